Context: an optimization exercise on an open-source flow, tuned for small area, a short achievable clock period and few clock cycles per item. The choices shown serve that exercise and are no tape-out recipe. At most, simulation tests tie the RTL to the original design; equivalence was not proved. The runs stand in the order in which they began. Some may have run side by side, so a run need not build on the results above it, and the first need not be the original design. The series may have gaps, and a smaller design here may also do less where the tests do not look. Function not checked in run 6: the RTL went through the layout flow alone. No activity file was given, so power comes from the tool's default toggle rates.

--- flow/design.v ---
package sps_pkg;
	localparam int NUM_CHANNELS = 12;
	localparam int CNT_BITS     = 16;
	localparam int WIDTH_BITS   = 16;
	localparam int RATE_BITS    = 8;
	localparam int CH_BITS      = 4;
	localparam int USED_BITS    = 4;
	localparam int GUARD_BITS   = 8;
	localparam int SLOT_BITS    = (NUM_CHANNELS > 1) ? $clog2(NUM_CHANNELS) : 1;
	localparam int CFG_DATA_BITS = 16;
	localparam logic [WIDTH_BITS-1:0] DEFAULT_WIDTH = WIDTH_BITS'(3000);
	localparam logic [CNT_BITS-1:0]   REFRESH_RESET = CNT_BITS'(40000);
	localparam logic [GUARD_BITS-1:0] GUARD_RESET   = GUARD_BITS'(4);
	typedef enum logic [1:0] {
		ACT_TICK = 2'd0,
		ACT_SET  = 2'd1,
		ACT_MOVE = 2'd2
	} action_t;
	typedef enum logic [1:0] {
		REG_ACTIVE_MASK   = 2'd0,
		REG_CHANNELS_USED = 2'd1,
		REG_REFRESH_TICKS = 2'd2,
		REG_GUARD_TICKS   = 2'd3
	} cfg_reg_t;
	typedef struct packed {
		logic [1:0]            action;
		logic [CH_BITS-1:0]    channel;
		logic [WIDTH_BITS-1:0] position_ticks;
		logic [RATE_BITS-1:0]  speed;
	} req_t;
	typedef struct packed {
		logic [NUM_CHANNELS-1:0] pulse_levels;
		logic [WIDTH_BITS-1:0]   width_readback;
		logic                    moving;
	} rsp_t;
	typedef struct packed {
		logic [NUM_CHANNELS-1:0] active_mask;
		logic [USED_BITS-1:0]    channels_used;
		logic [CNT_BITS-1:0]     refresh_ticks;
		logic [GUARD_BITS-1:0]   guard_ticks;
	} cfg_t;
	typedef struct packed {
		logic                  start;
		logic                  load;
		logic                  set_now;
		logic [WIDTH_BITS-1:0] pos;
		logic [RATE_BITS-1:0]  spd;
	} lane_cmd_t;
	typedef struct packed {
		logic [WIDTH_BITS-1:0] width;
		logic                  moving;
	} lane_stat_t;
endpackage
import sps_pkg::*;
module sps_lane (
	input  logic       clk,
	input  logic       arst_n,
	input  sps_pkg::lane_cmd_t  cmd,
	output sps_pkg::lane_stat_t stat
);
	logic [WIDTH_BITS-1:0] width_q, target_q, width_n, target_n;
	logic [RATE_BITS-1:0]  rate_q, rate_n;
	logic [WIDTH_BITS-1:0] rate_ext;
	logic [WIDTH_BITS:0]   sum_up, sum_dn;
	assign rate_ext = WIDTH_BITS'(rate_q);
	assign sum_up   = {1'b0, width_q} + {1'b0, rate_ext};
	assign sum_dn   = {1'b0, target_q} + {1'b0, rate_ext};
	always_comb begin
		width_n  = width_q;
		target_n = target_q;
		rate_n   = rate_q;
		if (cmd.start && (rate_q != '0)) begin
			if (target_q > width_q) begin
				if ({1'b0, target_q} <= sum_up) begin
					width_n = target_q;
					rate_n  = '0;
				end else begin
					width_n = sum_up[WIDTH_BITS-1:0];
				end
			end else begin
				if ({1'b0, width_q} <= sum_dn) begin
					width_n = target_q;
					rate_n  = '0;
				end else begin
					width_n = width_q - rate_ext;
				end
			end
		end
		if (cmd.load) begin
			target_n = cmd.pos;
			if (cmd.set_now) begin
				width_n = cmd.pos;
				rate_n  = '0;
			end else begin
				rate_n = cmd.spd;
			end
		end
	end
	always_ff @(posedge clk or negedge arst_n) begin
		if (!arst_n) begin
			width_q  <= DEFAULT_WIDTH;
			target_q <= '0;
			rate_q   <= '0;
		end else begin
			width_q  <= width_n;
			target_q <= target_n;
			rate_q   <= rate_n;
		end
	end
	assign stat.width  = width_n;
	assign stat.moving = (rate_n != '0);
endmodule
import sps_pkg::*;
module sps_seq (
	input  logic                    clk,
	input  logic                    arst_n,
	input  logic                    step,
	input  sps_pkg::cfg_t                  cfg,
	input  logic [NUM_CHANNELS-1:0][WIDTH_BITS-1:0] lane_width,
	output logic [NUM_CHANNELS-1:0] start,
	output logic [NUM_CHANNELS-1:0] levels_nxt
);
	logic [CNT_BITS-1:0]     counter_q, compare_q, base, compare_nxt;
	logic [SLOT_BITS-1:0]    slot_q;
	logic                    idle_q;
	logic [NUM_CHANNELS-1:0] levels_q;
	logic [USED_BITS-1:0]    used;
	logic [SLOT_BITS:0]      nxt_slot;
	logic                    in_frame, fire;
	logic [WIDTH_BITS-1:0]   sel_width;
	logic [CNT_BITS:0]       ahead;
	assign used     = (cfg.channels_used > USED_BITS'(NUM_CHANNELS)) ?
		USED_BITS'(NUM_CHANNELS) : cfg.channels_used;
	assign base     = idle_q ? '0 : counter_q;
	assign nxt_slot = idle_q ? '0 : ({1'b0, slot_q} + (SLOT_BITS+1)'(1));
	assign in_frame = nxt_slot < (SLOT_BITS+1)'(used);
	assign fire     = step && (counter_q == compare_q);
	assign ahead    = {1'b0, base} + (CNT_BITS+1)'(cfg.guard_ticks);
	always_comb begin
		sel_width  = '0;
		levels_nxt = levels_q;
		for (int i = 0; i < NUM_CHANNELS; i++) begin
			start[i] = fire && in_frame && (nxt_slot == (SLOT_BITS+1)'(i));
			if (nxt_slot == (SLOT_BITS+1)'(i)) begin
				sel_width = lane_width[i];
			end
			if (fire && !idle_q && (slot_q == SLOT_BITS'(i))) begin
				levels_nxt[i] = 1'b0;
			end
		end
		for (int i = 0; i < NUM_CHANNELS; i++) begin
			if (start[i] && cfg.active_mask[i]) begin
				levels_nxt[i] = 1'b1;
			end
		end
		if (in_frame) begin
			compare_nxt = base + CNT_BITS'(sel_width);
		end else if (ahead < (CNT_BITS+1)'(cfg.refresh_ticks)) begin
			compare_nxt = cfg.refresh_ticks;
		end else begin
			compare_nxt = ahead[CNT_BITS-1:0];
		end
	end
	always_ff @(posedge clk or negedge arst_n) begin
		if (!arst_n) begin
			counter_q <= '0;
			compare_q <= '0;
			slot_q    <= '0;
			idle_q    <= 1'b1;
			levels_q  <= '0;
		end else if (step) begin
			levels_q <= levels_nxt;
			if (fire) begin
				counter_q <= base + CNT_BITS'(1);
				compare_q <= compare_nxt;
				if (in_frame) begin
					slot_q <= nxt_slot[SLOT_BITS-1:0];
					idle_q <= 1'b0;
				end else begin
					idle_q <= 1'b1;
				end
			end else begin
				counter_q <= counter_q + CNT_BITS'(1);
			end
		end
	end
endmodule
import sps_pkg::*;
module servo_pulse_sequencer_slew (
	input  logic                     clk,
	input  logic                     arst_n,
	input  logic                     req_valid,
	output logic                     req_stall,
	input  logic [1:0]               req_action,
	input  logic [CH_BITS-1:0]       req_channel,
	input  logic [WIDTH_BITS-1:0]    req_position,
	input  logic [RATE_BITS-1:0]     req_speed,
	output logic                     rsp_valid,
	input  logic                     rsp_stall,
	output logic [NUM_CHANNELS-1:0]  rsp_levels,
	output logic [WIDTH_BITS-1:0]    rsp_width,
	output logic                     rsp_moving,
	input  logic                     cfg_valid,
	output logic                     cfg_ready,
	input  logic [1:0]               cfg_index,
	input  logic [CFG_DATA_BITS-1:0] cfg_data
);
	sps_pkg::req_t                    req;
	sps_pkg::rsp_t                    rsp;
	sps_pkg::req_t                    req_s1;
	logic                    valid_s1;
	sps_pkg::rsp_t                    rsp_q, rsp_nxt;
	logic                    rsp_valid_q;
	logic                    rsp_free, adv, step, is_set, is_move, ch_ok;
	sps_pkg::cfg_t                    cfg_q;
	logic [NUM_CHANNELS-1:0] lane_moving;
	logic [NUM_CHANNELS-1:0][WIDTH_BITS-1:0] lane_width;
	logic [NUM_CHANNELS-1:0] start, levels_nxt;
	assign rsp_free  = !rsp_valid_q || !rsp_stall;
	assign adv       = valid_s1 && rsp_free;
	assign req_stall = valid_s1 && !rsp_free;
	assign cfg_ready = 1'b1;
	always_ff @(posedge clk or negedge arst_n) begin
		if (!arst_n) begin
			valid_s1    <= 1'b0;
			rsp_valid_q <= 1'b0;
		end else begin
			if (!req_stall) begin
				valid_s1 <= req_valid;
			end
			if (rsp_free) begin
				rsp_valid_q <= valid_s1;
			end
		end
	end
	always_ff @(posedge clk) begin
		if (req_valid && !req_stall) begin
			req_s1 <= req;
		end
		if (adv) begin
			rsp_q <= rsp_nxt;
		end
	end
	always_ff @(posedge clk or negedge arst_n) begin
		if (!arst_n) begin
			cfg_q.active_mask   <= '0;
			cfg_q.channels_used <= '0;
			cfg_q.refresh_ticks <= REFRESH_RESET;
			cfg_q.guard_ticks   <= GUARD_RESET;
		end else if (cfg_valid && cfg_ready) begin
			unique case (cfg_index)
				REG_ACTIVE_MASK:   cfg_q.active_mask   <= NUM_CHANNELS'(cfg_data);
				REG_CHANNELS_USED: cfg_q.channels_used <= cfg_data[USED_BITS-1:0];
				REG_REFRESH_TICKS: cfg_q.refresh_ticks <= CNT_BITS'(cfg_data);
				REG_GUARD_TICKS:   cfg_q.guard_ticks   <= cfg_data[GUARD_BITS-1:0];
				default: begin
				end
			endcase
		end
	end
	assign step    = adv && (req_s1.action == ACT_TICK);
	assign is_set  = (req_s1.action == ACT_SET) ||
		((req_s1.action == ACT_MOVE) && (req_s1.speed == '0));
	assign is_move = (req_s1.action == ACT_MOVE);
	assign ch_ok   = req_s1.channel < CH_BITS'(NUM_CHANNELS);
	for (genvar i = 0; i < NUM_CHANNELS; i++) begin : g_lane
		sps_pkg::lane_cmd_t  lane_cmd;
		sps_pkg::lane_stat_t lane_stat;
		assign lane_cmd.start   = start[i];
		assign lane_cmd.load    = adv && (is_set || is_move) &&
			(req_s1.channel == CH_BITS'(i));
		assign lane_cmd.set_now = is_set;
		assign lane_cmd.pos     = req_s1.position_ticks;
		assign lane_cmd.spd     = req_s1.speed;
		assign lane_width[i]    = lane_stat.width;
		assign lane_moving[i]   = lane_stat.moving;
		sps_lane u_lane (
			.clk    (clk),
			.arst_n (arst_n),
			.cmd    (lane_cmd),
			.stat   (lane_stat)
		);
	end
	sps_seq u_seq (
		.clk        (clk),
		.arst_n     (arst_n),
		.step       (step),
		.cfg        (cfg_q),
		.lane_width (lane_width),
		.start      (start),
		.levels_nxt (levels_nxt)
	);
	always_comb begin
		rsp_nxt.pulse_levels   = levels_nxt;
		rsp_nxt.width_readback = '0;
		rsp_nxt.moving         = 1'b0;
		for (int i = 0; i < NUM_CHANNELS; i++) begin
			if (ch_ok && (req_s1.channel == CH_BITS'(i))) begin
				rsp_nxt.width_readback = lane_width[i];
				rsp_nxt.moving         = lane_moving[i];
			end
		end
	end
	assign rsp_valid = rsp_valid_q;
	assign rsp       = rsp_q;
	assign req.action         = req_action;
	assign req.channel        = req_channel;
	assign req.position_ticks = req_position;
	assign req.speed          = req_speed;
	assign rsp_levels         = rsp.pulse_levels;
	assign rsp_width          = rsp.width_readback;
	assign rsp_moving         = rsp.moving;
endmodule
--- flow/run.sh ---
#!/bin/bash
# synth_recipe.tcl (not shown) runs the flow's synth.tcl, then flattens the netlist and writes it again
# the make line also repeats each setting of config.mk as NAME=value (left out here)
make -C /OpenROAD-flow-scripts/flow DESIGN_CONFIG=/design/flow/config.mk WORK_HOME=/design/flow/orfs CLKGATE_MAP_FILE= SYNTH_SCRIPT=/design/flow/synth_recipe.tcl finish
--- flow/config.mk ---
export PLATFORM = sky130hd
export DESIGN_NAME = servo_pulse_sequencer_slew
export DESIGN_NICKNAME = servo_pulse_sequencer_slew
export VERILOG_FILES = /design/flow/design.v
export SDC_FILE = /design/flow/constraint.sdc
export NUM_CORES = 4
export LEC_CHECK = 0
export CAP_MARGIN = 20
export CORE_MARGIN = 2
export CORE_UTILIZATION = 40
export PLACE_DENSITY = 0.6
export SLEW_MARGIN = 20
--- flow/constraint.sdc ---
create_clock -name core_clock -period 11.0 [get_ports {clk}]
set_input_delay 2.2000 -clock core_clock [delete_from_list [all_inputs] [get_ports {clk}]]
set_output_delay 2.2000 -clock core_clock [all_outputs]
set_load 0.01 [all_outputs]
==> summary.txt, run 1 <==
Detailed routing
  • Vias/cell: 6.36
  • DRT Pass-1 Iters: 8
  • Vias: 65,256
  • Drt total wl: 297,000 µm
  • DR iter-0 viols: 7,894
  • Avg WL per Cell: 29.0 µm
  • Antenna violation net count after detailed routing: 0
  • Drc violations: 0

Clock tree
  • CTS tree: done
  • Post-CTS Setup Repair Bufs: 0
  • CTS Buffer Depth: 3
  • Root Buffer: clkbuf_16
  • H-tree Lvls: 3
  • CTS clk-pin slew, worst paths: 0.07 ns
  • CTS sink cnt: 630
  • Hold-fix buffers, CTS: 0
  • Cts repair resizes: 0
  • Clk Latency, worst-skew pair: 0.74 ns
  • CTS Buf Count: 82

Synth
  • EDFF count, synth: 59
  • Syn Nets: 8,950
  • Mux contribution to synthesized area: 3.88%
  • Combinational family with the most area after synthesis: compound AO/OA/AOI/OAI gates
  • Sequential share of the synthesized area: 24.8%
  • Main synth FF type: dfrtp_1
  • Post-synthesis simple-gate area fraction: 18.4%
  • Synth top area share: 18.4%
  • Syn Area/Cell: 8.20 µm²
  • Area contributors post-synth: dfrtp_1 18%, ha_1 18%, a21oi_1 4.4%, nand2_1 4.3%, xnor2_1 4.3%
  • FF+latch count, synth: 630
  • YS warnings: 3
  • Ys async rst share: 90.6%
  • Post-synthesis xor/xnor area fraction: 5.73%
  • Adder-Cell Fraction of Synth Area: 18.7%
  • Post-synthesis compound-gate area fraction: 23.1%
  • Netlist Area Pre-Place: 0.0652 mm²
  • Cell taking the most area after synthesis: dfrtp_1
  • Unique masters post-synth: 103
  • Post-Syn Instances: 7,947

STA
  • Setup TNS: 0 ns
  • Measured slew at the worst slew-check pin: 1.14 ns
  • Hold Violations, Final: 0
  • RSZ-0062 raised after global routing: no
  • Crit share post-route: 88.0%
  • Peak Freq: 103 MHz
  • Final min period: 9.68 ns
  • Setup Viol. Count Final: 0
  • Final max-slew violation count: 0
  • Slew HR: 23.9%
  • Layout Skew: 0.0254 ns

GRT
  • Antenna violations before repair: 22
  • First-pass GRT wire length: 431,000 µm
  • Grt total ovfl: 0
  • Largest net degree at the start of global routing: 143
  • GRT Overall Usage: 34.6%
  • Vias in the first global route: 62,371

Setup path
  • Reg2Reg Launch Point: g_lane[2].u_lane.width_q[0]
  • CP endpoint kind: flip-flop
  • Crit path DAT: 10.29 ns
  • Max incr delay on CP: 0.76 ns
  • Critical path's slowest cell: a2111oi_0
  • Crit Path Category: reg2reg
  • Crit-path max FO: 13
  • RR Endpoint: u_seq.compare_q[14]
  • Crit path buf inv count: 1
  • Reg2Reg Setup Slack: 1.32 ns
  • Delay-heaviest family, CP: compound AO/OA/AOI/OAI gates
  • Most used cell, CP: a21oi_1
  • Req. time, crit path: 11.61 ns
  • Worst setup path start: g_lane[2].u_lane.width_q[0]
  • Critical Path Source Type: flip-flop
  • Worst r2r path cells: 35

Place
  • Placed Cells: 10,086
  • Placer Congestion: 1.05
  • PortBufs: 83
  • Final HPWL DP: 228,000 µm

Status
  • Outcome: complete, no violations

Cells and area
  • Commonest non-fill, non-tap cell in the layout: ha_1
  • Share of cells above drive strength 1: 9.51%
  • Final std cells w/o fill: 10,255
  • Most frequent cells in the layout: 912 x ha_1, 747 x nand2_1, 617 x nor2_1, 569 x a21oi_1, 556 x inv_1
  • Area Overhead vs Synth: 10.6%
  • Nets: 8,998

Floorplan
  • Io pins: 85
  • Vert. Die Dim: 408 µm
  • Die footprint: 0.166 mm²
  • Initial Util: 40.2%
  • Row count: 148
  • CORE AREA: 0.162 mm²
  • DIE WIDTH: 408 µm

Run
  • Max Cap Viol: 0

Power
  • Max VDD drop: 136 µV
  • Cell Pwr Density: 185 mW/mm²
  • Leakage: 0.0318 µW

Worst hold path
  • Worst Hold Path Cells: 2
  • Hold_sp: u_seq.levels_q[8]
  • Worst Hold End: u_seq.levels_q[8]
  • Hold WC Path Type: reg2reg
## final cells by class
class	instances	area (µm²)
fill	16226	90200
tap	2175	2720
sequential	630	16200
clock buffer	113	2340
inverter	562	2110
antenna	15	37.5
multi-input combinational	6408	45600
timing repair buffer	311	2560
clock inverter	41	500
## worst reg2reg max path, delay by kind of cell (launching register included)
kind | cells | cell delay (ns)
compound gates | 20 | 5.04
buf+inv | 1 | 0.19
xor+xnor | 2 | 0.25
fa+ha+maj | 4 | 1.52
flops | 1 | 0.45
simple gates | 8 | 2.10
## state kept, by name, indices dropped and copies added (netlist names)
name                    count
valid_s1                    1
g_lane.u_lane.width_q     192
rsp_q                      29
req_s1                     30
cfg_q                      40
g_lane.u_lane.target_q    192
u_seq.levels_q             12
u_seq.idle_q                1
g_lane.u_lane.rate_q       96
u_seq.compare_q            16
rsp_valid_q                 1
u_seq.slot_q                4
u_seq.counter_q            16
## logic make-up (layout without fill, tap and decap cells)
logic type               Yosys count  in the layout
AND/OR/NAND/NOR                 2520           2520
AO/OA/AOI/OAI                   2284           2284
adder cells (fa/ha/maj)          950            950
buffers and inverters            909           1027
flip-flops                       630            630
XOR/XNOR                         426            426
multiplexers                     227            227
other                              1             16
## worst max path at each step
stage	end	depth (start not counted)
after global routing	u_seq.compare_q[14]	41
after detailed placement	u_seq.compare_q[14]	29
after floorplan	u_seq.compare_q[14]	31
after CTS	u_seq.compare_q[14]	41
after global placement	u_seq.compare_q[14]	31
final	u_seq.compare_q[14]	35
## stage by stage
stage | hold slack [ns] | utilization (%) | worst slack (ns) | instance area, µm² | power [µW]
finish | 0.459 | 44.4 | 1.32 | 72000 | 13300
global route | 0.487 | 44.4 | 0.690 | 72000 | 14200
CTS | 0.467 | 44.4 | 1.48 | 72000 | 13200
detailed placement | 0.453 | 42.6 | 1.20 | 69200 | 10200
global placement | 0.443 | 42.6 | 1.21 | 69100 | 10100
floorplan | 0.432 | - | 2.87 | 65200 | 7870
## cell usage after synthesis, drive strengths merged (25+ instances only)
cell type / n
nand2b: 97
a21o: 110
xnor2: 319
a22oi: 41
o21ai: 515
and2: 29
edfxtp: 59
or2: 36
xor2: 107
buf: 48
a31oi: 58
a221oi: 66
o22ai: 90
nand4: 120
fa: 38
inv: 560
and4: 26
a221o: 30
nand3: 281
a211oi: 100
a211o: 31
o221ai: 69
nand2: 747
nor2: 624
ha: 912
clkbuf: 299
o31ai: 69
nor3: 188
and3: 68
o211ai: 90
o21bai: 64
a21oi: 569
nor4: 76
mux2i: 25
or3: 49
o21a: 84
dfstp: 91
o31a: 25
mux2: 202
dfrtp: 480
nor2b: 123
## metal layers
layer,share of wire (%),up-vias,global-route usage [%]
met5,0.0044,-,0
met4,5.6,2,16.2
met3,9.8,785,7.41
li1,-,29196,-
met1,42,31859,46.3
met2,43,3414,53.2
## where the power goes
part	total, µW	internal [µW]	switching [µW]
combinational	6760	2660	4100
sequential	3680	2760	912
clock	2880	1670	1210
Testbench counts, summed over its fixed seeds: cycles 24,112, items 24,096.
==> inputs of run 2 (changes only) <==
==> flow/design.v (replaced) <==
package sps_pkg;
	localparam int NUM_CHANNELS = 12;
	localparam int CNT_BITS     = 16;
	localparam int WIDTH_BITS   = 16;
	localparam int RATE_BITS    = 8;
	localparam int CH_BITS      = 4;
	localparam int USED_BITS    = 4;
	localparam int GUARD_BITS   = 8;
	localparam int SLOT_BITS    = (NUM_CHANNELS > 1) ? $clog2(NUM_CHANNELS) : 1;
	localparam int CFG_DATA_BITS = 16;
	localparam logic [WIDTH_BITS-1:0] DEFAULT_WIDTH = WIDTH_BITS'(3000);
	localparam logic [CNT_BITS-1:0]   REFRESH_RESET = CNT_BITS'(40000);
	localparam logic [GUARD_BITS-1:0] GUARD_RESET   = GUARD_BITS'(4);
	typedef enum logic [1:0] {
		ACT_TICK = 2'd0,
		ACT_SET  = 2'd1,
		ACT_MOVE = 2'd2
	} action_t;
	typedef enum logic [1:0] {
		REG_ACTIVE_MASK   = 2'd0,
		REG_CHANNELS_USED = 2'd1,
		REG_REFRESH_TICKS = 2'd2,
		REG_GUARD_TICKS   = 2'd3
	} cfg_reg_t;
	typedef struct packed {
		logic [1:0]            action;
		logic [CH_BITS-1:0]    channel;
		logic [WIDTH_BITS-1:0] position_ticks;
		logic [RATE_BITS-1:0]  speed;
	} req_t;
	typedef struct packed {
		logic [NUM_CHANNELS-1:0] pulse_levels;
		logic [WIDTH_BITS-1:0]   width_readback;
		logic                    moving;
	} rsp_t;
	typedef struct packed {
		logic [NUM_CHANNELS-1:0] active_mask;
		logic [USED_BITS-1:0]    channels_used;
		logic [CNT_BITS-1:0]     refresh_ticks;
		logic [GUARD_BITS-1:0]   guard_ticks;
	} cfg_t;
	typedef struct packed {
		logic                  start;
		logic                  load;
		logic                  set_now;
		logic [WIDTH_BITS-1:0] pos;
		logic [RATE_BITS-1:0]  spd;
	} lane_cmd_t;
	typedef struct packed {
		logic [WIDTH_BITS-1:0] width;
		logic                  moving;
	} lane_stat_t;
endpackage
import sps_pkg::*;
module sps_slew (
	input  logic [WIDTH_BITS-1:0] w,
	input  logic [WIDTH_BITS-1:0] g,
	input  logic [RATE_BITS-1:0]  r,
	output logic [WIDTH_BITS-1:0] w_n,
	output logic                  done
);
	logic                  up;
	logic [WIDTH_BITS:0]   sum_up, sum_dn;
	assign up     = g > w;
	assign sum_up = {1'b0, w} + (WIDTH_BITS+1)'(r);
	assign sum_dn = {1'b0, g} + (WIDTH_BITS+1)'(r);
	always_comb begin
		if (up) begin
			done = {1'b0, g} <= sum_up;
			w_n  = done ? g : sum_up[WIDTH_BITS-1:0];
		end else begin
			done = {1'b0, w} <= sum_dn;
			w_n  = done ? g : (w - WIDTH_BITS'(r));
		end
	end
endmodule
import sps_pkg::*;
module servo_pulse_sequencer_slew (
	input  logic                     clk,
	input  logic                     arst_n,
	input  logic                     req_valid,
	output logic                     req_stall,
	input  logic [1:0]               req_action,
	input  logic [CH_BITS-1:0]       req_channel,
	input  logic [WIDTH_BITS-1:0]    req_position,
	input  logic [RATE_BITS-1:0]     req_speed,
	output logic                     rsp_valid,
	input  logic                     rsp_stall,
	output logic [NUM_CHANNELS-1:0]  rsp_levels,
	output logic [WIDTH_BITS-1:0]    rsp_width,
	output logic                     rsp_moving,
	input  logic                     cfg_valid,
	output logic                     cfg_ready,
	input  logic [1:0]               cfg_index,
	input  logic [CFG_DATA_BITS-1:0] cfg_data
);
	localparam int N = NUM_CHANNELS;
	logic                    valid_s1, rsp_valid_q, rsp_free, adv;
	logic [1:0]              act_s1;
	logic [CH_BITS-1:0]      ch_s1;
	logic [WIDTH_BITS-1:0]   pos_s1;
	logic [RATE_BITS-1:0]    spd_s1;
	assign rsp_free  = !rsp_valid_q || !rsp_stall;
	assign adv       = valid_s1 && rsp_free;
	assign req_stall = valid_s1 && !rsp_free;
	assign cfg_ready = 1'b1;
	always_ff @(posedge clk or negedge arst_n) begin
		if (!arst_n) begin
			valid_s1    <= 1'b0;
			rsp_valid_q <= 1'b0;
		end else begin
			if (!req_stall)
				valid_s1 <= req_valid;
			if (rsp_free)
				rsp_valid_q <= valid_s1;
		end
	end
	always_ff @(posedge clk) begin
		if (req_valid && !req_stall) begin
			act_s1 <= req_action;
			ch_s1  <= req_channel;
			pos_s1 <= req_position;
			spd_s1 <= req_speed;
		end
	end
	logic [N-1:0]            cfg_mask;
	logic [USED_BITS-1:0]    cfg_used;
	logic [CNT_BITS-1:0]     cfg_refresh;
	logic [GUARD_BITS-1:0]   cfg_guard;
	always_ff @(posedge clk or negedge arst_n) begin
		if (!arst_n) begin
			cfg_mask    <= '0;
			cfg_used    <= '0;
			cfg_refresh <= REFRESH_RESET;
			cfg_guard   <= GUARD_RESET;
		end else if (cfg_valid) begin
			case (cfg_index)
				2'd0: cfg_mask    <= cfg_data[N-1:0];
				2'd1: cfg_used    <= cfg_data[USED_BITS-1:0];
				2'd2: cfg_refresh <= cfg_data[CNT_BITS-1:0];
				default: cfg_guard <= cfg_data[GUARD_BITS-1:0];
			endcase
		end
	end
	logic [N-1:0]                    lv;
	logic [N-1:0][WIDTH_BITS-1:0]    w_q, g_q;
	logic [N-1:0][RATE_BITS-1:0]     r_q;
	logic [CNT_BITS-1:0]     cnt_q, cmp_q;
	logic [3:0]              slot_q;
	logic                    idle_q;
	logic [N-1:0]            lev_q;
	logic                    is_tick, is_set, is_load, ch_ok;
	logic [WIDTH_BITS-1:0]   rd_w;
	logic [RATE_BITS-1:0]    rd_r;
	logic [3:0]              nxt;
	logic                    in_frame, fire, start;
	logic [WIDTH_BITS-1:0]   s_w, s_g, s_wn;
	logic [RATE_BITS-1:0]    s_r;
	logic                    s_done;
	logic [CNT_BITS-1:0]     base, cmp_nxt;
	logic [CNT_BITS:0]       ahead;
	logic [USED_BITS-1:0]    used;
	logic [N-1:0]            lev_nxt;
	logic [WIDTH_BITS-1:0]   bus_w;
	logic [RATE_BITS-1:0]    bus_r;
	logic [WIDTH_BITS-1:0]   out_w;
	logic                    out_m;
	assign is_tick = act_s1 == 2'd0;
	assign is_set  = (act_s1 == 2'd1) || ((act_s1 == 2'd2) && (spd_s1 == '0));
	assign is_load = (act_s1 == 2'd1) || (act_s1 == 2'd2);
	assign ch_ok   = ch_s1 < 4'(N);
	always_comb begin
		rd_w = DEFAULT_WIDTH;
		rd_r = '0;
		for (int i = 0; i < N; i++) begin
			if (ch_s1 == 4'(i)) begin
				rd_w = lv[i] ? w_q[i] : DEFAULT_WIDTH;
				rd_r = lv[i] ? r_q[i] : '0;
			end
		end
	end
	assign used     = (cfg_used > 4'(N)) ? 4'(N) : cfg_used;
	assign nxt      = idle_q ? 4'd0 : slot_q + 4'd1;
	assign in_frame = nxt < used;
	assign fire     = is_tick && (cnt_q == cmp_q);
	assign start    = fire && in_frame;
	assign base     = idle_q ? '0 : cnt_q;
	assign ahead    = {1'b0, base} + (CNT_BITS+1)'(cfg_guard);
	always_comb begin
		s_w = DEFAULT_WIDTH;
		s_g = '0;
		s_r = '0;
		for (int i = 0; i < N; i++) begin
			if (nxt == 4'(i) && lv[i]) begin
				s_w = w_q[i];
				s_g = g_q[i];
				s_r = r_q[i];
			end
		end
	end
	sps_slew u_slew (
		.w    (s_w),
		.g    (s_g),
		.r    (s_r),
		.w_n  (s_wn),
		.done (s_done)
	);
	always_comb begin
		if (in_frame)
			cmp_nxt = base + s_wn;
		else if (ahead < (CNT_BITS+1)'(cfg_refresh))
			cmp_nxt = cfg_refresh;
		else
			cmp_nxt = ahead[CNT_BITS-1:0];
	end
	always_comb begin
		lev_nxt = lev_q;
		for (int i = 0; i < N; i++) begin
			if (fire && !idle_q && slot_q == 4'(i))
				lev_nxt[i] = 1'b0;
			if (start && nxt == 4'(i) && cfg_mask[i])
				lev_nxt[i] = 1'b1;
		end
	end
	assign bus_w = is_tick ? s_wn : (is_set ? pos_s1 : rd_w);
	assign bus_r = is_tick ? (s_done ? '0 : s_r) : (is_set ? '0 : spd_s1);
	always_ff @(posedge clk or negedge arst_n) begin
		if (!arst_n)
			lv <= '0;
		else if (adv && is_load && ch_ok) begin
			for (int i = 0; i < N; i++)
				if (ch_s1 == 4'(i))
					lv[i] <= 1'b1;
		end
	end
	always_ff @(posedge clk) begin
		for (int i = 0; i < N; i++) begin
			if (adv && ((is_load && ch_s1 == 4'(i)) || (start && nxt == 4'(i)))) begin
				w_q[i] <= bus_w;
				r_q[i] <= bus_r;
			end
			if (adv && is_load && ch_s1 == 4'(i))
				g_q[i] <= pos_s1;
		end
	end
	always_ff @(posedge clk or negedge arst_n) begin
		if (!arst_n) begin
			cnt_q  <= '0;
			cmp_q  <= '0;
			slot_q <= '0;
			idle_q <= 1'b1;
			lev_q  <= '0;
		end else if (adv && is_tick) begin
			lev_q <= lev_nxt;
			if (fire) begin
				cnt_q <= base + CNT_BITS'(1);
				cmp_q <= cmp_nxt;
				if (in_frame) begin
					slot_q <= nxt;
					idle_q <= 1'b0;
				end else begin
					idle_q <= 1'b1;
				end
			end else begin
				cnt_q <= cnt_q + CNT_BITS'(1);
			end
		end
	end
	always_comb begin
		out_w = rd_w;
		out_m = rd_r != '0;
		if (is_load) begin
			out_w = is_set ? pos_s1 : rd_w;
			out_m = !is_set;
		end else if (start && nxt == ch_s1) begin
			out_w = s_wn;
			out_m = !s_done && (s_r != '0);
		end
		if (!ch_ok) begin
			out_w = '0;
			out_m = 1'b0;
		end
	end
	logic [N-1:0]            rsp_lev_q;
	logic [WIDTH_BITS-1:0]   rsp_w_q;
	logic                    rsp_m_q;
	always_ff @(posedge clk) begin
		if (adv) begin
			rsp_lev_q <= lev_nxt;
			rsp_w_q   <= out_w;
			rsp_m_q   <= out_m;
		end
	end
	assign rsp_valid  = rsp_valid_q;
	assign rsp_levels = rsp_lev_q;
	assign rsp_width  = rsp_w_q;
	assign rsp_moving = rsp_m_q;
endmodule
==> run 2 against run 1 <==
Effect of this change: flip-flop and latch count grew 12; count of clock-buffer cells in the layout is 28 lower; critical path depth up 7; global-route usage shrank 3.9 points; cell area fell by 47%; wire length shrank 55%; largest power group unchanged; still clean on timing, DRC and antenna; hold slack improved by 0.030 ns; die area down 49%.
==> summary.txt, run 2 <==
GRT
  • Met3 Use GR: 6.86%
  • Met2 GRT Util: 48.2%
  • Grt total ovfl: 0
  • Vias in the first global route: 25,568
  • Largest net degree at the start of global routing: 63
  • GRT busiest layer: met2
  • GRT Overall Usage: 30.7%
  • M1 GR Usage: 40.8%
  • First-pass GRT wire length: 186,000 µm
  • Antenna violations before repair: 7

STA
  • Worst Hold Slack: 0.488 ns
  • Peak Freq: 96.5 MHz
  • Final min period: 10.37 ns
  • Final max-slew violation count: 0
  • Measured slew at the worst slew-check pin: 1.26 ns
  • Hold Violations, Final: 0
  • Setup TNS: 0 ns
  • RSZ-0062 raised after global routing: no
  • Slew HR: 15.5%
  • Crit share post-route: 94.3%
  • Setup Viol. Count Final: 0
  • Layout Skew: 0.0352 ns

Clock tree
  • CTS Buffer Depth: 3
  • Root Buffer: clkbuf_16
  • CTS sink cnt: 642
  • CTS tree: done
  • H-tree Lvls: 3
  • Hold-fix buffers, CTS: 0
  • CTS Buf Count: 71
  • Clk Latency, worst-skew pair: 0.65 ns
  • CTS clk-pin slew, worst paths: 0.06 ns

Cells and area
  • Area Overhead vs Synth: 15.6%
  • Commonest non-fill, non-tap cell in the layout: edfxtp_1
  • Nets: 3,095
  • Largest regs: g_q x192, w_q x192, r_q x96
  • Final Cell Area: 0.0378 mm²
  • Share of cells above drive strength 1: 13.6%
  • Most frequent cells in the layout: 539 x edfxtp_1, 241 x nand2_1, 152 x nor2_1, 139 x buf_4, 123 x a21oi_1
  • Final core occ: 46.9%

Setup path
  • Crit. path cell count: 42
  • Critical Path Source Type: flip-flop
  • Reg2Reg Setup Slack: 0.63 ns
  • Critical path's slowest cell: or4_1
  • Req. time, crit path: 11.49 ns
  • RR Endpoint: cmp_q[15]
  • Reg2Reg Launch Point: slot_q[0]
  • End point of the critical path: cmp_q[15]
  • CP endpoint kind: flip-flop
  • Delay-heaviest family, CP: compound AO/OA/AOI/OAI gates
  • Crit path buf inv count: 6
  • Crit Path Category: reg2reg
  • Worst r2r path cells: 42
  • Max incr delay on CP: 0.58 ns
  • Crit-path max FO: 22
  • Crit path DAT: 10.86 ns
  • Worst setup path start: slot_q[0]
  • Most used cell, CP: buf_4

Detailed routing
  • Drc violations: 0
  • Vias/cell: 6.56
  • Antenna violation net count after detailed routing: 0
  • DRT Pass-1 Iters: 6
  • Avg WL per Cell: 32.9 µm
  • Drt total wl: 133,000 µm
  • Vias: 26,423
  • DR iter-0 viols: 4,048

Place
  • Placer Congestion: 0.996
  • Placed cell area: 0.0354 mm²
  • PortBufs: 83
  • Final HPWL DP: 94,100 µm

Synth
  • Ys async rst share: 16.0%
  • Syn Area/Cell: 11.8 µm²
  • Cell taking the most area after synthesis: edfxtp_1
  • Sequential share of the synthesized area: 57.4%
  • Synth top cells by count: 539 x edfxtp_1, 243 x nand2_1, 156 x nor2_1
  • Syn Nets: 2,950
  • Unique masters post-synth: 112
  • Post-Syn Instances: 2,769
  • Synth top area share: 49.5%
  • FF+latch count, synth: 642
  • EDFF count, synth: 539
  • YS warnings: 2
  • Netlist Area Pre-Place: 0.0327 mm²
  • Most common cell in the netlist: edfxtp_1
  • Area contributors post-synth: edfxtp_1 49%, dfrtp_1 7.3%, ha_1 4.7%, nand2_1 2.8%, o21ai_0 2.0%
  • Main synth FF type: edfxtp_1

Status
  • Outcome: complete, no violations

Floorplan
  • Vert. Die Dim: 290 µm
  • Row count: 104
  • Die footprint: 0.0841 mm²
  • CORE AREA: 0.0807 mm²
  • DIE WIDTH: 290 µm
  • Io pins: 85
  • Initial Util: 40.5%

Power
  • Cell Pwr Density: 232 mW/mm²
  • Max VDD drop: 138 µV
  • Leakage: 0.0140 µW

Run
  • Max Cap Viol: 0

Worst hold path
  • Hold WC Path Type: reg2reg
## run 2: metrics by stage
step	cells	total power, µW	setup slack (ns)
floorplan	2769	4880	1.01
finish	4030	8790	0.632
global route	4029	9100	0.0379
detailed placement	3899	6220	0.724
global placement	3898	6200	0.899
CTS	4027	8690	0.659
## run 2: what timing repair did
action,CTS,global route
gates resized for setup,0,5
setup endpoints to repair,0,2
setup buffers,0,1
## run 2: layout make-up
class | count | area (µm²)
multi-input combinational | 1862 | 13000
antenna | 1 | 2.50
fill | 7302 | 42900
timing repair buffer | 222 | 1880
sequential | 642 | 18800
clock inverter | 43 | 489
clock buffer | 85 | 1920
tap | 1060 | 1330
inverter | 115 | 432
## run 2: where the power goes
part,internal (µW),switching [µW],total [µW]
registers,2890,135,3020
logic,1130,2160,3290
clock network,1430,1050,2480
## run 2: worst min path at each step
stage,to,from,cells after the start
2_1_floorplan,lev_q[10],lev_q[10],2
3_3_place_gp,lev_q[11],lev_q[11],2
3_5_place_dp,lev_q[5],lev_q[5],2
4_1_cts,lev_q[7],lev_q[7],2
5_1_grt,lev_q[7],lev_q[7],2
6_report,lev_q[8],lev_q[8],2
## run 2: worst register-to-register path: cells and delay by family, from the launching register on
family / cells / cell delay (ns)
fa+ha+maj: 4 / 1.31
simple gates: 15 / 3.42
flops: 1 / 0.44
compound gates: 16 / 3.63
xor+xnor: 1 / 0.12
buf+inv: 6 / 1.29
## run 2: cells by family (layout without fill, tap and decap cells)
logic type               count (synthesis)  count (layout)  share of synthesized area (%)
XOR/XNOR                                87              87                           2.33
other                                    1               2                         0.0115
adder cells (fa/ha/maj)                128             128                           5.01
flip-flops                             642             642                           57.4
AND/OR/NAND/NOR                        780             780                           12.0
multiplexers                            67              67                           2.27
buffers and inverters                  265             465                           3.42
AO/OA/AOI/OAI                          799             799                           17.6
## run 2: metal layers
layer,vias up,wire (µm)
met3,413,14200
met4,0,6920
met5,-,0
met1,13187,51900
met2,1809,59700
li1,11014,-
Testbench counts for the RTL of run 2, summed over its fixed seeds: cycles 24,112, items 24,096.
==> inputs of run 3 (changes only) <==
==> flow/design.v (replaced) <==
package sps_pkg;
	localparam int NUM_CHANNELS = 12;
	localparam int CNT_BITS     = 16;
	localparam int WIDTH_BITS   = 16;
	localparam int RATE_BITS    = 8;
	localparam int CH_BITS      = 4;
	localparam int USED_BITS    = 4;
	localparam int GUARD_BITS   = 8;
	localparam int SLOT_BITS    = (NUM_CHANNELS > 1) ? $clog2(NUM_CHANNELS) : 1;
	localparam int CFG_DATA_BITS = 16;
	localparam logic [WIDTH_BITS-1:0] DEFAULT_WIDTH = WIDTH_BITS'(3000);
	localparam logic [CNT_BITS-1:0]   REFRESH_RESET = CNT_BITS'(40000);
	localparam logic [GUARD_BITS-1:0] GUARD_RESET   = GUARD_BITS'(4);
	typedef enum logic [1:0] {
		ACT_TICK = 2'd0,
		ACT_SET  = 2'd1,
		ACT_MOVE = 2'd2
	} action_t;
	typedef enum logic [1:0] {
		REG_ACTIVE_MASK   = 2'd0,
		REG_CHANNELS_USED = 2'd1,
		REG_REFRESH_TICKS = 2'd2,
		REG_GUARD_TICKS   = 2'd3
	} cfg_reg_t;
	typedef struct packed {
		logic [1:0]            action;
		logic [CH_BITS-1:0]    channel;
		logic [WIDTH_BITS-1:0] position_ticks;
		logic [RATE_BITS-1:0]  speed;
	} req_t;
	typedef struct packed {
		logic [NUM_CHANNELS-1:0] pulse_levels;
		logic [WIDTH_BITS-1:0]   width_readback;
		logic                    moving;
	} rsp_t;
	typedef struct packed {
		logic [NUM_CHANNELS-1:0] active_mask;
		logic [USED_BITS-1:0]    channels_used;
		logic [CNT_BITS-1:0]     refresh_ticks;
		logic [GUARD_BITS-1:0]   guard_ticks;
	} cfg_t;
	typedef struct packed {
		logic                  start;
		logic                  load;
		logic                  set_now;
		logic [WIDTH_BITS-1:0] pos;
		logic [RATE_BITS-1:0]  spd;
	} lane_cmd_t;
	typedef struct packed {
		logic [WIDTH_BITS-1:0] width;
		logic                  moving;
	} lane_stat_t;
endpackage
import sps_pkg::*;
module sps_slew (
	input  logic [WIDTH_BITS-1:0] w,
	input  logic [WIDTH_BITS-1:0] g,
	input  logic [RATE_BITS-1:0]  r,
	output logic [WIDTH_BITS-1:0] w_n,
	output logic                  done
);
	logic                  up;
	logic [WIDTH_BITS:0]   sum_up, sum_dn;
	assign up     = g > w;
	assign sum_up = {1'b0, w} + (WIDTH_BITS+1)'(r);
	assign sum_dn = {1'b0, g} + (WIDTH_BITS+1)'(r);
	always_comb begin
		if (up) begin
			done = {1'b0, g} <= sum_up;
			w_n  = done ? g : sum_up[WIDTH_BITS-1:0];
		end else begin
			done = {1'b0, w} <= sum_dn;
			w_n  = done ? g : (w - WIDTH_BITS'(r));
		end
	end
endmodule
import sps_pkg::*;
module servo_pulse_sequencer_slew (
	input  logic                     clk,
	input  logic                     arst_n,
	input  logic                     req_valid,
	output logic                     req_stall,
	input  logic [1:0]               req_action,
	input  logic [CH_BITS-1:0]       req_channel,
	input  logic [WIDTH_BITS-1:0]    req_position,
	input  logic [RATE_BITS-1:0]     req_speed,
	output logic                     rsp_valid,
	input  logic                     rsp_stall,
	output logic [NUM_CHANNELS-1:0]  rsp_levels,
	output logic [WIDTH_BITS-1:0]    rsp_width,
	output logic                     rsp_moving,
	input  logic                     cfg_valid,
	output logic                     cfg_ready,
	input  logic [1:0]               cfg_index,
	input  logic [CFG_DATA_BITS-1:0] cfg_data
);
	localparam int N  = NUM_CHANNELS;
	localparam int WB = WIDTH_BITS;
	localparam int RB = RATE_BITS;
	localparam int RSP_BITS = N + WB + 1;
	logic [N-1:0]            cfg_mask;
	logic [USED_BITS-1:0]    cfg_used;
	logic [CNT_BITS-1:0]     cfg_refresh;
	logic [GUARD_BITS-1:0]   cfg_guard;
	logic [3:0]              used;
	always_ff @(posedge clk or negedge arst_n) begin
		if (!arst_n) begin
			cfg_mask    <= '0;
			cfg_used    <= '0;
			cfg_refresh <= REFRESH_RESET;
			cfg_guard   <= GUARD_RESET;
		end else if (cfg_valid) begin
			case (cfg_index)
				2'd0: cfg_mask    <= cfg_data[N-1:0];
				2'd1: cfg_used    <= cfg_data[USED_BITS-1:0];
				2'd2: cfg_refresh <= cfg_data[CNT_BITS-1:0];
				default: cfg_guard <= cfg_data[GUARD_BITS-1:0];
			endcase
		end
	end
	assign used = (cfg_used > 4'(N)) ? 4'(N) : cfg_used;
	logic [N-1:0]            lv;          
	logic [N-1:0][WB-1:0]    w_q, g_q;
	logic [N-1:0][RB-1:0]    r_q;
	logic [CNT_BITS-1:0]     t_q, d_q;
	logic                    z_q;         
	logic [3:0]              nxt_q;       
	logic                    idle_q;      
	logic                    nif_q;       
	logic [3:0]              p_q, q_q;    
	logic                    qp_q;        
	logic [N-1:0]            lev_q;
	logic [1:0]              init_q;      
	logic [WB-1:0]           rawp_w, rawp_g;
	logic [RB-1:0]           rawp_r;
	logic [WB-1:0]           sh_w;
	logic                    sh_done, sh_mv, shv_q;
	logic                    valid_s1, adv, hold;
	logic                    e0v, e1v, pop, push;
	logic [1:0]              act_s1;
	logic [CH_BITS-1:0]      ch_s1;
	logic [WB-1:0]           pos_s1;
	logic [RB-1:0]           spd_s1;
	logic [RSP_BITS-1:0]     e0_q, e1_q, rsp_new;
	assign hold      = e1v || (init_q != 2'd0) ||
		((act_s1 == 2'd0) && z_q && nif_q && !shv_q);
	assign adv       = valid_s1 && !hold;
	assign req_stall = valid_s1 && hold;
	assign cfg_ready = 1'b1;
	assign push      = adv;
	assign pop       = e0v && !rsp_stall;
	always_ff @(posedge clk or negedge arst_n) begin
		if (!arst_n) begin
			valid_s1 <= 1'b0;
			e0v      <= 1'b0;
			e1v      <= 1'b0;
		end else begin
			if (!req_stall)
				valid_s1 <= req_valid;
			if (push) begin
				e0v <= 1'b1;
				e1v <= e0v && !pop;
			end else if (pop) begin
				e0v <= e1v;
				e1v <= 1'b0;
			end
		end
	end
	always_ff @(posedge clk) begin
		if (req_valid && !req_stall) begin
			act_s1 <= req_action;
			ch_s1  <= req_channel;
			pos_s1 <= req_position;
			spd_s1 <= req_speed;
		end
		if (push && (!e0v || pop))
			e0_q <= rsp_new;
		else if (pop)
			e0_q <= e1_q;
		if (push && e0v && !pop)
			e1_q <= rsp_new;
	end
	assign rsp_valid = e0v;
	assign {rsp_levels, rsp_width, rsp_moving} = e0_q;
	logic                    is_tick, is_set, is_load, ch_ok;
	logic                    fire, fire_if, ld_p;
	logic [N-1:0]            ch_oh, p_oh, rd_oh;
	assign is_tick = act_s1 == 2'd0;
	assign is_set  = (act_s1 == 2'd1) || ((act_s1 == 2'd2) && (spd_s1 == '0));
	assign is_load = (act_s1 == 2'd1) || (act_s1 == 2'd2);
	assign ch_ok   = ch_s1 < 4'(N);
	assign fire    = adv && is_tick && z_q;
	assign fire_if = fire && nif_q;
	assign ld_p    = adv && is_load && (ch_s1 == p_q);
	always_comb begin
		for (int i = 0; i < N; i++) begin
			ch_oh[i] = ch_s1 == 4'(i);
			p_oh[i]  = p_q == 4'(i);
			rd_oh[i] = (init_q == 2'd1) ? (p_q == 4'(i)) : (q_q == 4'(i));
		end
	end
	logic [WB-1:0]           rd_w, rd_g;
	logic [RB-1:0]           rd_r;
	always_comb begin
		rd_w = '0;
		rd_g = '0;
		rd_r = '0;
		for (int i = 0; i < N; i++) begin
			if (rd_oh[i]) begin
				rd_w = rd_w | (lv[i] ? w_q[i] : DEFAULT_WIDTH);
				rd_g = rd_g | (lv[i] ? g_q[i] : '0);
				rd_r = rd_r | (lv[i] ? r_q[i] : '0);
			end
		end
	end
	logic [WB-1:0]           cur_w;
	logic                    cur_m;
	always_comb begin
		cur_w = '0;
		cur_m = 1'b0;
		for (int i = 0; i < N; i++) begin
			if (ch_oh[i]) begin
				cur_w = cur_w | (lv[i] ? w_q[i] : DEFAULT_WIDTH);
				cur_m = cur_m | (lv[i] && (r_q[i] != '0));
			end
		end
	end
	logic [WB-1:0]           sl_w;
	logic                    sl_done;
	sps_slew u_slew (
		.w    (rawp_w),
		.g    (rawp_g),
		.r    (rawp_r),
		.w_n  (sl_w),
		.done (sl_done)
	);
	always_ff @(posedge clk) begin
		sh_w    <= sl_w;
		sh_done <= sl_done;
		sh_mv   <= !sl_done && (rawp_r != '0);
		if (init_q == 2'd1 || (fire_if && !qp_q)) begin
			rawp_w <= rd_w;
			rawp_g <= rd_g;
			rawp_r <= rd_r;
		end else if (fire_if) begin
			rawp_w <= sh_w;
			if (sh_done)
				rawp_r <= '0;
		end else if (ld_p) begin
			if (is_set)
				rawp_w <= pos_s1;
			rawp_g <= pos_s1;
			rawp_r <= is_set ? '0 : spd_s1;
		end
	end
	always_ff @(posedge clk or negedge arst_n) begin
		if (!arst_n)
			shv_q <= 1'b0;
		else
			shv_q <= !(init_q == 2'd1 || fire_if || ld_p);
	end
	logic [WB-1:0]           bus_w;
	logic [RB-1:0]           bus_r;
	assign bus_w = is_tick ? sh_w : (is_set ? pos_s1 : DEFAULT_WIDTH);
	assign bus_r = is_set ? '0 : spd_s1;
	always_ff @(posedge clk or negedge arst_n) begin
		if (!arst_n)
			lv <= '0;
		else if (adv && is_load)
			lv <= lv | ch_oh;
	end
	always_ff @(posedge clk) begin
		for (int i = 0; i < N; i++) begin
			if ((adv && is_load && ch_oh[i] && (is_set || !lv[i])) || (fire_if && p_oh[i]))
				w_q[i] <= bus_w;
			if ((adv && is_load && ch_oh[i]) || (fire_if && p_oh[i] && sh_done))
				r_q[i] <= is_tick ? '0 : bus_r;
			if (adv && is_load && ch_oh[i])
				g_q[i] <= pos_s1;
		end
	end
	logic [CNT_BITS-1:0]     tb;          
	logic [CNT_BITS:0]       ahead;
	logic                    fe_lt;
	logic [CNT_BITS-1:0]     fe_d;
	logic [3:0]              p1, succ_q, i_p, i_q;
	logic [N-1:0]            lev_nxt;
	assign tb     = idle_q ? '0 : t_q;
	assign ahead  = {1'b0, tb} + (CNT_BITS+1)'(cfg_guard);
	assign fe_lt  = ahead < {1'b0, cfg_refresh};
	assign fe_d   = fe_lt ? (cfg_refresh + ~tb) : (CNT_BITS'(cfg_guard) - CNT_BITS'(1));
	assign p1     = p_q + 4'd1;
	assign succ_q = (q_q + 4'd1 < used) ? q_q + 4'd1 : 4'd0;
	assign i_p    = nif_q ? nxt_q : 4'd0;
	assign i_q    = (i_p + 4'd1 < used) ? i_p + 4'd1 : 4'd0;
	always_comb begin
		lev_nxt = lev_q;
		if (fire)
			lev_nxt = nif_q ? (p_oh & cfg_mask) : '0;
	end
	always_ff @(posedge clk or negedge arst_n) begin
		if (!arst_n) begin
			t_q    <= '0;
			d_q    <= '0;
			z_q    <= 1'b1;
			nxt_q  <= '0;
			idle_q <= 1'b1;
			nif_q  <= 1'b0;
			p_q    <= '0;
			q_q    <= '0;
			qp_q   <= 1'b1;
			lev_q  <= '0;
			init_q <= '0;
		end else begin
			if (cfg_valid && cfg_index == 2'd1) begin
				init_q <= 2'd2;
				nif_q  <= nxt_q < ((cfg_data[3:0] > 4'(N)) ? 4'(N) : cfg_data[3:0]);
			end else if (init_q == 2'd2) begin
				init_q <= 2'd1;
				p_q    <= i_p;
				q_q    <= i_q;
				qp_q   <= i_q == i_p;
			end else if (init_q == 2'd1) begin
				init_q <= 2'd0;
			end
			if (adv && is_tick) begin
				lev_q <= lev_nxt;
				if (fire) begin
					t_q <= idle_q ? CNT_BITS'(1) : t_q + CNT_BITS'(1);
					if (nif_q) begin
						d_q    <= sh_w - CNT_BITS'(1);
						z_q    <= sh_w == CNT_BITS'(1);
						nxt_q  <= p1;
						idle_q <= 1'b0;
						nif_q  <= p1 < used;
						p_q    <= q_q;
						q_q    <= succ_q;
						qp_q   <= succ_q == q_q;
					end else begin
						d_q    <= fe_d;
						z_q    <= fe_d == '0;
						nxt_q  <= '0;
						idle_q <= 1'b1;
						nif_q  <= used != 4'd0;
					end
				end else begin
					t_q <= t_q + CNT_BITS'(1);
					d_q <= d_q - CNT_BITS'(1);
					z_q <= d_q == CNT_BITS'(1);
				end
			end
		end
	end
	logic [WB-1:0]           out_w;
	logic                    out_m;
	always_comb begin
		out_w = cur_w;
		out_m = cur_m;
		if (is_load) begin
			out_w = is_set ? pos_s1 : cur_w;
			out_m = !is_set;
		end else if (fire_if && ch_s1 == p_q) begin
			out_w = sh_w;
			out_m = sh_mv;
		end
		if (!ch_ok) begin
			out_w = '0;
			out_m = 1'b0;
		end
	end
	assign rsp_new = {lev_nxt, out_w, out_m};
endmodule
==> run 3 against run 2 <==
Effect of this change: clock skew rose by 0.025 ns; combinational power fell by 26%; worst setup slack improved by 4.4 ns; cell area rose by 11%; flip-flop and latch count rose by 102; wire length fell by 9.8%; non-clock buffer count fell by 55; first-iteration DRC count fell by 8.7%; still clean; critical endpoint is now d_q[15].
==> summary.txt, run 3 <==
Cells and area
  • Commonest non-fill, non-tap cell in the layout: edfxtp_1
  • Nets: 3,339
  • Most frequent cells in the layout: 608 x edfxtp_1, 206 x nand2_1, 188 x nor2_1, 140 x ha_1, 127 x a21oi_1
  • Register area: 0.0216 mm²
  • Share of cells above drive strength 1: 10.9%
  • Multi-input logic area: 0.0142 mm²
  • Area Overhead vs Synth: 13.9%
  • Filler cells: 8,277
  • Largest regs: g_q x192, w_q x192, r_q x96

GRT
  • Vias in the first global route: 26,064
  • GRT Overall Usage: 25.0%
  • First-pass GRT wire length: 174,000 µm
  • Grt total ovfl: 0
  • Largest net degree at the start of global routing: 71
  • Antenna violations before repair: 1

Setup path
  • Crit path DAT: 6.47 ns
  • Req. time, crit path: 11.55 ns
  • Crit Path Category: reg2reg
  • Critical Path Source Type: flip-flop
  • CP endpoint kind: flip-flop
  • Crit-path max FO: 24

Place
  • Final HPWL DP: 81,000 µm
  • PortBufs: 83
  • Placer Congestion: 0.950

Detailed routing
  • Antenna violation net count after detailed routing: 0
  • DRT Pass-1 Iters: 6
  • DR iter-0 viols: 3,694
  • Avg WL per Cell: 27.2 µm
  • Drc violations: 0
  • Drt total wl: 120,000 µm
  • Vias: 27,381
  • Vias/cell: 6.23

Floorplan
  • DIE WIDTH: 307 µm
  • Io pins: 85
  • Row count: 111
  • Vert. Die Dim: 307 µm
  • Initial Util: 40.2%
  • Die footprint: 0.0943 mm²
  • CORE AREA: 0.0914 mm²

Synth
  • EDFF count, synth: 608
  • Area contributors post-synth: edfxtp_1 50%, dfrtp_1 7.4%, ha_1 4.8%, nor2_1 2.1%, nand2_1 2.1%
  • Post-Syn Instances: 3,046
  • Unique masters post-synth: 90
  • Ys async rst share: 15.9%
  • Syn Area/Cell: 12.1 µm²
  • Most common cell in the netlist: edfxtp_1
  • Syn Nets: 3,244
  • YS warnings: 2
  • Main synth FF type: edfxtp_1
  • Sequential share of the synthesized area: 58.7%
  • FF+latch count, synth: 744
  • Synth top area share: 49.7%
  • Cell taking the most area after synthesis: edfxtp_1
  • Synth top cells by count: 608 x edfxtp_1, 208 x nor2_1, 206 x nand2_1
  • Netlist Area Pre-Place: 0.0367 mm²

STA
  • Setup Viol. Count Final: 0
  • Measured slew at the worst slew-check pin: 1.34 ns
  • RSZ-0062 raised after global routing: no
  • Layout Skew: 0.0601 ns
  • Hold Violations, Final: 0
  • Final max-slew violation count: 0
  • Crit share post-route: 53.8%
  • Final min period: 5.92 ns
  • Peak Freq: 169 MHz
  • Worst Hold Slack: 0.494 ns
  • Setup TNS: 0 ns
  • Slew HR: 9.86%

Clock tree
  • Root Buffer: clkbuf_16
  • CTS Buf Count: 81
  • Cts repair resizes: 0
  • CTS sink cnt: 744
  • Clk Latency, worst-skew pair: 0.68 ns
  • CTS clk-pin slew, worst paths: 0.07 ns
  • H-tree Lvls: 3
  • CTS tree: done
  • CTS Buffer Depth: 3
  • Post-CTS Setup Repair Bufs: 0
  • Hold-fix buffers, CTS: 0

Status
  • Outcome: complete, no violations

Power
  • Leakage: 0.0148 µW
  • Max VDD drop: 118 µV
  • Cell Pwr Density: 214 mW/mm²

Worst hold path
  • Hold WC Path Type: reg2reg

Run
  • Max Cap Viol: 0
## run 3: through the flow
step	total power (µW)	area (µm²)	setup WS, ns	instances	util (%)
2_1_floorplan	5230	36700	6.26	3046	-
6_report	8960	41800	5.08	4393	45.8
3_5_place_dp	6230	39200	5.12	4242	42.9
5_1_grt	9320	41800	4.68	4392	45.8
4_1_cts	8920	41800	5.10	4390	45.7
3_3_place_gp	6220	39200	5.17	4242	42.9
## run 3: worst max-delay path, stage by stage, from the launching register on
cell,delay (ns)
dfstp_2,0.78
nand2b_1,0.19
inv_1,0.05
ha_1,0.20
fa_1,0.45
a211oi_1,0.31
o21bai_1,0.17
o41ai_2,0.50
nor2_1,0.13
nand3_1,0.12
xor2_1,0.15
nor2_1,0.05
ha_1,0.30
and3_1,0.18
a221oi_1,0.27
o21ai_0,0.15
o21bai_1,0.21
nor2_1,0.68
nor2_1,0.26
or3_1,0.37
a221o_1,0.29
## run 3: area by class of cell
class | count | share of cell area, %
antenna | 1 | 0.00598
clock buffer | 103 | 5.07
clock inverter | 45 | 1.17
inverter | 120 | 1.08
multi-input combinational | 2027 | 34.1
sequential | 744 | 51.6
tap | 1186 | 3.55
timing repair buffer | 167 | 3.50
## run 3: worst paths after layout
kind,start,end,slack (ns),cells after the start
max,idle_q,d_q[15],5.08,20
min,lev_q[6],lev_q[6],0.49,1
max reg2reg,idle_q,d_q[15],5.08,20
min reg2reg,lev_q[6],lev_q[6],0.49,1
max in group asynchronous,arst_n,nif_q,8.10,2
min in group asynchronous,arst_n,lv[11],1.48,1
## run 3: logic make-up after synthesis
| logic type | synth area share, % |
|---|---|
| fa+ha+maj | 5.04 |
| buf+inv | 2.99 |
| mux | 2.35 |
| simple gates | 11.8 |
| other cells | 0.0102 |
| flops | 58.7 |
| xor+xnor | 2.19 |
| compound gates | 16.9 |
## run 3: report_power, final
part	switching, µW	total (µW)	internal [µW]
sequential	396	3850	3450
clock	1180	2690	1500
combinational	1520	2430	904
## run 3: per-layer routing
metal	up-vias	GRT usage, %	share of wire, %
met5	-	0	0
met4	0	7.59	3.1
met3	257	6.07	11
met2	1548	38.1	44
met1	13520	35.2	42
li1	12056	-	-
Testbench counts for the RTL of run 3, summed over its fixed seeds: cycles 24,198, items 24,096.
==> inputs of run 4 (changes only) <==
--- a/flow/design.v
+++ b/flow/design.v
@@ -124,3 +124,5 @@
 	logic [N-1:0][RB-1:0]    r_q;
-	logic [CNT_BITS-1:0]     t_q, d_q;
+	logic [CNT_BITS:0]       u_q;         
+	logic                    conv_q;      
+	logic [CNT_BITS-1:0]     d_q;
 	logic                    z_q;         
@@ -281,4 +283,7 @@
 	end
-	logic [CNT_BITS-1:0]     tb;          
-	logic [CNT_BITS:0]       ahead;
+	logic [CNT_BITS:0]       ub;          
+	logic [CNT_BITS:0]       ub1;         
+	logic [CNT_BITS:0]       u_dec;       
+	logic [CNT_BITS:0]       u_flip;      
+	logic [CNT_BITS:0]       u_tick;      
 	logic                    fe_lt;
@@ -287,6 +292,9 @@
 	logic [N-1:0]            lev_nxt;
-	assign tb     = idle_q ? '0 : t_q;
-	assign ahead  = {1'b0, tb} + (CNT_BITS+1)'(cfg_guard);
-	assign fe_lt  = ahead < {1'b0, cfg_refresh};
-	assign fe_d   = fe_lt ? (cfg_refresh + ~tb) : (CNT_BITS'(cfg_guard) - CNT_BITS'(1));
+	assign u_flip = {1'b0, cfg_refresh} - u_q;
+	assign u_dec  = u_q - (CNT_BITS+1)'(1);
+	assign u_tick = (u_dec == {1'b1, cfg_refresh}) ? {1'b0, cfg_refresh} : u_dec;
+	assign ub     = idle_q ? {1'b0, cfg_refresh} : u_q;
+	assign ub1    = ub - (CNT_BITS+1)'(1);
+	assign fe_lt  = !ub[CNT_BITS] && (ub[CNT_BITS-1:0] > CNT_BITS'(cfg_guard));
+	assign fe_d   = fe_lt ? ub1[CNT_BITS-1:0] : (CNT_BITS'(cfg_guard) - CNT_BITS'(1));
 	assign p1     = p_q + 4'd1;
@@ -302,3 +310,4 @@
 		if (!arst_n) begin
-			t_q    <= '0;
+			u_q    <= {1'b0, REFRESH_RESET};
+			conv_q <= 1'b0;
 			d_q    <= '0;
@@ -325,2 +334,10 @@
 			end
+			if (cfg_valid && cfg_index == 2'd2) begin
+				conv_q <= 1'b1;
+				if (!conv_q)
+					u_q <= u_flip;
+			end else if (conv_q) begin
+				conv_q <= 1'b0;
+				u_q    <= u_flip;
+			end
 			if (adv && is_tick) begin
@@ -328,3 +345,3 @@
 				if (fire) begin
-					t_q <= idle_q ? CNT_BITS'(1) : t_q + CNT_BITS'(1);
+					u_q <= idle_q ? {1'b0, cfg_refresh} - (CNT_BITS+1)'(1) : u_tick;
 					if (nif_q) begin
@@ -340,3 +357,3 @@
 						d_q    <= fe_d;
-						z_q    <= fe_d == '0;
+						z_q    <= fe_lt ? (ub == (CNT_BITS+1)'(1)) : (cfg_guard == GUARD_BITS'(1));
 						nxt_q  <= '0;
@@ -346,3 +363,3 @@
 				end else begin
-					t_q <= t_q + CNT_BITS'(1);
+					u_q <= u_tick;
 					d_q <= d_q - CNT_BITS'(1);
==> flow/flow/run.sh (new file) <==
#!/bin/bash
set -euo pipefail
bash standard.sh SETUP_SLACK_MARGIN=7.5 finish > standard.log 2>&1
==> flow/standard.sh (new file) <==
#!/bin/bash
# synth_recipe.tcl (not shown) runs the flow's synth.tcl, then flattens the netlist and writes it again
# the make line also repeats each setting of config.mk as NAME=value (left out here)
make -C /OpenROAD-flow-scripts/flow DESIGN_CONFIG=/design/flow/config.mk WORK_HOME=/design/flow/orfs CLKGATE_MAP_FILE= SYNTH_SCRIPT=/design/flow/synth_recipe.tcl "${@:-finish}"
--- a/flow/config.mk
+++ b/flow/config.mk
@@ -9,4 +9,6 @@
 export CORE_MARGIN = 2
-export CORE_UTILIZATION = 40
-export PLACE_DENSITY = 0.6
+export CORE_UTILIZATION = 60
+export CTS_BUF_LIST = sky130_fd_sc_hd__clkbuf_4 sky130_fd_sc_hd__clkbuf_8
+export PLACE_DENSITY = 0.7
 export SLEW_MARGIN = 20
+export TNS_END_PERCENT = 5
removed: flow/run.sh
==> run 4 against run 3 <==
Effect of this change: hold slack about the same; maximum frequency up 41%; power down 5.5%; synthesized cell count up 5.1%; count of clock-buffer cells in the layout up 59; sequential share of layout area down 0.77 points; clock skew up 0.038 ns; first-iteration DRC count up 9.5%; final cell count down 2.5%; die area down 32%; worst setup slack better by 1.7 ns; register-to-register slack better by 1.8 ns.
==> summary.txt, run 4 <==
GRT
  • Antenna violations before repair: 6
  • Largest net degree at the start of global routing: 64
  • First-pass GRT wire length: 182,000 µm
  • Vias in the first global route: 29,067
  • Grt total ovfl: 0
  • GRT Overall Usage: 38.8%

Setup path
  • CP endpoint kind: output port
  • Crit Path Category: reg2out
  • Req. time, crit path: 8.80 ns
  • Crit path DAT: 1.99 ns
  • Critical Path Source Type: flip-flop
  • Crit-path max FO: 2

Clock tree
  • CTS Buf Count: 116
  • Clk Latency, worst-skew pair: 0.81 ns
  • Root Buffer: clkbuf_8
  • Hold-fix buffers, CTS: 0
  • CTS sink cnt: 746
  • H-tree Lvls: 3
  • CTS Buffer Depth: 3
  • CTS tree: done
  • CTS clk-pin slew, worst paths: 0.06 ns

STA
  • Peak Freq: 239 MHz
  • RSZ-0062 raised after global routing: yes
  • Layout Skew: 0.0976 ns
  • Crit share post-route: 38.1%
  • Hold Violations, Final: 0
  • Setup Viol. Count Final: 0
  • Final min period: 4.19 ns
  • Slew HR: 22.0%
  • Measured slew at the worst slew-check pin: 1.17 ns
  • Setup TNS: 0 ns
  • Final max-slew violation count: 0

Detailed routing
  • Vias: 29,833
  • Drt total wl: 125,000 µm
  • Antenna violation net count after detailed routing: 0
  • Vias/cell: 6.97
  • DRT Pass-1 Iters: 9
  • Drc violations: 0
  • Avg WL per Cell: 29.3 µm
  • DR iter-0 viols: 4,045

Place
  • Final HPWL DP: 83,100 µm
  • Placed cell area: 0.0392 mm²
  • PortBufs: 83
  • Placer Congestion: 1.00

Cells and area
  • Nets: 3,581
  • Largest regs: g_q x192, w_q x192, r_q x96
  • Final Cell Area: 0.0426 mm²
  • Share of cells above drive strength 1: 15.9%
  • Final core occ: 69.3%
  • Area Overhead vs Synth: 14.6%
  • Most frequent cells in the layout: 608 x edfxtp_1, 288 x nand2_1, 231 x nor2_1, 150 x buf_4, 127 x ha_1
  • Commonest non-fill, non-tap cell in the layout: edfxtp_1

Synth
  • Mux contribution to synthesized area: 2.32%
  • Post-synthesis compound-gate area fraction: 16.5%
  • Post-synthesis xor/xnor area fraction: 2.89%
  • FF+latch count, synth: 746
  • Adder-Cell Fraction of Synth Area: 4.59%
  • Main synth FF type: edfxtp_1
  • Unique masters post-synth: 83
  • YS warnings: 2
  • Synth top cells by count: 608 x edfxtp_1, 293 x nand2_1, 259 x nor2_1
  • EDFF count, synth: 608
  • Post-Syn Instances: 3,202
  • Ys async rst share: 16.1%
  • Area contributors post-synth: edfxtp_1 49%, dfrtp_1 7.1%, ha_1 4.4%, nand2_1 3.0%, nor2_1 2.6%
  • Netlist Area Pre-Place: 0.0372 mm²
  • Post-synthesis simple-gate area fraction: 12.6%
  • Syn Nets: 3,389
  • Syn Area/Cell: 11.6 µm²
  • Cell taking the most area after synthesis: edfxtp_1
  • Most common cell in the netlist: edfxtp_1
  • Sequential share of the synthesized area: 58.2%
  • Synth top area share: 49.1%
  • Combinational family with the most area after synthesis: compound AO/OA/AOI/OAI gates

Floorplan
  • Die footprint: 0.0639 mm²
  • Io pins: 85
  • Vert. Die Dim: 253 µm
  • DIE WIDTH: 253 µm
  • CORE AREA: 0.0615 mm²
  • Initial Util: 60.4%
  • Row count: 91

Worst hold path
  • Hold WC Path Type: reg2reg

Power
  • Leakage: 0.0153 µW
  • Cell Pwr Density: 199 mW/mm²
  • Max VDD drop: 133 µV

Status
  • Outcome: complete, no violations

Run
  • Max Cap Viol: 0
run 4: routing by layer:
layer | wire, µm | up-vias | global-route usage (%) | part of all wire (%)
met2 | 56800 | 2060 | 61.1 | 45
met5 | 31 | - | 0 | 0.025
met4 | 7680 | 4 | 20.0 | 6.1
met1 | 46000 | 14495 | 50.4 | 37
li1 | - | 12756 | - | -
met3 | 14900 | 518 | 9.26 | 12
run 4: repair_timing:
item                       in CTS  in global routing
pin swaps                      26                 27
setup endpoints to repair     274                307
setup buffers                  33                 27
gates resized for setup        52                 54
cloned                          2                  0
run 4: final timing paths:
check	from	end	slack [ns]	depth (start not counted)
max in group asynchronous	arst_n	nif_q	8.09	2
worst max register to register	rawp_r[0]	sh_w[11]	6.89	19
min in group asynchronous	arst_n	u_q[9]	1.50	1
worst min register to register	lev_q[3]	lev_q[3]	0.49	1
worst min-delay path	lev_q[3]	lev_q[3]	0.49	1
worst max-delay path	act_s1[1]	req_stall	6.81	8
run 4: final cells by class:
class                      instances  area, µm²
sequential                       746      21700
clock inverter                    49        415
fill                            4496      18900
inverter                         110        417
clock buffer                     162       2000
timing repair buffer             245       2160
multi-input combinational       2175      15000
antenna                            4       10.0
tap                              790        988
run 4: critical path: stages, from the launching register on:
cell	delay, ns
edfxtp_1	0.41
inv_2	0.10
ha_4	0.15
buf_12	0.11
nand3_4	0.06
o21ai_1	0.15
nand2_1	0.10
inv_1	0.08
buf_6	0.10
run 4: logic make-up after synthesis:
group	count (synthesis)
other	1
adders and majority gates	134
DFF	746
AOI/OAI and AO/OA	870
buffers and inverters	281
and+or+nand+nor	973
xor gates and xnor gates	118
muxes	79
run 4: where the power goes:
part	switching (µW)	internal [µW]
registers	361	3410
clock network	1160	1270
logic	1400	874
total	2920	5550
run 4: stage by stage:
stage | hold WS (ns) | worst slack (ns) | instances | total power [µW]
after floorplan | 0.466 | 7.17 | 3202 | 5040
after global placement | 0.475 | 6.30 | 4001 | 5850
after detailed placement | 0.482 | 6.23 | 4002 | 5890
after CTS | 0.497 | 6.78 | 4248 | 8330
after global routing | 0.519 | 6.71 | 4278 | 8770
final | 0.494 | 6.81 | 4281 | 8470
Testbench counts for the RTL of run 4, summed over its fixed seeds: cycles 24,198, items 24,096.
==> inputs of run 5 (changes only) <==
==> flow/flow/run.sh (replaced) <==
#!/bin/bash
set -euo pipefail
bash standard.sh SETUP_SLACK_MARGIN=7 finish > standard.log 2>&1
--- a/flow/config.mk
+++ b/flow/config.mk
@@ -10,3 +10,2 @@
 export CORE_UTILIZATION = 60
-export CTS_BUF_LIST = sky130_fd_sc_hd__clkbuf_4 sky130_fd_sc_hd__clkbuf_8
 export PLACE_DENSITY = 0.7
==> run 5 against run 4 <==
Effect of this change: final cell count decreased by 2.8%; die area stayed put; still clean; global-route usage down 0.22 points; first-iteration DRC count decreased by 8.8%; synthesized cell count unchanged; maximum frequency decreased by 4.3%; largest power group unchanged; utilization decreased by 0.49 points; register-to-register slack got worse by 0.27 ns; worst setup slack lost 0.19 ns; highest routed layer unchanged; sequential power about the same; flip-flop and latch count unchanged.
==> summary.txt, run 5 <==
Status
  • Outcome: complete, no violations

Setup path
  • Req. time, crit path: 11.28 ns
  • Crit Path Category: reg2reg
  • CP endpoint kind: flip-flop
  • Crit path DAT: 4.66 ns
  • Critical Path Source Type: flip-flop
  • Crit-path max FO: 13

STA
  • Slew HR: 16.0%
  • Worst Hold Slack: 0.495 ns
  • Hold Violations, Final: 0
  • Setup TNS: 0 ns
  • Layout Skew: 0.0229 ns
  • Measured slew at the worst slew-check pin: 1.25 ns
  • Crit share post-route: 39.8%
  • Peak Freq: 228 MHz
  • Setup Viol. Count Final: 0
  • Final max-slew violation count: 0
  • Final min period: 4.38 ns
  • RSZ-0062 raised after global routing: yes

Detailed routing
  • Antenna violation net count after detailed routing: 0
  • Avg WL per Cell: 30.0 µm
  • DR iter-0 viols: 3,691
  • DRT Pass-1 Iters: 7
  • Drc violations: 0
  • Drt total wl: 125,000 µm
  • Vias: 29,299
  • Vias/cell: 7.04

Clock tree
  • CTS clk-pin slew, worst paths: 0.06 ns
  • CTS Buffer Depth: 3
  • CTS sink cnt: 746
  • H-tree Lvls: 3
  • CTS tree: done
  • Hold-fix buffers, CTS: 0
  • Clk Latency, worst-skew pair: 0.64 ns
  • Root Buffer: clkbuf_16
  • CTS Buf Count: 78

Cells and area
  • Area Overhead vs Synth: 13.8%
  • Multi-input logic area: 0.0149 mm²
  • Commonest non-fill, non-tap cell in the layout: edfxtp_1
  • Share of cells above drive strength 1: 12.7%
  • Final core occ: 68.8%
  • Filler cells: 4,466
  • Nets: 3,495
  • Most frequent cells in the layout: 608 x edfxtp_1, 292 x nand2_1, 231 x nor2_1, 125 x ha_1, 120 x a22oi_1
  • Register area: 0.0216 mm²
  • Largest regs: g_q x192, w_q x192, r_q x96

Synth
  • Syn Nets: 3,389
  • Unique masters post-synth: 83
  • Most common cell in the netlist: edfxtp_1
  • Cell taking the most area after synthesis: edfxtp_1
  • YS warnings: 2
  • Syn Area/Cell: 11.6 µm²
  • Ys async rst share: 16.1%
  • EDFF count, synth: 608
  • Main synth FF type: edfxtp_1
  • Synth top area share: 49.1%
  • Post-Syn Instances: 3,202
  • Synth top cells by count: 608 x edfxtp_1, 293 x nand2_1, 259 x nor2_1
  • Area contributors post-synth: edfxtp_1 49%, dfrtp_1 7.1%, ha_1 4.4%, nand2_1 3.0%, nor2_1 2.6%
  • Netlist Area Pre-Place: 0.0372 mm²
  • Sequential share of the synthesized area: 58.2%
  • FF+latch count, synth: 746

Floorplan
  • Row count: 91
  • Initial Util: 60.4%
  • DIE WIDTH: 253 µm
  • Io pins: 85
  • CORE AREA: 0.0615 mm²
  • Die footprint: 0.0639 mm²
  • Vert. Die Dim: 253 µm

GRT
  • First-pass GRT wire length: 181,000 µm
  • Vias in the first global route: 28,453
  • Antenna violations before repair: 8
  • Largest net degree at the start of global routing: 68
  • GRT Overall Usage: 38.6%
  • Grt total ovfl: 0

Power
  • Max VDD drop: 205 µV
  • Cell Pwr Density: 206 mW/mm²
  • Final Power: 8700 µW
  • Leakage: 0.0151 µW

Place
  • Placer Congestion: 0.981
  • PortBufs: 83
  • Final HPWL DP: 82,700 µm

Run
  • Max Cap Viol: 0

Worst hold path
  • Hold WC Path Type: reg2reg
[run 5: cell counts after synthesis]
Identical to the previous run, type by type.
[run 5: cells by family after synthesis]
kind of cell,after synthesis,share of synthesized area [%]
xor gates and xnor gates,118,2.89
AOI/OAI and AO/OA,870,16.5
other,1,0.0101
muxes,79,2.32
and+or+nand+nor,973,12.6
DFF,746,58.2
adders and majority gates,134,4.59
buffers and inverters,281,2.90
[run 5: worst paths after layout]
kind                       slack (ns)              end  startpoint  cells past startpoint
max                              6.62       rawp_w[11]      p_q[0]                      7
min                              0.50         lev_q[4]    lev_q[4]                      1
max reg2reg                      6.62       rawp_w[11]      p_q[0]                      7
min reg2reg                      0.50         lev_q[4]    lev_q[4]                      1
max in group asynchronous        7.94            nif_q      arst_n                      2
min in group asynchronous        1.60  cfg_refresh[14]      arst_n                      1
[run 5: power breakdown]
| group | total, µW | leakage [µW] | switching (µW) | internal, µW |
|---|---|---|---|---|
| clock | 2700 | 0.00125 | 1150 | 1550 |
| sequential | 3770 | 0.00714 | 367 | 3410 |
| combinational | 2230 | 0.00667 | 1390 | 843 |
[run 5: through the flow]
step / cells / worst slack, ns / instance area (µm²)
detailed placement: 3979 / 6.30 / 39000
global placement: 3978 / 5.99 / 39000
CTS: 4140 / 6.88 / 41900
global route: 4158 / 6.73 / 42300
floorplan: 3202 / 6.98 / 37200
finish: 4160 / 6.62 / 42300
[run 5: layout make-up]
class,instances,area share (%)
inverter,110,0.976
sequential,746,51.2
antenna,2,0.0118
clock buffer,96,4.84
multi-input combinational,2175,35.2
tap,790,2.34
clock inverter,44,1.27
timing repair buffer,197,4.18
[run 5: critical path, stage by stage, from the launching register on]
cell,delay [ns]
dfrtp_1,0.51
inv_1,0.12
ha_1,0.52
a22oi_2,0.73
o22ai_1,0.19
or4_1,0.58
nor4_1,1.05
a31oi_1,0.31
[run 5: layer usage]
metal | vias to the layer above | GRT usage (%) | part of all wire [%]
met2 | 1998 | 59.2 | 44
li1 | 12570 | - | -
met5 | - | 0 | 0.010
met4 | 2 | 20.5 | 6.1
met1 | 14214 | 50.5 | 37
met3 | 515 | 10.2 | 12
[run 5: what timing repair did]
action | in CTS | in global routing
setup buffers | 20 | 16
setup endpoints to repair | 68 | 77
gates cloned | 1 | 1
resized for setup | 37 | 50
pin swaps | 7 | 43
==> inputs of run 6 (changes only) <==
--- a/flow/design.v
+++ b/flow/design.v
@@ -149,3 +149,2 @@
 	assign adv       = valid_s1 && !hold;
-	assign req_stall = valid_s1 && hold;
 	assign cfg_ready = 1'b1;
@@ -153,2 +152,14 @@
 	assign pop       = e0v && !rsp_stall;
+	logic                    stall_q, valid_d, e1v_d, z_d, nif_d, shv_d, tick_d;
+	logic [1:0]              init_d;
+	assign req_stall = stall_q;
+	assign valid_d   = stall_q ? valid_s1 : req_valid;
+	assign tick_d    = stall_q ? (act_s1 == 2'd0) : (req_action == 2'd0);
+	assign e1v_d     = push ? (e0v && !pop) : (pop ? 1'b0 : e1v);
+	always_ff @(posedge clk or negedge arst_n) begin
+		if (!arst_n)
+			stall_q <= 1'b0;
+		else
+			stall_q <= valid_d && (e1v_d || (init_d != 2'd0) || (tick_d && z_d && nif_d && !shv_d));
+	end
 	always_ff @(posedge clk or negedge arst_n) begin
@@ -257,2 +268,3 @@
 	end
+	assign shv_d = !(init_q == 2'd1 || fire_if || ld_p);
 	always_ff @(posedge clk or negedge arst_n) begin
@@ -261,3 +273,3 @@
 		else
-			shv_q <= !(init_q == 2'd1 || fire_if || ld_p);
+			shv_q <= shv_d;
 	end
@@ -301,5 +313,22 @@
 	assign succ_q = (q_q + 4'd1 < used) ? q_q + 4'd1 : 4'd0;
-	assign i_p    = nif_q ? nxt_q : 4'd0;
+	assign i_p    = (nxt_q < used) ? nxt_q : 4'd0;
 	assign i_q    = (i_p + 4'd1 < used) ? i_p + 4'd1 : 4'd0;
 	always_comb begin
+		init_d = (init_q != 2'd0) ? init_q - 2'd1 : 2'd0;
+		if (cfg_valid && cfg_index == 2'd1)
+			init_d = 2'd2;
+		nif_d = nif_q;
+		if (init_q == 2'd2 && !(cfg_valid && cfg_index == 2'd1))
+			nif_d = nxt_q < used;
+		z_d = z_q;
+		if (adv && is_tick) begin
+			if (fire) begin
+				nif_d = nif_q ? (p1 < used) : (used != 4'd0);
+				z_d   = nif_q ? (sh_w == CNT_BITS'(1)) : (fe_lt ? (ub == (CNT_BITS+1)'(1)) : (cfg_guard == GUARD_BITS'(1)));
+			end else begin
+				z_d   = d_q == CNT_BITS'(1);
+			end
+		end
+	end
+	always_comb begin
 		lev_nxt = lev_q;
@@ -325,5 +354,5 @@
 				init_q <= 2'd2;
-				nif_q  <= nxt_q < ((cfg_data[3:0] > 4'(N)) ? 4'(N) : cfg_data[3:0]);
 			end else if (init_q == 2'd2) begin
 				init_q <= 2'd1;
+				nif_q  <= nxt_q < used;
 				p_q    <= i_p;
==> flow/flow/run.sh (replaced) <==
#!/bin/bash
set -euo pipefail
bash standard.sh SETUP_SLACK_MARGIN=7.5 finish > standard.log 2>&1
--- a/flow/config.mk
+++ b/flow/config.mk
@@ -10,2 +10,5 @@
 export CORE_UTILIZATION = 60
+export CTS_BUF_LIST = sky130_fd_sc_hd__clkbuf_8 sky130_fd_sc_hd__clkbuf_16
+export CTS_CLUSTER_DIAMETER = 80
+export CTS_CLUSTER_SIZE = 30
 export PLACE_DENSITY = 0.7
==> run 6 against run 5 <==
Effect of this change: still clean; critical path depth rose by 13; final cell count fell by 2.1%; sequential power barely moved; flip-flop and latch count rose by 1; sequential share of layout area rose by 1.1 points; register-to-register slack got worse by 0.17 ns.
==> summary.txt, run 6 <==
Status
  • Outcome: complete, no violations

Clock tree
  • H-tree Lvls: 2
  • CTS tree: done
  • CTS clk-pin slew, worst paths: 0.10 ns
  • CTS sink cnt: 747
  • Clk Latency, worst-skew pair: 0.63 ns
  • Hold-fix buffers, CTS: 0
  • Root Buffer: clkbuf_16
  • CTS Buf Count: 39
  • CTS Buffer Depth: 3

Setup path
  • Crit-path max FO: 9
  • Worst r2r path cells: 20
  • Critical path's slowest cell: edfxtp_1
  • RR Endpoint: sh_w[5]
  • CP Cell Sequence: buf_4 -> ha_4 -> fa_2 -> a21oi_4 -> o22ai_4 -> o221ai_4 -> buf_6 -> nor2_1 -> xnor2_1 -> ha_1 -> a211oi_2 -> o21ai_1 -> a211oi_2 -> o211ai_1 -> o211ai_1 -> buf_4 -> nor2_4 -> buf_4 -> a221o_1 -> a22o_1
  • Delay-heaviest family, CP: compound AO/OA/AOI/OAI gates
  • Crit path DAT: 5.04 ns
  • CP endpoint kind: flip-flop
  • Crit path buf inv count: 4
  • Crit Path Category: reg2reg
  • Reg2Reg Launch Point: rawp_r[0]
  • Max incr delay on CP: 0.43 ns
  • Critical Path Source Type: flip-flop
  • Req. time, crit path: 11.49 ns
  • Most used cell, CP: buf_4
  • Reg2Reg Setup Slack: 6.45 ns

Synth
  • YS warnings: 2
  • Sequential share of the synthesized area: 58.4%
  • FF+latch count, synth: 747
  • Cell taking the most area after synthesis: edfxtp_1
  • Synth top cells by count: 608 x edfxtp_1, 273 x nor2_1, 256 x nand2_1
  • Area contributors post-synth: edfxtp_1 49%, dfrtp_1 7.2%, ha_1 4.4%, nor2_1 2.8%, nand2_1 2.6%
  • Netlist Area Pre-Place: 0.0371 mm²
  • Post-Syn Instances: 3,138
  • EDFF count, synth: 608
  • Main synth FF type: edfxtp_1
  • Unique masters post-synth: 90
  • Ys async rst share: 16.2%
  • Synth top area share: 49.2%
  • Most common cell in the netlist: edfxtp_1
  • Syn Area/Cell: 11.8 µm²
  • Syn Nets: 3,325

Floorplan
  • Io pins: 85
  • Die footprint: 0.0638 mm²
  • Row count: 91
  • Initial Util: 60.4%
  • CORE AREA: 0.0614 mm²
  • DIE WIDTH: 253 µm
  • Vert. Die Dim: 253 µm

GRT
  • Antenna violations before repair: 3
  • First-pass GRT wire length: 177,000 µm
  • Largest net degree at the start of global routing: 81
  • Vias in the first global route: 27,476
  • Grt total ovfl: 0
  • GRT Overall Usage: 37.6%

Cells and area
  • Nets: 3,445
  • Register area: 0.0217 mm²
  • Largest regs: g_q x192, w_q x192, r_q x96
  • Final Cell Area: 0.0415 mm²
  • Filler cells: 4,514
  • Multi-input logic area: 0.0150 mm²
  • Area Overhead vs Synth: 11.8%
  • Final core occ: 67.6%
  • Most frequent cells in the layout: 608 x edfxtp_1, 252 x nand2_1, 243 x nor2_1, 153 x buf_4, 121 x ha_1
  • Commonest non-fill, non-tap cell in the layout: edfxtp_1
  • Share of cells above drive strength 1: 13.5%

Place
  • PortBufs: 83
  • Placer Congestion: 0.972
  • Post-place setup slack: 5.75 ns
  • Placed cell area: 0.0391 mm²
  • Final HPWL DP: 81,900 µm

Run
  • Max Cap Viol: 0

Detailed routing
  • Vias: 28,983
  • DR iter-0 viols: 4,500
  • Drc violations: 0
  • Avg WL per Cell: 30.1 µm
  • DRT Pass-1 Iters: 9
  • Vias/cell: 7.11
  • Antenna violation net count after detailed routing: 0
  • Drt total wl: 123,000 µm

Worst hold path
  • Hold WC Path Type: reg2reg
  • Worst Hold Path Cells: 1
  • Worst Hold End: lev_q[11]
  • Hold_sp: lev_q[11]

Power
  • Cell Pwr Density: 186 mW/mm²
  • Max VDD drop: 203 µV
  • Final Power: 7730 µW
  • Leakage: 0.0146 µW

STA
  • Crit share post-route: 41.4%
  • Setup Viol. Count Final: 0
  • Peak Freq: 220 MHz
  • Hold Violations, Final: 0
  • Layout Skew: 0.0469 ns
  • Final min period: 4.55 ns
  • RSZ-0062 raised after global routing: yes
  • Slew HR: 16.2%
  • Setup WS post-layout: 6.45 ns
  • Final max-slew violation count: 0
  • Measured slew at the worst slew-check pin: 1.26 ns
  • Setup TNS: 0 ns
-- run 6: cell types whose count changed in the layout (fill, tap and decap cells not counted), moves of 29 or more --
cell,delta
a22o_1,+36
clkbuf_16,-40
a22oi_1,-46
buf_4,+48
a221oi_1,+29
nand2_1,-40
-- run 6: layer usage --
layer	up-vias	track usage [%]	routed length, µm
li1	12406	-	-
met1	14193	53.2	47800
met2	1995	57.5	54400
met3	389	8.26	15000
met4	0	14.0	5410
met5	-	0	0
-- run 6: cells by family after synthesis --
family                   after synthesis  share of synthesized area [%]
AND/OR/NAND/NOR                      910                           11.9
AO/OA/AOI/OAI                        879                           17.1
flip-flops                           747                           58.4
buffers and inverters                271                           2.86
adder cells (fa/ha/maj)              134                           4.60
XOR/XNOR                             120                           2.87
multiplexers                          76                           2.24
other                                  1                         0.0101
-- run 6: cell type report --
cell class / count / share of cell area [%]
Timing Repair Buffer: 247 / 5.13
Clock buffer: 39 / 2.35
Inverter: 103 / 0.951
Tap cell: 790 / 2.38
Multi-Input combinational cell: 2120 / 36.1
Sequential cell: 747 / 52.3
Antenna cell: 2 / 0.0121
Clock inverter: 26 / 0.821
-- run 6: report_power, final --
group / leakage (µW) / total, µW / switching (µW) / internal [µW]
logic: 0.00678 / 2240 / 1370 / 873
clock network: 0.000642 / 1750 / 998 / 749
registers: 0.00718 / 3740 / 337 / 3400
total: 0.0146 / 7730 / 2700 / 5020
-- run 6: per-stage QoR --
stage,hold WS [ns],std cells
3_3_place_gp,0.474,3925
2_1_floorplan,0.462,3138
6_report,0.505,4074
5_1_grt,0.512,4072
4_1_cts,0.507,4045
3_5_place_dp,0.482,3928
-- run 6: worst max path at each step --
stage	start	end	slack [ns]	cells past startpoint
final	rawp_r[0]	sh_w[5]	6.45	20
after floorplan	rawp_r[1]	sh_w[11]	6.89	20
after global placement	rawp_r[1]	sh_w[2]	5.86	20
after CTS	rawp_g[0]	sh_w[5]	6.68	18
after detailed placement	rawp_r[0]	sh_w[2]	5.75	18
after global routing	rawp_r[1]	sh_w[11]	6.26	21
-- run 6: what timing repair did --
item | in CTS | in global routing
setup buffers | 52 | 26
gates resized for setup | 38 | 54
endpoints found under the setup margin | 286 | 390
pin swaps | 39 | 28
-- run 6: worst register-to-register path, stage by stage, from the launching register on --
cell	delay, ns
edfxtp_1	0.43
buf_4	0.17
ha_4	0.17
fa_2	0.42
a21oi_4	0.20
o22ai_4	0.11
o221ai_4	0.24
buf_6	0.16
nor2_1	0.05
xnor2_1	0.34
ha_1	0.33
a211oi_2	0.24
o21ai_1	0.10
a211oi_2	0.24
o211ai_1	0.14
o211ai_1	0.15
buf_4	0.17
nor2_4	0.07
buf_4	0.20
a221o_1	0.33
a22o_1	0.18
==> inputs of run 7 (changes only) <==
--- a/flow/design.v
+++ b/flow/design.v
@@ -54,3 +54,3 @@
 import sps_pkg::*;
-module sps_slew (
+module sps_slew_cmp (
 	input  logic [WIDTH_BITS-1:0] w,
@@ -58,19 +58,22 @@
 	input  logic [RATE_BITS-1:0]  r,
-	output logic [WIDTH_BITS-1:0] w_n,
-	output logic                  done
+	output logic                  up,
+	output logic                  done_up,
+	output logic                  done_dn
 );
-	logic                  up;
 	logic [WIDTH_BITS:0]   sum_up, sum_dn;
-	assign up     = g > w;
-	assign sum_up = {1'b0, w} + (WIDTH_BITS+1)'(r);
-	assign sum_dn = {1'b0, g} + (WIDTH_BITS+1)'(r);
-	always_comb begin
-		if (up) begin
-			done = {1'b0, g} <= sum_up;
-			w_n  = done ? g : sum_up[WIDTH_BITS-1:0];
-		end else begin
-			done = {1'b0, w} <= sum_dn;
-			w_n  = done ? g : (w - WIDTH_BITS'(r));
-		end
-	end
+	assign up      = g > w;
+	assign sum_up  = {1'b0, w} + (WIDTH_BITS+1)'(r);
+	assign sum_dn  = {1'b0, g} + (WIDTH_BITS+1)'(r);
+	assign done_up = {1'b0, g} <= sum_up;
+	assign done_dn = {1'b0, w} <= sum_dn;
+endmodule
+module sps_slew_step (
+	input  logic [WIDTH_BITS-1:0] w,
+	input  logic [WIDTH_BITS-1:0] g,
+	input  logic [RATE_BITS-1:0]  r,
+	input  logic                  up,
+	input  logic                  done,
+	output logic [WIDTH_BITS-1:0] w_n
+);
+	assign w_n = done ? g : (up ? (w + WIDTH_BITS'(r)) : (w - WIDTH_BITS'(r)));
 endmodule
@@ -242,3 +245,13 @@
 	logic                    sl_done;
-	sps_slew u_slew (
+	logic                    c_up, c_du, c_dd, k_up, k_du, k_dd;
+	sps_slew_cmp u_cmp (
+		.w       (rawp_w),
+		.g       (rawp_g),
+		.r       (rawp_r),
+		.up      (c_up),
+		.done_up (c_du),
+		.done_dn (c_dd)
+	);
+	assign sl_done = k_up ? k_du : k_dd;
+	sps_slew_step u_step (
 		.w    (rawp_w),
@@ -246,6 +259,10 @@
 		.r    (rawp_r),
-		.w_n  (sl_w),
-		.done (sl_done)
+		.up   (k_up),
+		.done (sl_done),
+		.w_n  (sl_w)
 	);
 	always_ff @(posedge clk) begin
+		k_up    <= c_up;
+		k_du    <= c_du;
+		k_dd    <= c_dd;
 		sh_w    <= sl_w;
@@ -268,8 +285,12 @@
 	end
-	assign shv_d = !(init_q == 2'd1 || fire_if || ld_p);
+	logic                    kv_q;        
+	assign shv_d = !(init_q == 2'd1 || fire_if || ld_p) && kv_q;
 	always_ff @(posedge clk or negedge arst_n) begin
-		if (!arst_n)
+		if (!arst_n) begin
+			kv_q  <= 1'b0;
 			shv_q <= 1'b0;
-		else
+		end else begin
+			kv_q  <= !(init_q == 2'd1 || fire_if || ld_p);
 			shv_q <= shv_d;
+		end
 	end
==> flow/flow/run.sh (replaced) <==
#!/bin/bash
set -euo pipefail
bash standard.sh SETUP_SLACK_MARGIN=7.5 \
	"BUFFER_PORTS_ARGS=-buffer_cell sky130_fd_sc_hd__buf_2" \
	finish > standard.log 2>&1
--- a/flow/config.mk
+++ b/flow/config.mk
@@ -11,4 +11,4 @@
 export CTS_BUF_LIST = sky130_fd_sc_hd__clkbuf_8 sky130_fd_sc_hd__clkbuf_16
-export CTS_CLUSTER_DIAMETER = 80
-export CTS_CLUSTER_SIZE = 30
+export CTS_CLUSTER_DIAMETER = 70
+export CTS_CLUSTER_SIZE = 24
 export PLACE_DENSITY = 0.7
==> run 7 against run 6 <==
Effect of this change: still clean; hold slack gained 0.0027 ns; critical path depth down 11; flip-flop and latch count up 4; power up 20%; wire length is 2.4% higher; maximum frequency up 21%; synthesized cell count increased by 4.0%; area after synthesis increased by 2.3%; largest cell class unchanged; largest power group unchanged.
==> summary.txt, run 7 <==
Status
  • Outcome: complete, no violations

STA
  • Final min period: 3.77 ns
  • Layout Skew: 0.0424 ns
  • Measured slew at the worst slew-check pin: 1.19 ns
  • Hold Violations, Final: 0
  • RSZ-0062 raised after global routing: yes
  • Setup TNS: 0 ns
  • Final max-slew violation count: 0
  • Crit share post-route: 34.3%
  • Setup Viol. Count Final: 0
  • Slew HR: 19.9%
  • Setup WS post-layout: 7.23 ns
  • Peak Freq: 265 MHz

Clock tree
  • CTS Buf Count: 47
  • H-tree Lvls: 2
  • Clk Latency, worst-skew pair: 0.65 ns
  • CTS sink cnt: 751
  • CTS tree: done
  • CTS clk-pin slew, worst paths: 0.09 ns
  • CTS Buffer Depth: 3
  • Root Buffer: clkbuf_16

Cells and area
  • Area Overhead vs Synth: 11.0%
  • Filler cells: 4,654
  • Commonest non-fill, non-tap cell in the layout: edfxtp_1
  • Largest regs: g_q x192, w_q x192, r_q x96
  • Share of cells above drive strength 1: 15.7%
  • Most frequent cells in the layout: 608 x edfxtp_1, 292 x nand2_1, 179 x nor2_1, 156 x buf_4, 131 x ha_1
  • Nets: 3,564

Power
  • Cell Pwr Density: 221 mW/mm²
  • Leakage: 0.0153 µW
  • Max VDD drop: 144 µV

Floorplan
  • Io pins: 85
  • CORE AREA: 0.0627 mm²
  • DIE WIDTH: 255 µm
  • Initial Util: 60.5%
  • Die footprint: 0.0653 mm²
  • Vert. Die Dim: 255 µm
  • Row count: 92

Worst hold path
  • Hold WC Path Type: reg2reg
  • Hold_sp: lev_q[5]
  • Worst Hold Path Cells: 1
  • Worst Hold End: lev_q[5]

Synth
  • Syn Area/Cell: 11.6 µm²
  • Main synth FF type: edfxtp_1
  • Synth top area share: 48.1%
  • Post-Syn Instances: 3,264
  • EDFF count, synth: 608
  • YS warnings: 1
  • Area contributors post-synth: edfxtp_1 48%, dfrtp_1 7.1%, ha_1 4.6%, nand2_1 2.9%, a22oi_1 2.1%
  • Unique masters post-synth: 89
  • Synth top cells by count: 608 x edfxtp_1, 294 x nand2_1, 198 x nor2_1
  • Most common cell in the netlist: edfxtp_1
  • Ys async rst share: 16.2%
  • FF+latch count, synth: 751
  • Syn Nets: 3,459
  • Netlist Area Pre-Place: 0.0379 mm²
  • Cell taking the most area after synthesis: edfxtp_1
  • Sequential share of the synthesized area: 57.3%

Detailed routing
  • Antenna violation net count after detailed routing: 0
  • Avg WL per Cell: 29.5 µm
  • Drc violations: 0
  • Drt total wl: 126,000 µm
  • Vias/cell: 7.00
  • DRT Pass-1 Iters: 7
  • Vias: 29,781
  • DR iter-0 viols: 4,207

Setup path
  • Critical path's slowest cell: or4b_2
  • Max incr delay on CP: 0.94 ns
  • Crit. path cell count: 9
  • Req. time, crit path: 11.49 ns
  • CP endpoint kind: flip-flop
  • Crit Path Category: reg2reg
  • Crit path buf inv count: 1
  • CP Cell Sequence: buf_4 -> or4b_2 -> nor2_2 -> a32oi_1 -> nand4_1 -> a211oi_2 -> o211ai_1 -> o211a_1 -> mux2_2
  • Crit path DAT: 4.27 ns
  • RR Endpoint: e0_q[13]
  • Reg2Reg Launch Point: ch_s1[2]
  • Worst r2r path cells: 9
  • Critical Path Source Type: flip-flop
  • Crit-path max FO: 15
  • Reg2Reg Setup Slack: 7.23 ns
  • Delay-heaviest family, CP: simple AND/OR/NAND/NOR gates

GRT
  • Largest net degree at the start of global routing: 79
  • GRT Overall Usage: 37.4%
  • Grt total ovfl: 0
  • Antenna violations before repair: 4
  • Vias in the first global route: 28,413
  • First-pass GRT wire length: 183,000 µm

Run
  • Max Cap Viol: 0

Place
  • PortBufs: 83
  • Placer Congestion: 0.982
  • Post-place setup slack: 6.14 ns
  • Final HPWL DP: 86,600 µm
==> run 7: cell types whose count changed in the layout (fill, tap and decap cells not counted), moves of 15 or more <==
cell and delta:
a31oi_1 +22, clkdlybuf4s50_1 -82, nor2b_1 +59, a41oi_1 -15, nand2_1 +40, nor2_2 -19, buf_2 +82, a32oi_1 +25
a221oi_1 -42, a22o_1 -56, nor2_1 -64, inv_1 +31, a22oi_1 +33
==> run 7: per-stage QoR <==
step	instance area (µm²)	instances	util (%)	total power (µW)	hold slack [ns]
3_5_place_dp	39600	4101	63.1	7150	0.485
6_report	42100	4254	67.1	9300	0.507
3_3_place_gp	39500	4100	63.0	7090	0.473
5_1_grt	42100	4252	67.1	9660	0.525
2_1_floorplan	38000	3264	-	5930	0.466
4_1_cts	41500	4209	66.1	9060	0.505
==> run 7: logic make-up (layout without fill, tap and decap cells) <==
kind of cell / Yosys count / count (layout) / share of synthesized area (%)
and+or+nand+nor: 983 / 983 / 13.1
AOI/OAI and AO/OA: 889 / 889 / 16.5
DFF: 751 / 751 / 57.3
buffers and inverters: 293 / 435 / 2.94
adders and majority gates: 142 / 142 / 4.76
xor gates and xnor gates: 124 / 124 / 3.04
muxes: 81 / 81 / 2.33
other: 1 / 3 / 0.00988
==> run 7: per-layer routing <==
metal  up-vias  track usage [%]  part of all wire [%]
li1      12808                -                     -
met1     14524             50.4                    38
met2      1985             58.1                    45
met3       458             7.66                    11
met4         6             18.6                   5.9
met5         -                0                 0.029
==> run 7: final cells by class <==
class                      count  area, µm²  share of cell area [%]
inverter                     106        398                   0.945
multi-input combinational   2220      15700                    37.2
antenna                        2       5.00                  0.0119
clock inverter                38        350                   0.832
timing repair buffer         243       1650                    3.93
sequential                   751      21800                    51.7
tap                          846       1060                    2.51
clock buffer                  48       1200                    2.85
==> run 7: repair_timing <==
item | 4_1_cts | 5_1_grt
hold buffers | 0 | 0
setup buffers | 22 | 43
gates cloned | 0 | 0
gates resized for setup | 46 | 70
setup endpoints to repair | 575 | 232
pin swaps | 9 | 35
==> run 7: worst max-delay path by stage <==
stage                         start  slack, ns        to
final                      ch_s1[2]       7.23  e0_q[13]
after global routing         idle_q       7.18   d_q[11]
after CTS                 rawp_r[1]       7.29      k_du
after detailed placement  act_s1[1]       6.14  w_q[167]
after global placement    act_s1[0]       6.22  w_q[103]
after floorplan              idle_q       7.11   d_q[11]
==> run 7: where the power goes <==
part / total, µW / internal, µW / switching (µW)
registers: 4020 / 3520 / 504
logic: 3370 / 1270 / 2100
clock network: 1900 / 849 / 1050
total: 9300 / 5640 / 3660
Testbench counts for the RTL of run 7, summed over its fixed seeds: cycles 24,396, items 24,096.
==> inputs of run 8 (changes only) <==
==> flow/flow/run.sh (replaced) <==
#!/bin/bash
set -euo pipefail
bash standard.sh SETUP_SLACK_MARGIN=7.5 finish > standard.log 2>&1
==> run 8 against run 7 <==
Effect of this change: still clean on timing, DRC and antenna; utilization rose by 0.47 points; power about the same; clock skew shrank 0.011 ns; largest cell class unchanged.
==> summary.txt, run 8 <==
Power
  • Leakage: 0.0152 µW
  • Cell Pwr Density: 219 mW/mm²
  • Combinational share of power: 35.7%
  • Clock network power share: 20.7%
  • Sequential power share: 43.6%
  • Max VDD drop: 200 µV
  • Switching Share: 38.9%
  • Int Power: 5680 µW
  • Sw Pwr: 3620 µW

GRT
  • Grt total ovfl: 0
  • Met3 Use GR: 8.72%
  • Vias in the first global route: 28,141
  • GRT busiest layer: met2
  • First-pass GRT wire length: 181,000 µm
  • Antenna violations before repair: 4
  • Largest net degree at the start of global routing: 71
  • Met2 GRT Util: 58.0%
  • M1 GR Usage: 49.7%
  • GRT Overall Usage: 37.1%

STA
  • Peak Freq: 260 MHz
  • Measured slew at the worst slew-check pin: 1.24 ns
  • Slew HR: 17.4%
  • RSZ-0062 raised after global routing: yes
  • Crit share post-route: 35.0%
  • Setup Viol. Count Final: 0
  • Hold Violations, Final: 0
  • Final max-slew violation count: 0
  • Layout Skew: 0.0311 ns
  • Setup TNS: 0 ns
  • Final min period: 3.85 ns

Clock tree
  • H-tree Lvls: 2
  • CTS Buf Count: 47
  • CTS clk-pin slew, worst paths: 0.10 ns
  • CTS Buffer Depth: 3
  • Hold-fix buffers, CTS: 0
  • CTS tree: done
  • Clk Latency, worst-skew pair: 0.65 ns
  • Root Buffer: clkbuf_16
  • CTS sink cnt: 751

Status
  • Outcome: complete, no violations

Place
  • Placed cell area: 0.0399 mm²
  • Placed Cells: 4,092
  • PortBufs: 83
  • Final HPWL DP: 85,000 µm
  • Placer Congestion: 0.991

Detailed routing
  • Drc violations: 0
  • Vias: 29,655
  • DR iter-0 viols: 3,831
  • Avg WL per Cell: 29.4 µm
  • Vias/cell: 7.01
  • DRT Pass-1 Iters: 9
  • Drt total wl: 124,000 µm
  • Antenna violation net count after detailed routing: 0

Setup path
  • CP endpoint kind: flip-flop
  • Critical Path Source Type: flip-flop
  • Crit-path max FO: 21
  • Crit Path Category: reg2reg
  • Reg2Reg Setup Slack: 7.15 ns
  • Req. time, crit path: 11.39 ns
  • Crit path DAT: 4.24 ns

Synth
  • EDFF count, synth: 608
  • Syn Nets: 3,459
  • Syn Area/Cell: 11.6 µm²
  • Cell taking the most area after synthesis: edfxtp_1
  • Netlist Area Pre-Place: 0.0379 mm²
  • Area contributors post-synth: edfxtp_1 48%, dfrtp_1 7.1%, ha_1 4.6%, nand2_1 2.9%, a22oi_1 2.1%
  • Post-Syn Instances: 3,264
  • Main synth FF type: edfxtp_1
  • Synth top cells by count: 608 x edfxtp_1, 294 x nand2_1, 198 x nor2_1
  • Synth top area share: 48.1%
  • Ys async rst share: 16.2%
  • YS warnings: 1
  • FF+latch count, synth: 751
  • Most common cell in the netlist: edfxtp_1
  • Sequential share of the synthesized area: 57.3%
  • Unique masters post-synth: 89

Worst hold path
  • Hold WC Path Type: reg2reg

Run
  • Max Cap Viol: 0

Cells and area
  • Final std cells w/o fill: 4,228
  • Multi-input logic area: 0.0157 mm²
  • Nets: 3,536
  • Area Overhead vs Synth: 11.7%
  • Share of cells above drive strength 1: 13.1%
  • Filler cells: 4,657
  • Register area: 0.0218 mm²
  • Final Cell Area: 0.0424 mm²
  • Commonest non-fill, non-tap cell in the layout: edfxtp_1
  • Most frequent cells in the layout: 608 x edfxtp_1, 291 x nand2_1, 175 x nor2_1, 131 x ha_1, 121 x buf_4
  • Largest regs: g_q x192, w_q x192, r_q x96

Floorplan
  • Vert. Die Dim: 255 µm
  • DIE WIDTH: 255 µm
  • Die footprint: 0.0653 mm²
  • Io pins: 85
  • CORE AREA: 0.0627 mm²
  • Row count: 92
  • Initial Util: 60.5%
[run 8: layout make-up]
class	instances	area share, %
diodes	3	0.0177
clock buffers	48	2.81
clock inverters	39	0.897
inverters	106	0.939
multi-input cells	2220	37.1
flip-flops and latches	751	51.3
well taps	846	2.50
repair buffers	215	4.40
[run 8: worst paths after layout]
kind / startpoint / end / cells after the start
hold / removal: lev_q[2] / lev_q[2] / 1
setup reg to reg: ch_s1[2] / e0_q[14] / 8
max in group asynchronous: arst_n / e0v / 2
setup / recovery: ch_s1[2] / e0_q[14] / 8
hold reg to reg: lev_q[2] / lev_q[2] / 1
min in group asynchronous: arst_n / lv[10] / 1
[run 8: per-layer routing]
layer	vias to the layer above	wire length (µm)
met5	-	0
met4	0	6410
met3	442	14400
met2	1999	56100
met1	14455	47500
li1	12759	-
[run 8: power groups by stage]
stage / combinational (µW) / sequential [µW] / clock, µW
after floorplan: 2140 / 3790 / 0
after global placement: 2990 / 4090 / 0
after detailed placement: 3060 / 4090 / 0
after CTS: 3120 / 4030 / 1930
after global routing: 3550 / 4090 / 2030
final: 3320 / 4060 / 1920
[run 8: metrics by stage]
stage               hold WS [ns]  utilization (%)  total power [µW]  setup slack (ns)
detailed placement         0.484             63.6              7160              6.15
finish                     0.501             67.6              9300              7.15
CTS                        0.504             66.7              9080              7.32
global route               0.516             67.6              9680              7.21
floorplan                  0.466                -              5930              7.11
global placement           0.474             63.6              7080              6.41
[run 8: kinds of logic (layout without fill, tap and decap cells)]
kind of cell    count (synthesis)  count (layout)  synth area share, %
simple gates                  983             983                 13.1
compound gates                889             889                 16.5
flops                         751             751                 57.3
buf+inv                       293             408                 2.94
fa+ha+maj                     142             142                 4.76
xor+xnor                      124             124                 3.04
mux                            81              81                 2.33
other cells                     1               4              0.00988
[run 8: what timing repair did]
item                                    in CTS  in global routing
pin swaps                                    5                 27
setup buffers                               16                 29
endpoints found under the setup margin     527                393
endpoints found under the hold margin        0                  0
gates resized for setup                     97                 83
[run 8: critical path, stage by stage, from the launching register on]
cell and delay (ns):
edfxtp_1 0.80, nand4bb_2 0.54, nor2_2 0.27, a22oi_1 0.24
nand4_1 0.11, a211oi_1 0.90, a21oi_1 0.19, o211a_1 0.28
mux2_2 0.26
==> inputs of run 9 (changes only) <==
--- a/flow/design.v
+++ b/flow/design.v
@@ -148,3 +148,4 @@
 	logic [RB-1:0]           spd_s1;
-	logic [RSP_BITS-1:0]     e0_q, e1_q, rsp_new;
+	logic [RSP_BITS-1:0]     e0_q, rsp_new;
+	logic [WB:0]             e1_q;        
 	assign hold      = e1v || (init_q != 2'd0) ||
@@ -194,5 +195,5 @@
 		else if (pop)
-			e0_q <= e1_q;
+			e0_q <= {lev_q, e1_q};
 		if (push && e0v && !pop)
-			e1_q <= rsp_new;
+			e1_q <= rsp_new[WB:0];
 	end
==> flow/flow/run.sh (replaced) <==
#!/bin/bash
set -euo pipefail
bash standard.sh SETUP_SLACK_MARGIN=7.5 \
	"BUFFER_PORTS_ARGS=-buffer_cell sky130_fd_sc_hd__buf_2" \
	finish > standard.log 2>&1
--- a/flow/config.mk
+++ b/flow/config.mk
@@ -15,2 +15 @@
 export SLEW_MARGIN = 20
-export TNS_END_PERCENT = 5
==> run 9 against run 8 <==
Effect of this change: highest routed layer is now met5; still clean on timing, DRC and antenna; maximum frequency rose by 7.9%; hold slack improved by 0.012 ns; critical endpoint is now k_dd; global-route usage rose by 1.8 points; clock power barely moved.
==> summary.txt, run 9 <==
Clock tree
  • CTS Buf Count: 47
  • CTS sink cnt: 739
  • Clk Latency, worst-skew pair: 0.65 ns
  • CTS Buffer Depth: 3
  • CTS clk-pin slew, worst paths: 0.09 ns
  • CTS tree: done
  • Hold-fix buffers, CTS: 0
  • Root Buffer: clkbuf_16
  • H-tree Lvls: 2

STA
  • Setup TNS: 0 ns
  • Slew HR: 22.1%
  • Setup WS post-layout: 7.44 ns
  • Crit share post-route: 32.4%
  • Final max-slew violation count: 0
  • Measured slew at the worst slew-check pin: 1.17 ns
  • Layout Skew: 0.0342 ns
  • Setup Viol. Count Final: 0
  • Hold Violations, Final: 0
  • Peak Freq: 281 MHz
  • Final min period: 3.56 ns
  • RSZ-0062 raised after global routing: yes

Status
  • Outcome: complete, no violations

Synth
  • Synth top area share: 47.8%
  • FF+latch count, synth: 739
  • Cell taking the most area after synthesis: edfxtp_1
  • Post-Syn Instances: 3,215
  • Syn Nets: 3,410
  • Netlist Area Pre-Place: 0.0374 mm²
  • Main synth FF type: edfxtp_1
  • Sequential share of the synthesized area: 57.2%
  • Unique masters post-synth: 87
  • Syn Area/Cell: 11.6 µm²
  • Most common cell in the netlist: edfxtp_1
  • YS warnings: 1
  • Synth top cells by count: 596 x edfxtp_1, 260 x nand2_1, 236 x nor2_1
  • Area contributors post-synth: edfxtp_1 48%, dfrtp_1 7.2%, ha_1 4.6%, nand2_1 2.6%, nor2_1 2.4%
  • Ys async rst share: 16.5%
  • EDFF count, synth: 596

Power
  • Cell Pwr Density: 215 mW/mm²
  • Max VDD drop: 148 µV
  • Leakage: 0.0152 µW

Floorplan
  • Row count: 91
  • Io pins: 85
  • Die footprint: 0.0644 mm²
  • Initial Util: 60.6%
  • DIE WIDTH: 254 µm
  • Vert. Die Dim: 254 µm
  • CORE AREA: 0.0617 mm²

Setup path
  • CP endpoint kind: flip-flop
  • Crit path DAT: 4.11 ns
  • Req. time, crit path: 11.54 ns
  • Crit-path max FO: 2
  • Crit Path Category: reg2reg
  • Critical Path Source Type: flip-flop

Detailed routing
  • Avg WL per Cell: 30.3 µm
  • Antenna violation net count after detailed routing: 0
  • Vias/cell: 7.09
  • DR iter-0 viols: 4,281
  • DRT Pass-1 Iters: 10
  • Drt total wl: 127,000 µm
  • Vias: 29,759
  • Drc violations: 0

GRT
  • First-pass GRT wire length: 182,000 µm
  • Largest net degree at the start of global routing: 74
  • Grt total ovfl: 0
  • GRT Overall Usage: 38.8%
  • Vias in the first global route: 27,966
  • Antenna violations before repair: 3

Run
  • Max Cap Viol: 0

Cells and area
  • Commonest non-fill, non-tap cell in the layout: edfxtp_1
  • Largest regs: g_q x192, w_q x192, r_q x96
  • Share of cells above drive strength 1: 17.2%
  • Area Overhead vs Synth: 12.2%
  • Antenna fix cells: 0
  • Register area: 0.0214 mm²
  • Multi-input logic area: 0.0158 mm²
  • Nets: 3,528
  • Final core occ: 68.0%
  • Most frequent cells in the layout: 596 x edfxtp_1, 256 x nand2_1, 214 x nor2_1, 146 x buf_4, 127 x ha_1
  • Filler cells: 4,569

Place
  • Post-place setup slack: 6.33 ns
  • Final HPWL DP: 85,100 µm
  • PortBufs: 83
  • Placer Congestion: 0.951

Worst hold path
  • Hold WC Path Type: reg2reg
run 9: cell count changes after synthesis, moves of 11 or more:
| cell | delta |
|---|---|
| o22ai_1 | -29 |
| a211oi_1 | +12 |
| nor2b_1 | -56 |
| nor2_1 | +38 |
| a32oi_1 | -15 |
| a22o_1 | +21 |
| edfxtp_1 | -12 |
| clkbuf_1 | -13 |
| o21ai_0 | +23 |
| nor3_1 | -11 |
| nand2_1 | -34 |
run 9: stage by stage:
stage | std cells | power (µW) | area, µm² | hold WS (ns)
after floorplan | 3215 | 5720 | 37500 | 0.454
after CTS | 4173 | 8820 | 41500 | 0.496
after global routing | 4200 | 9370 | 42000 | 0.519
final | 4200 | 9050 | 42000 | 0.513
after detailed placement | 4035 | 6790 | 39000 | 0.481
after global placement | 4034 | 6730 | 38900 | 0.464
run 9: path summary, 6_finish.rpt:
check	startpoint	to	slack [ns]	cells after the start
hold / removal	kv_q	shv_q	0.51	1
setup reg to reg	rawp_r[0]	k_dd	7.44	18
hold reg to reg	kv_q	shv_q	0.51	1
max in group asynchronous	arst_n	u_q[1]	7.81	2
setup / recovery	rawp_r[0]	k_dd	7.44	18
min in group asynchronous	arst_n	q_q[3]	1.60	1
run 9: worst max-delay path, cell delays in order (launching register included):
cell and delay [ns]:
edfxtp_1 0.44, ha_2 0.22, buf_4 0.13, a21o_1 0.18, a21oi_2 0.17, o21bai_1 0.10
a21o_1 0.19, a21oi_2 0.16, nand2b_4 0.15, nor2b_2 0.14, xor2_1 0.16, ha_1 0.26
a21o_1 0.16, a21oi_1 0.13, o21ai_1 0.09, a221o_1 0.31, a21o_1 0.15, a211o_1 0.25
o211ai_1 0.08
run 9: cell families (layout without fill, tap and decap cells):
| group | count (synthesis) | after routing | share of synthesized area [%] |
|---|---|---|---|
| adders and majority gates | 142 | 142 | 4.83 |
| AOI/OAI and AO/OA | 904 | 906 | 17.1 |
| buffers and inverters | 294 | 438 | 3.00 |
| muxes | 85 | 85 | 2.47 |
| xor gates and xnor gates | 126 | 127 | 3.06 |
| other | 1 | 1 | 0.0100 |
| DFF | 739 | 739 | 57.2 |
| and+or+nand+nor | 924 | 925 | 12.4 |
run 9: power by group:
group	internal, µW	switching (µW)
logic	1200	1940
clock network	865	1050
registers	3450	539
total	5510	3530
run 9: routing by layer:
| metal | share of wire (%) | routed length, µm | track usage [%] | up-vias |
|---|---|---|---|---|
| met5 | 0.018 | 23 | 0 | - |
| met4 | 4.2 | 5380 | 14.7 | 2 |
| met3 | 12 | 15200 | 7.88 | 364 |
| met2 | 46 | 58000 | 61.0 | 2073 |
| met1 | 38 | 48600 | 53.7 | 14671 |
| li1 | - | - | - | 12649 |
run 9: what timing repair did:
action / CTS / global route
endpoints found under the setup margin: 409 / 174
cloned: 4 / 0
hold endpoints to repair: 0 / 0
setup buffers: 55 / 26
resized for setup: 107 / 70
pin swaps: 32 / 37
run 9: final cells by class:
cell class | instances | share of cell area (%)
Sequential cell | 739 | 51.0
Multi-Input combinational cell | 2186 | 37.7
Timing Repair Buffer | 242 | 3.99
Clock buffer | 49 | 2.92
Tap cell | 837 | 2.49
Inverter | 117 | 1.07
Clock inverter | 30 | 0.846
Testbench counts for the RTL of run 9, summed over its fixed seeds: cycles 24,396, items 24,096.
==> inputs of run 10 (changes only) <==
==> flow/flow/run.sh (replaced) <==
#!/bin/bash
set -euo pipefail
bash standard.sh SETUP_SLACK_MARGIN=8 \
	"BUFFER_PORTS_ARGS=-buffer_cell sky130_fd_sc_hd__buf_2" \
	finish > standard.log 2>&1
--- a/flow/config.mk
+++ b/flow/config.mk
@@ -9,3 +9,3 @@
 export CORE_MARGIN = 2
-export CORE_UTILIZATION = 60
+export CORE_UTILIZATION = 65
 export CTS_BUF_LIST = sky130_fd_sc_hd__clkbuf_8 sky130_fd_sc_hd__clkbuf_16
@@ -13,3 +13,3 @@
 export CTS_CLUSTER_SIZE = 24
-export PLACE_DENSITY = 0.7
+export PLACE_DENSITY = 0.75
 export SLEW_MARGIN = 20
==> run 10 against run 9 <==
Effect of this change: critical path depth decreased by 1; die area decreased by 7.6%; clock skew decreased by 0.0049 ns; sequential power about the same; first-iteration DRC count increased by 24%; area after synthesis unchanged; still clean on timing, DRC and antenna.
==> summary.txt, run 10 <==
GRT
  • Met3 Use GR: 11.7%
  • Met2 GRT Util: 65.7%
  • Vias in the first global route: 29,728
  • Antenna violations before repair: 5
  • GRT Overall Usage: 43.5%
  • M1 GR Usage: 57.3%
  • GRT busiest layer: met2
  • Largest net degree at the start of global routing: 64
  • Grt total ovfl: 0
  • First-pass GRT wire length: 192,000 µm

STA
  • Setup Viol. Count Final: 0
  • Crit share post-route: 34.3%
  • RSZ-0062 raised after global routing: yes
  • Final max-slew violation count: 0
  • Measured slew at the worst slew-check pin: 1.11 ns
  • Final min period: 3.77 ns
  • Slew HR: 25.7%
  • Peak Freq: 265 MHz
  • Hold Violations, Final: 0
  • Layout Skew: 0.0293 ns
  • Setup TNS: 0 ns
  • Setup WS post-layout: 7.23 ns

Floorplan
  • Io pins: 85
  • Die footprint: 0.0595 mm²
  • CORE AREA: 0.0566 mm²
  • DIE WIDTH: 244 µm
  • Initial Util: 66.1%
  • Vert. Die Dim: 244 µm
  • Row count: 87

Cells and area
  • Nets: 3,642
  • Largest regs: g_q x192, w_q x192, r_q x96
  • Final std cells w/o fill: 4,239
  • Most frequent cells in the layout: 596 x edfxtp_1, 251 x nand2_1, 222 x buf_4, 199 x nor2_1, 119 x ha_1
  • Filler cells: 3,339
  • Share of cells above drive strength 1: 24.4%
  • Final Cell Area: 0.0442 mm²
  • Commonest non-fill, non-tap cell in the layout: edfxtp_1
  • Area Overhead vs Synth: 18.3%

Detailed routing
  • DR iter-0 viols: 5,290
  • Antenna violation net count after detailed routing: 0
  • Vias/cell: 7.46
  • Avg WL per Cell: 32.1 µm
  • DRT Pass-1 Iters: 7
  • Drc violations: 0
  • Vias: 31,625
  • Drt total wl: 136,000 µm

Place
  • Final HPWL DP: 85,200 µm
  • Placer Congestion: 1.04
  • Placed Cells: 3,947
  • PortBufs: 83
  • Post-place setup slack: 6.62 ns
  • Placed cell area: 0.0391 mm²

Synth
  • YS warnings: 1
  • Syn Nets: 3,410
  • Synth top area share: 47.8%
  • Main synth FF type: edfxtp_1
  • Netlist Area Pre-Place: 0.0374 mm²
  • Post-Syn Instances: 3,215
  • EDFF count, synth: 596
  • Synth top cells by count: 596 x edfxtp_1, 260 x nand2_1, 236 x nor2_1
  • Syn Area/Cell: 11.6 µm²
  • Cell taking the most area after synthesis: edfxtp_1
  • Area contributors post-synth: edfxtp_1 48%, dfrtp_1 7.2%, ha_1 4.6%, nand2_1 2.6%, nor2_1 2.4%
  • Most common cell in the netlist: edfxtp_1
  • Unique masters post-synth: 87
  • Sequential share of the synthesized area: 57.2%
  • Ys async rst share: 16.5%
  • FF+latch count, synth: 739

Power
  • Leakage: 0.0162 µW
  • Max VDD drop: 165 µV
  • Switching Share: 39.4%
  • Final Power: 9570 µW
  • Cell Pwr Density: 216 mW/mm²
  • Combinational share of power: 38.9%
  • Int Power: 5800 µW
  • Sw Pwr: 3770 µW
  • Clock network power share: 19.3%
  • Sequential power share: 41.7%

Setup path
  • CP Cell Sequence: ha_1 -> a21o_1 -> a21oi_2 -> o21bai_1 -> a21o_1 -> a21oi_2 -> nand2b_4 -> nor2b_4 -> xor2_2 -> ha_1 -> a21o_1 -> a21oi_2 -> o21ai_2 -> a221o_1 -> a21o_1 -> a211o_1 -> o211ai_1
  • Max incr delay on CP: 0.50 ns
  • Critical path's slowest cell: edfxtp_1
  • Critical Path Source Type: flip-flop
  • Crit Path Category: reg2reg
  • Req. time, crit path: 11.54 ns
  • Crit-path max FO: 3
  • Most used cell, CP: a21o_1
  • Crit path buf inv count: 0
  • Delay-heaviest family, CP: compound AO/OA/AOI/OAI gates
  • CP endpoint kind: flip-flop
  • Crit path DAT: 4.31 ns

Run
  • Max Cap Viol: 0

Clock tree
  • CTS Buf Count: 43
  • Clk Latency, worst-skew pair: 0.63 ns
  • H-tree Lvls: 2
  • CTS sink cnt: 739
  • CTS tree: done
  • Root Buffer: clkbuf_16
  • CTS clk-pin slew, worst paths: 0.10 ns
  • CTS Buffer Depth: 3

Status
  • Outcome: complete, no violations

Worst hold path
  • Hold WC Path Type: reg2reg
-- run 10: worst paths after layout --
check | startpoint | endpoint | slack [ns] | depth (start not counted)
worst max-delay path | rawp_g[1] | k_dd | 7.23 | 17
worst min-delay path | kv_q | shv_q | 0.51 | 1
worst max register to register | rawp_g[1] | k_dd | 7.23 | 17
worst min register to register | kv_q | shv_q | 0.51 | 1
max in group asynchronous | arst_n | cfg_refresh[8] | 8.32 | 2
min in group asynchronous | arst_n | q_q[1] | 1.57 | 1
-- run 10: kinds of logic after synthesis --
logic type / share of synthesized area, %
muxes: 2.47
buffers and inverters: 3.00
AOI/OAI and AO/OA: 17.1
and+or+nand+nor: 12.4
DFF: 57.2
other: 0.0100
xor gates and xnor gates: 3.06
adders and majority gates: 4.83
-- run 10: timing repair --
action,4_1_cts,5_1_grt
gates resized for setup,290,162
setup buffers,122,81
setup endpoints to repair,701,432
hold endpoints to repair,0,0
pin swaps,95,78
hold buffers,0,0
gates cloned,4,4
-- run 10: area by class of cell --
cell class | count | area (µm²) | area share (%)
multi-input combinational | 2187 | 17000 | 38.5
timing repair inverter | 1 | 7.51 | 0.0170
timing repair buffer | 358 | 2880 | 6.51
inverter | 117 | 483 | 1.09
sequential | 739 | 21400 | 48.4
clock buffer | 44 | 1100 | 2.49
tap | 756 | 946 | 2.14
clock inverter | 30 | 353 | 0.797
antenna | 7 | 17.5 | 0.0396
-- run 10: through the flow --
stage / util (%) / hold WS, ns
2_1_floorplan: - / 0.454
3_3_place_gp: 68.9 / 0.468
3_5_place_dp: 69.0 / 0.487
4_1_cts: 75.5 / 0.505
5_1_grt: 78.1 / 0.541
6_report: 78.2 / 0.514
-- run 10: metal layers --
metal | vias to the layer above | wire [µm] | part of all wire [%]
met1 | 15127 | 47400 | 35
met2 | 2890 | 59500 | 44
li1 | 12890 | - | -
met3 | 714 | 19300 | 14
met4 | 4 | 9960 | 7.3
met5 | - | 32 | 0.023
-- run 10: power by group through the flow --
stage               sequential, µW  combinational (µW)  clock [µW]
global placement              4000                2730           0
finish                        3990                3730        1850
floorplan                     3710                2100           0
detailed placement            4010                2830           0
CTS                           3940                3220        1840
global route                  4000                3910        1930
==> inputs of run 11 (changes only) <==
==> flow/flow/run.sh (replaced) <==
#!/bin/bash
set -euo pipefail
bash standard.sh SETUP_SLACK_MARGIN=7.5 \
	"BUFFER_PORTS_ARGS=-buffer_cell sky130_fd_sc_hd__buf_2" \
	finish > standard.log 2>&1
--- a/flow/config.mk
+++ b/flow/config.mk
@@ -9,7 +9,7 @@
 export CORE_MARGIN = 2
-export CORE_UTILIZATION = 65
+export CORE_UTILIZATION = 60
 export CTS_BUF_LIST = sky130_fd_sc_hd__clkbuf_8 sky130_fd_sc_hd__clkbuf_16
-export CTS_CLUSTER_DIAMETER = 70
-export CTS_CLUSTER_SIZE = 24
-export PLACE_DENSITY = 0.75
+export CTS_CLUSTER_DIAMETER = 80
+export CTS_CLUSTER_SIZE = 30
+export PLACE_DENSITY = 0.7
 export SLEW_MARGIN = 20
==> run 11 against run 10 <==
Effect of this change: die area is 8.2% higher; utilization is 11 points lower; critical path type unchanged; hold slack better by 0.0061 ns; critical endpoint is now g_q[98]; sequential share of layout area increased by 2.9 points; worst setup slack improved by 0.10 ns; sequential power hardly changed.
==> summary.txt, run 11 <==
Status
  • Outcome: complete, no violations

Synth
  • Cell taking the most area after synthesis: edfxtp_1
  • Netlist Area Pre-Place: 0.0374 mm²
  • Synth top area share: 47.8%
  • Most common cell in the netlist: edfxtp_1
  • Post-Syn Instances: 3,215
  • Sequential share of the synthesized area: 57.2%
  • EDFF count, synth: 596
  • Area contributors post-synth: edfxtp_1 48%, dfrtp_1 7.2%, ha_1 4.6%, nand2_1 2.6%, nor2_1 2.4%
  • Synth top cells by count: 596 x edfxtp_1, 260 x nand2_1, 236 x nor2_1
  • YS warnings: 1
  • FF+latch count, synth: 739
  • Ys async rst share: 16.5%
  • Syn Nets: 3,410
  • Main synth FF type: edfxtp_1
  • Unique masters post-synth: 87
  • Syn Area/Cell: 11.6 µm²

Detailed routing
  • Vias: 29,535
  • DRT Pass-1 Iters: 8
  • Vias/cell: 7.05
  • DR iter-0 viols: 4,178
  • Drc violations: 0
  • Avg WL per Cell: 30.2 µm
  • Drt total wl: 127,000 µm
  • Antenna violation net count after detailed routing: 0

Clock tree
  • Root Buffer: clkbuf_16
  • CTS tree: done
  • CTS clk-pin slew, worst paths: 0.12 ns
  • CTS Buf Count: 37
  • Clk Latency, worst-skew pair: 0.62 ns
  • CTS sink cnt: 739
  • Hold-fix buffers, CTS: 0
  • CTS Buffer Depth: 3
  • H-tree Lvls: 2

Power
  • Combinational share of power: 35.5%
  • Max VDD drop: 169 µV
  • Clock network power share: 19.4%
  • Int Power: 5360 µW
  • Cell Pwr Density: 212 mW/mm²
  • Sw Pwr: 3470 µW
  • Switching Share: 39.2%
  • Leakage: 0.0151 µW
  • Sequential power share: 45.2%

Setup path
  • Req. time, crit path: 11.24 ns
  • CP Cell Sequence: buf_4 -> nor4bb_1 -> nand2_1 -> inv_1
  • Crit Path Category: reg2reg
  • End point of the critical path: g_q[98]
  • Worst setup path start: ch_s1[0]
  • Crit. path cell count: 4
  • Crit path buf inv count: 2
  • Crit path DAT: 3.91 ns
  • CP endpoint kind: flip-flop
  • RR Endpoint: g_q[98]
  • Reg2Reg Launch Point: ch_s1[0]
  • Worst r2r path cells: 4
  • Delay-heaviest family, CP: simple AND/OR/NAND/NOR gates
  • Critical Path Source Type: flip-flop
  • Reg2Reg Setup Slack: 7.33 ns
  • Critical path's slowest cell: nor4bb_1
  • Crit-path max FO: 16
  • Max incr delay on CP: 1.03 ns

STA
  • Crit share post-route: 33.3%
  • Worst Hold Slack: 0.520 ns
  • RSZ-0062 raised after global routing: yes
  • Measured slew at the worst slew-check pin: 1.23 ns
  • Final max-slew violation count: 0
  • Setup TNS: 0 ns
  • Layout Skew: 0.0340 ns
  • Peak Freq: 273 MHz
  • Hold Violations, Final: 0
  • Slew HR: 16.8%
  • Final min period: 3.67 ns
  • Setup Viol. Count Final: 0

Run
  • Max Cap Viol: 0

GRT
  • First-pass GRT wire length: 182,000 µm
  • Antenna violations before repair: 5
  • GRT Overall Usage: 38.8%
  • Grt total ovfl: 0
  • Largest net degree at the start of global routing: 74
  • Vias in the first global route: 27,913

Floorplan
  • Die footprint: 0.0644 mm²
  • Initial Util: 60.6%
  • CORE AREA: 0.0617 mm²
  • DIE WIDTH: 254 µm
  • Vert. Die Dim: 254 µm
  • Row count: 91
  • Io pins: 85

Cells and area
  • Area Overhead vs Synth: 11.5%
  • Share of cells above drive strength 1: 17.0%
  • Commonest non-fill, non-tap cell in the layout: edfxtp_1
  • Largest regs: g_q x192, w_q x192, r_q x96
  • Register area: 0.0214 mm²
  • Multi-input logic area: 0.0158 mm²
  • Nets: 3,520
  • Filler cells: 4,588
  • Most frequent cells in the layout: 596 x edfxtp_1, 257 x nand2_1, 214 x nor2_1, 154 x buf_4, 127 x ha_1

Place
  • Final HPWL DP: 85,100 µm
  • PortBufs: 83
  • Placer Congestion: 0.951

Worst hold path
  • Hold WC Path Type: reg2reg
## run 11: cell counts after synthesis
Identical to the previous run, type by type.
## run 11: per-stage QoR
step                      instances  cell area, µm²  power, µW  setup WS (ns)  util [%]
after floorplan                3215           37500       5720           7.51         -
after global placement         4034           38900       6730           6.14      63.0
after CTS                      4153           41100       8590           7.42      66.6
after detailed placement       4035           39000       6790           6.33      63.1
final                          4188           41700       8830           7.33      67.6
after global routing           4188           41700       9150           7.29      67.6
## run 11: power groups by stage
| stage | Sequential, µW | Clock, µW | Combinational [µW] |
|---|---|---|---|
| floorplan | 3700 | 0 | 2020 |
| global placement | 4010 | 0 | 2720 |
| detailed placement | 4020 | 0 | 2770 |
| CTS | 3950 | 1710 | 2930 |
| global route | 4010 | 1800 | 3350 |
| finish | 3990 | 1710 | 3130 |
## run 11: worst min path at each step
stage | start | endpoint | slack, ns | depth (start not counted)
final | kv_q | shv_q | 0.52 | 1
after global routing | kv_q | shv_q | 0.53 | 1
after CTS | kv_q | shv_q | 0.51 | 1
after detailed placement | kv_q | shv_q | 0.48 | 1
after global placement | kv_q | shv_q | 0.46 | 1
after floorplan | kv_q | shv_q | 0.45 | 1
## run 11: area by class of cell
| class | instances | share of cell area [%] |
|---|---|---|
| Tap cell | 837 | 2.51 |
| Inverter | 117 | 1.09 |
| Clock buffer | 41 | 2.43 |
| Clock inverter | 23 | 0.699 |
| Timing Repair Buffer | 244 | 4.00 |
| Sequential cell | 739 | 51.3 |
| Antenna cell | 1 | 0.00600 |
| Multi-Input combinational cell | 2186 | 37.9 |
## run 11: routing by layer
metal,vias to the layer above,share of wire [%],global-route usage (%)
met3,385,12,8.48
met4,2,4.5,15.8
met1,14541,38,53.2
met2,1975,46,60.4
li1,12632,-,-
met5,-,0.0079,0
## run 11: kinds of logic after synthesis
kind of cell,after synthesis,synth area share [%]
AND/OR/NAND/NOR,924,12.4
AO/OA/AOI/OAI,904,17.1
flip-flops,739,57.2
buffers and inverters,294,3.00
adder cells (fa/ha/maj),142,4.83
XOR/XNOR,126,3.06
multiplexers,85,2.47
other,1,0.0100
## run 11: repair_timing
item,in CTS,in global routing
pin swaps,29,37
gates resized for setup,104,76
setup buffers,50,34
cloned,4,0
endpoints found under the setup margin,420,177
==> inputs of run 12 (changes only) <==
--- a/flow/config.mk
+++ b/flow/config.mk
@@ -7,3 +7,3 @@
 export LEC_CHECK = 0
-export CAP_MARGIN = 20
+export CAP_MARGIN = 10
 export CORE_MARGIN = 2
@@ -11,5 +11,5 @@
 export CTS_BUF_LIST = sky130_fd_sc_hd__clkbuf_8 sky130_fd_sc_hd__clkbuf_16
-export CTS_CLUSTER_DIAMETER = 80
-export CTS_CLUSTER_SIZE = 30
+export CTS_CLUSTER_DIAMETER = 70
+export CTS_CLUSTER_SIZE = 24
 export PLACE_DENSITY = 0.7
-export SLEW_MARGIN = 20
+export SLEW_MARGIN = 10
==> run 12 against run 11 <==
Effect of this change: still clean on timing, DRC and antenna; critical endpoint is now k_dd; largest cell class unchanged; final cell count rose by 0.26%; highest routed layer unchanged; flip-flop and latch count unchanged; hold slack worse by 0.016 ns; area after synthesis did not move; sequential power hardly changed; wire length rose by 0.35%; count of clock-buffer cells in the layout is 9 higher; critical path depth grew 13; sequential share of layout area is 0.39 points lower; non-clock buffer count shrank 9; largest power group unchanged.
==> summary.txt, run 12 <==
Synth
  • Combinational family with the most area after synthesis: compound AO/OA/AOI/OAI gates
  • Syn Nets: 3,410
  • Post-synthesis xor/xnor area fraction: 3.06%
  • Area contributors post-synth: edfxtp_1 48%, dfrtp_1 7.2%, ha_1 4.6%, nand2_1 2.6%, nor2_1 2.4%
  • Cell taking the most area after synthesis: edfxtp_1
  • Ys async rst share: 16.5%
  • Post-synthesis simple-gate area fraction: 12.4%
  • EDFF count, synth: 596
  • Syn Area/Cell: 11.6 µm²
  • Post-Syn Instances: 3,215
  • Unique masters post-synth: 87
  • Synth top cells by count: 596 x edfxtp_1, 260 x nand2_1, 236 x nor2_1
  • Netlist Area Pre-Place: 0.0374 mm²
  • Main synth FF type: edfxtp_1
  • Sequential share of the synthesized area: 57.2%
  • Adder-Cell Fraction of Synth Area: 4.83%
  • FF+latch count, synth: 739
  • Most common cell in the netlist: edfxtp_1
  • YS warnings: 1
  • Synth top area share: 47.8%
  • Post-synthesis compound-gate area fraction: 17.1%
  • Mux contribution to synthesized area: 2.47%

Run
  • Max Cap Viol: 0

Detailed routing
  • Vias: 29,593
  • DR iter-0 viols: 4,319
  • DRT Pass-1 Iters: 6
  • Met2 routed WL: 58,100 µm
  • Antenna violation net count after detailed routing: 0
  • Drt total wl: 127,000 µm
  • Met3 wire length: 15,000 µm
  • Vias/cell: 7.05
  • Top sig layer: met5
  • WL met1: 48,500 µm
  • Avg WL per Cell: 30.3 µm
  • Drc violations: 0

Power
  • Clock network power share: 21.6%
  • Leakage: 0.0152 µW
  • Sw Pwr: 3530 µW
  • Cell Pwr Density: 216 mW/mm²
  • Max VDD drop: 165 µV
  • Final Power: 9060 µW
  • Switching Share: 38.9%
  • Combinational share of power: 34.3%
  • Int Power: 5530 µW
  • Sequential power share: 44.1%

Cells and area
  • Largest regs: g_q x192, w_q x192, r_q x96
  • Area Overhead vs Synth: 12.3%
  • Most frequent cells in the layout: 596 x edfxtp_1, 256 x nand2_1, 214 x nor2_1, 145 x buf_4, 129 x ha_1
  • Share of cells above drive strength 1: 17.2%
  • Nets: 3,522
  • Multi-input logic area: 0.0159 mm²
  • Filler cells: 4,564
  • Register area: 0.0214 mm²
  • Commonest non-fill, non-tap cell in the layout: edfxtp_1

STA
  • Crit share post-route: 33.9%
  • Measured slew at the worst slew-check pin: 1.32 ns
  • Final max-slew violation count: 0
  • Final min period: 3.73 ns
  • RSZ-0062 raised after global routing: yes
  • Peak Freq: 268 MHz
  • Layout Skew: 0.0314 ns
  • Slew HR: 12.1%
  • Setup Viol. Count Final: 0
  • Setup TNS: 0 ns
  • Hold Violations, Final: 0

Setup path
  • CP endpoint kind: flip-flop
  • Worst r2r path cells: 17
  • Max incr delay on CP: 0.47 ns
  • Crit. path cell count: 17
  • CP Cell Sequence: ha_1 -> a21o_1 -> a21oi_2 -> o21bai_1 -> a21o_1 -> a21oi_2 -> nand2b_4 -> nor2b_4 -> xor2_1 -> ha_1 -> a21o_1 -> a21oi_1 -> o21ai_1 -> a221o_1 -> a21o_1 -> a211o_1 -> o211ai_1
  • Critical Path Source Type: flip-flop
  • Crit-path max FO: 3
  • Delay-heaviest family, CP: compound AO/OA/AOI/OAI gates
  • Crit path DAT: 4.27 ns
  • Critical path's slowest cell: edfxtp_1
  • Crit Path Category: reg2reg
  • Crit path buf inv count: 0
  • Req. time, crit path: 11.54 ns
  • Most used cell, CP: a21o_1

Floorplan
  • Io pins: 85
  • Die footprint: 0.0644 mm²
  • Row count: 91
  • Initial Util: 60.6%
  • Vert. Die Dim: 254 µm
  • DIE WIDTH: 254 µm
  • CORE AREA: 0.0617 mm²

Clock tree
  • Root Buffer: clkbuf_16
  • CTS Buffer Depth: 3
  • H-tree Lvls: 2
  • CTS clk-pin slew, worst paths: 0.09 ns
  • CTS Buf Count: 47
  • Clk Latency, worst-skew pair: 0.64 ns
  • CTS tree: done
  • CTS sink cnt: 739

GRT
  • GRT Overall Usage: 39.0%
  • Vias in the first global route: 28,070
  • First-pass GRT wire length: 184,000 µm
  • Grt total ovfl: 0
  • Largest net degree at the start of global routing: 74
  • Antenna violations before repair: 2

Place
  • Final HPWL DP: 85,000 µm
  • Placer Congestion: 0.951
  • PortBufs: 83

Worst hold path
  • Hold WC Path Type: reg2reg
  • Worst Hold Path Cells: 1

Status
  • Outcome: complete, no violations
==> run 12: cell counts after synthesis <==
Identical to the previous run, type by type.
==> run 12: power by group through the flow <==
stage | logic [µW] | clock network [µW] | registers, µW
final | 3110 | 1960 | 3990
after global routing | 3320 | 2060 | 4010
after CTS | 2930 | 1960 | 3950
after detailed placement | 2770 | 0 | 4020
after global placement | 2720 | 0 | 4010
after floorplan | 2020 | 0 | 3700
==> run 12: path summary, 6_finish.rpt <==
kind | startpoint | end | slack [ns]
worst min register to register | kv_q | shv_q | 0.50
worst max-delay path | rawp_g[1] | k_dd | 7.27
worst min-delay path | kv_q | shv_q | 0.50
min in group asynchronous | arst_n | q_q[1] | 1.60
max in group asynchronous | arst_n | u_q[9] | 7.89
worst max register to register | rawp_g[1] | k_dd | 7.27
==> run 12: logic make-up (layout without fill, tap and decap cells) <==
group / after synthesis / count (layout)
other cells: 1 / 3
fa+ha+maj: 142 / 142
flops: 739 / 739
compound gates: 904 / 907
simple gates: 924 / 925
mux: 85 / 85
buf+inv: 294 / 434
xor+xnor: 126 / 127
==> run 12: what timing repair did <==
| item | 4_1_cts | 5_1_grt |
|---|---|---|
| resized for setup | 112 | 70 |
| setup buffers | 44 | 31 |
| setup endpoints to repair | 427 | 174 |
| gates cloned | 5 | 0 |
| pin swaps | 25 | 42 |
| hold buffers | 0 | 0 |
==> run 12: area by class of cell <==
class                           count  share of cell area, %
Timing Repair Buffer              235                   3.82
Clock inverter                     32                  0.929
Clock buffer                       50                   2.95
Antenna cell                        2                 0.0119
Multi-Input combinational cell   2187                   37.8
Tap cell                          837                   2.49
Sequential cell                   739                   50.9
Inverter                          117                   1.07
==> run 12: per-layer routing <==
| layer | track usage [%] | up-vias |
|---|---|---|
| li1 | - | 12670 |
| met1 | 54.3 | 14601 |
| met2 | 60.8 | 1988 |
| met3 | 8.08 | 332 |
| met4 | 14.8 | 2 |
| met5 | 0.463 | - |
==> run 12: through the flow <==
stage	area (µm²)	util, %	worst slack [ns]	instances	hold WS, ns
2_1_floorplan	37500	-	7.51	3215	0.454
3_3_place_gp	38900	63.0	6.14	4034	0.464
3_5_place_dp	38900	63.1	6.11	4034	0.481
4_1_cts	41400	67.1	7.44	4165	0.496
5_1_grt	42000	68.1	7.15	4197	0.519
6_report	42000	68.1	7.27	4199	0.504

-- separate check: timing with driven ports --
Ports are ideal in the flow. The routed layouts listed here were re-timed in OpenROAD. Step 1: set_driving_cell puts a clkbuf_16 on clk and a buf_2 on each other input, an assumption about the parent block. Step 2 also shifts input and output timing later by t, the mid clock arrival at the registers, as if the neighbouring blocks saw the same clock. Three values: no drivers, after step 1, after step 2; two values: the first two.
run	shift t [ns]	setup slack, ns	worst setup path at the end	latest minus earliest clock arrival (ns)	pins driven straight from the clock port
run 1	0.807	1.319 / 1.319 / 0.880	input to register	0.029 / 0.029	1
run 2	0.699	0.632 / 0.632 / 0.632	register to register	0.036 / 0.036	1
run 3	0.724	5.082 / 5.082 / 5.082	register to register	0.060 / 0.060	1
run 4	0.827	6.811 / 6.747 / 6.562	input to register	0.099 / 0.100	1
run 5	0.693	6.622 / 6.622 / 6.611	input to register	0.024 / 0.024	1
run 6	0.675	6.449 / 6.449 / 6.449	register to register	0.049 / 0.049	1
run 7	0.695	7.229 / 7.229 / 6.839	input to register	0.043 / 0.043	1
run 8	0.696	7.154 / 7.154 / 6.730	input to register	0.034 / 0.034	1
run 9	0.703	7.435 / 7.435 / 6.912	input to register	0.041 / 0.041	1
run 10	0.680	7.230 / 7.230 / 7.230	register to register	0.033 / 0.032	1
run 11	0.671	7.332 / 7.332 / 7.067	input to register	0.035 / 0.035	1
run 12	0.694	7.274 / 7.274 / 6.993	input to register	0.031 / 0.031	1
After both steps every run listed still meets setup and hold. For run 9, which loses most, drivers alone change the setup slack by 0.000 ns; drivers and shift together by -0.523 ns.
